Source: an optimization exercise on an open RTL-to-GDS flow (aim: small area). Production flows keep margins and buffers that such runs may drop.
The RTL was checked by simulation tests, not by an equivalence proof against the original design.
The runs stand in the order in which they began. Some may have run side by side, so a run need not build on the results above it, and the first need not be the original design.
Not every run is shown, and edits may drop behaviour that the tests do not exercise.

## flow/config.mk

```make
export PLATFORM = sky130hd
export DESIGN_NAME = riscv_core
export DESIGN_NICKNAME = riscv_core
export VERILOG_FILES = /design/flow/design.v
export SDC_FILE = /design/flow/constraint.sdc
export NUM_CORES = 4
export LEC_CHECK = 0
export CAP_MARGIN = 20
export CORE_MARGIN = 2
export CORE_UTILIZATION = 40
export SLEW_MARGIN = 20
```

## flow/design.v

```verilog
`default_nettype none
package riscv_isa_pkg;
	localparam int xlen = 32;
	typedef struct packed {
		logic [6:0] funct7;
		logic [4:0] rs2;
		logic [4:0] rs1;
		logic [2:0] funct3;
		logic [4:0] rd;
		logic [6:0] opcode;
	} r_fmt_t;
	typedef struct packed {
		logic [11:0] imm11_0;
		logic [4:0]  rs1;
		logic [2:0]  funct3;
		logic [4:0]  rd;
		logic [6:0]  opcode;
	} i_fmt_t;
	typedef struct packed {
		logic [6:0] imm11_5;
		logic [4:0] rs2;
		logic [4:0] rs1;
		logic [2:0] funct3;
		logic [4:0] imm4_0;
		logic [6:0] opcode;
	} s_fmt_t;
	typedef struct packed {
		logic       imm12;
		logic [5:0] imm10_5;
		logic [4:0] rs2;
		logic [4:0] rs1;
		logic [2:0] funct3;
		logic [3:0] imm4_1;
		logic       imm11;
		logic [6:0] opcode;
	} b_fmt_t;
	typedef struct packed {
		logic       imm20;
		logic [9:0] imm10_1;
		logic       imm11;
		logic [7:0] imm19_12;
		logic [4:0] rd;
		logic [6:0] opcode;
	} j_fmt_t;
	typedef union packed {
		r_fmt_t r;
		i_fmt_t i;
		s_fmt_t s;
		b_fmt_t b;
		j_fmt_t j;
	} instr_t;
	localparam logic [6:0] op_rtype  = 7'b0110011;
	localparam logic [6:0] op_itype  = 7'b0010011;
	localparam logic [6:0] op_load   = 7'b0000011;
	localparam logic [6:0] op_store  = 7'b0100011;
	localparam logic [6:0] op_branch = 7'b1100011;
	localparam logic [6:0] op_jal    = 7'b1101111;
	localparam logic [2:0] f3_add  = 3'b000;  
	localparam logic [2:0] f3_sll  = 3'b001;
	localparam logic [2:0] f3_slt  = 3'b010;
	localparam logic [2:0] f3_sltu = 3'b011;
	localparam logic [2:0] f3_xor  = 3'b100;
	localparam logic [2:0] f3_srl  = 3'b101;  
	localparam logic [2:0] f3_or   = 3'b110;
	localparam logic [2:0] f3_and  = 3'b111;
	localparam logic [31:0] nop_instr = 32'h0000_0013;  
endpackage
`default_nettype wire
`default_nettype none
package core_ctrl_pkg;
	typedef enum logic [3:0] {
		alu_add  = 4'b0000,
		alu_sll  = 4'b0001,
		alu_slt  = 4'b0010,
		alu_sltu = 4'b0011,
		alu_xor  = 4'b0100,
		alu_srl  = 4'b0101,
		alu_or   = 4'b0110,
		alu_and  = 4'b0111,
		alu_sub  = 4'b1000,
		alu_sra  = 4'b1101
	} alu_op_e;
	typedef enum logic [1:0] {
		class_add = 2'b00,  
		class_sub = 2'b01,  
		class_reg = 2'b10,
		class_imm = 2'b11
	} alu_class_e;
	typedef enum logic [1:0] {
		res_alu = 2'b00,
		res_mem = 2'b01,
		res_pc4 = 2'b10
	} result_sel_e;
	typedef struct packed {
		logic        reg_write;
		logic        alu_src_imm;
		logic        mem_write;
		logic        branch;
		logic        jump;
		result_sel_e result_sel;
	} ctrl_t;
	typedef struct packed {
		logic                          valid;
		logic [31:0] addr;
		logic [31:0] data;
	} store_bus_t;
	localparam int dmem_words = 64;
endpackage
`default_nettype wire
`timescale 1ns/1ps
`default_nettype none
import riscv_isa_pkg::*;
import core_ctrl_pkg::*;
module main_decoder (
	input  logic [6:0]                opcode,
	input  logic [2:0]                funct3,
	output core_ctrl_pkg::ctrl_t      ctrl,
	output core_ctrl_pkg::alu_class_e alu_class
);
	logic imm_shift;
	assign imm_shift = (funct3 == f3_sll) || (funct3 == f3_srl);
	always_comb begin
		ctrl       = '0;
		ctrl.result_sel = res_alu;
		alu_class  = class_add;
		case (opcode)
			op_rtype: begin
				ctrl.reg_write = 1'b1;
				alu_class      = class_reg;
			end
			op_itype: begin
				if (!imm_shift) begin  
					ctrl.reg_write   = 1'b1;
					ctrl.alu_src_imm = 1'b1;
					alu_class        = class_imm;
				end
			end
			op_load: begin
				ctrl.reg_write   = 1'b1;
				ctrl.alu_src_imm = 1'b1;
				ctrl.result_sel  = res_mem;
			end
			op_store: begin
				ctrl.alu_src_imm = 1'b1;
				ctrl.mem_write   = 1'b1;
			end
			op_branch: begin
				ctrl.branch = 1'b1;
				alu_class   = class_sub;  
			end
			op_jal: begin
				ctrl.reg_write  = 1'b1;
				ctrl.jump       = 1'b1;
				ctrl.result_sel = res_pc4;  
			end
			default: ;  
		endcase
	end
endmodule
`default_nettype wire
`timescale 1ns/1ps
`default_nettype none
import riscv_isa_pkg::*;
import core_ctrl_pkg::*;
module alu_decoder (
	input  core_ctrl_pkg::alu_class_e alu_class,
	input  logic [2:0]                funct3,
	input  logic                      funct7_5,
	output core_ctrl_pkg::alu_op_e    alu_op
);
	logic alt;  
	assign alt = (alu_class == class_reg) && funct7_5;
	always_comb begin
		alu_op = alu_add;
		case (alu_class)
			class_add: alu_op = alu_add;
			class_sub: alu_op = alu_sub;
			class_reg, class_imm: begin
				case (funct3)
					f3_add:  alu_op = alt ? alu_sub : alu_add;
					f3_sll:  alu_op = alu_sll;
					f3_slt:  alu_op = alu_slt;
					f3_sltu: alu_op = alu_sltu;
					f3_xor:  alu_op = alu_xor;
					f3_srl:  alu_op = alt ? alu_sra : alu_srl;
					f3_or:   alu_op = alu_or;
					f3_and:  alu_op = alu_and;
				endcase
			end
		endcase
	end
endmodule
`default_nettype wire
`timescale 1ns/1ps
`default_nettype none
import core_ctrl_pkg::*;
module controller (
	input  riscv_isa_pkg::instr_t   instr,
	input  logic                    zero,
	output core_ctrl_pkg::ctrl_t    ctrl,
	output core_ctrl_pkg::alu_op_e  alu_op,
	output logic                    pc_src
);
	core_ctrl_pkg::alu_class_e alu_class;
	main_decoder md0 (
		.opcode    (instr.r.opcode),
		.funct3    (instr.r.funct3),
		.ctrl      (ctrl),
		.alu_class (alu_class)
	);
	alu_decoder ad0 (
		.alu_class (alu_class),
		.funct3    (instr.r.funct3),
		.funct7_5  (instr.r.funct7[5]),
		.alu_op    (alu_op)
	);
	assign pc_src = (ctrl.branch & zero) | ctrl.jump;
endmodule
`default_nettype wire
`timescale 1ns/1ps
`default_nettype none
import riscv_isa_pkg::*;
import core_ctrl_pkg::*;
module alu (
	input  logic [riscv_isa_pkg::xlen-1:0] a,
	input  logic [riscv_isa_pkg::xlen-1:0] b,
	input  core_ctrl_pkg::alu_op_e         op,
	output logic [riscv_isa_pkg::xlen-1:0] y,
	output logic                           zero
);
	logic [4:0] shamt;
	assign shamt = b[4:0];
	always_comb begin
		case (op)
			alu_add:  y = a + b;
			alu_sub:  y = a - b;
			alu_sll:  y = a << shamt;
			alu_slt:  y = {{(xlen-1){1'b0}}, $signed(a) < $signed(b)};
			alu_sltu: y = {{(xlen-1){1'b0}}, a < b};
			alu_xor:  y = a ^ b;
			alu_srl:  y = a >> shamt;
			alu_sra:  y = $unsigned($signed(a) >>> shamt);  
			alu_or:   y = a | b;
			alu_and:  y = a & b;
			default:  y = '0;
		endcase
	end
	assign zero = (y == '0);
endmodule
`default_nettype wire
`timescale 1ns/1ps
`default_nettype none
import riscv_isa_pkg::*;
module register_file (
	input  logic                           clk,
	input  logic                           rst,
	input  logic [4:0]                     ra1,
	input  logic [4:0]                     ra2,
	input  logic [4:0]                     wa,
	input  logic                           we,
	input  logic [riscv_isa_pkg::xlen-1:0] wd,
	output logic [riscv_isa_pkg::xlen-1:0] rd1,
	output logic [riscv_isa_pkg::xlen-1:0] rd2
);
	logic [xlen-1:0] regs [0:32-1];
	always_ff @(posedge clk) begin
		if (rst)
			for (int k = 0; k < 32; k++)
				regs[k] <= '0;
		else if (we && (wa != 5'd0))  
			regs[wa] <= wd;
	end
	assign rd1 = regs[ra1];
	assign rd2 = regs[ra2];
endmodule
`default_nettype wire
`timescale 1ns/1ps
`default_nettype none
import riscv_isa_pkg::*;
import core_ctrl_pkg::*;
module datapath (
	input  logic                            clk,
	input  logic                            rst,
	input  riscv_isa_pkg::instr_t           instr,
	input  core_ctrl_pkg::ctrl_t            ctrl,
	input  core_ctrl_pkg::alu_op_e          alu_op,
	input  logic                            pc_src,
	input  logic [riscv_isa_pkg::xlen-1:0]  mem_rdata,
	output logic [riscv_isa_pkg::xlen-1:0]  pc,
	output logic                            zero,
	output logic [riscv_isa_pkg::xlen-1:0]  alu_result,
	output logic [riscv_isa_pkg::xlen-1:0]  rs2_data
);
	logic [xlen-1:0] pc_plus4, pc_target, pc_next;
	logic [xlen-1:0] imm_i, imm_s, imm_b, imm_j;
	logic [xlen-1:0] rs1_data, src_b, result;
	always_ff @(posedge clk) begin
		if (rst)
			pc <= '0;
		else
			pc <= pc_next;
	end
	assign imm_i = {{20{instr.i.imm11_0[11]}}, instr.i.imm11_0};
	assign imm_s = {{20{instr.s.imm11_5[6]}}, instr.s.imm11_5, instr.s.imm4_0};
	assign imm_b = {{19{instr.b.imm12}}, instr.b.imm12, instr.b.imm11,
	                instr.b.imm10_5, instr.b.imm4_1, 1'b0};
	assign imm_j = {{11{instr.j.imm20}}, instr.j.imm20, instr.j.imm19_12,
	                instr.j.imm11, instr.j.imm10_1, 1'b0};
	assign pc_plus4  = pc + 32'd4;
	assign pc_target = pc + (ctrl.jump ? imm_j : imm_b);
	assign pc_next   = pc_src ? pc_target : pc_plus4;
	register_file rf0 (
		.clk (clk),
		.rst (rst),
		.ra1 (instr.r.rs1),
		.ra2 (instr.r.rs2),
		.wa  (instr.r.rd),
		.we  (ctrl.reg_write),
		.wd  (result),
		.rd1 (rs1_data),
		.rd2 (rs2_data)
	);
	assign src_b = !ctrl.alu_src_imm ? rs2_data :
	               ctrl.mem_write    ? imm_s    : imm_i;
	alu alu0 (
		.a    (rs1_data),
		.b    (src_b),
		.op   (alu_op),
		.y    (alu_result),
		.zero (zero)
	);
	always_comb begin
		case (ctrl.result_sel)
			res_mem: result = mem_rdata;
			res_pc4: result = pc_plus4;
			default: result = alu_result;
		endcase
	end
endmodule
`default_nettype wire
`timescale 1ns/1ps
`default_nettype none
import riscv_isa_pkg::*;
import core_ctrl_pkg::*;
module data_memory (
	input  logic                           clk,
	input  logic                           rst,
	input  logic                           we,
	input  logic [riscv_isa_pkg::xlen-1:0] addr,
	input  logic [riscv_isa_pkg::xlen-1:0] wdata,
	output logic [riscv_isa_pkg::xlen-1:0] rdata
);
	logic [xlen-1:0] mem [0:dmem_words-1];
	logic [$clog2(dmem_words)-1:0] idx;  
	assign idx = addr[$clog2(dmem_words)+1:2];
	always_ff @(posedge clk) begin
		if (rst)
			for (int k = 0; k < dmem_words; k++)
				mem[k] <= '0;
		else if (we)
			mem[idx] <= wdata;
	end
	assign rdata = mem[idx];
endmodule
`default_nettype wire
`timescale 1ns/1ps
`default_nettype none
import riscv_isa_pkg::*;
import core_ctrl_pkg::*;
module riscv_core (
	input  logic                           clk,
	input  logic                           rst,
	input  logic [31:0]                    instr,
	output logic [riscv_isa_pkg::xlen-1:0] pc,
	output logic                           store_valid,
	output logic [31:0]                    store_addr,
	output logic [31:0]                    store_data
);
	core_ctrl_pkg::ctrl_t           ctrl;
	core_ctrl_pkg::alu_op_e         alu_op;
	logic            pc_src, zero;
	logic [xlen-1:0] alu_result, rs2_data, mem_rdata;
	controller ctrl0 (
		.instr  (instr),
		.zero   (zero),
		.ctrl   (ctrl),
		.alu_op (alu_op),
		.pc_src (pc_src)
	);
	datapath dp0 (
		.clk        (clk),
		.rst        (rst),
		.instr      (instr),
		.ctrl       (ctrl),
		.alu_op     (alu_op),
		.pc_src     (pc_src),
		.mem_rdata  (mem_rdata),
		.pc         (pc),
		.zero       (zero),
		.alu_result (alu_result),
		.rs2_data   (rs2_data)
	);
	data_memory dmem0 (
		.clk   (clk),
		.rst   (rst),
		.we    (ctrl.mem_write),
		.addr  (alu_result),
		.wdata (rs2_data),
		.rdata (mem_rdata)
	);
	assign store_valid = ctrl.mem_write & ~rst;
	assign store_addr  = alu_result;
	assign store_data  = rs2_data;
endmodule
`default_nettype wire
```

## flow/constraint.sdc

```tcl
create_clock -name core_clock -period 14.0 [get_ports {clk}]
set_input_delay 2.8000 -clock core_clock [delete_from_list [all_inputs] [get_ports {clk}]]
set_output_delay 2.8000 -clock core_clock [all_outputs]
set_load 0.01 [all_outputs]
```

## flow/run.sh

```bash
#!/bin/bash
# synth_recipe.tcl (not shown) runs the flow's synth.tcl, then flattens the netlist and writes it again
# the make line also repeats each setting of config.mk as NAME=value (left out here)
make -C /OpenROAD-flow-scripts/flow DESIGN_CONFIG=/design/flow/config.mk WORK_HOME=/design/flow/orfs CLKGATE_MAP_FILE= SYNTH_SCRIPT=/design/flow/synth_recipe.tcl finish
```

==> impl_summary.txt, run 1 <==
----------------------------------------------------
[Finish]
  Layout net count ... 13667
  Non-Filler Instances ... 19001
  Area growth from synthesis to final layout ... 12.2%
  Fill cell instance count of the final layout ... 35062
  Register area ... 92900 sq um
  Leading cell type in the layout, fill and taps excluded ... sky130_fd_sc_hd__nor2_1
  Final std cell area, no fill ... 174000 sq um
  Fraction of final layout cells with drive strength greater than 1 ... 0.126
  Most used cells in the layout excluding fill and tap cells ... sky130_fd_sc_hd__nor2_1, sky130_fd_sc_hd__edfxtp_1, sky130_fd_sc_hd__nand2_1
  Multi-input logic area ... 57400 sq um

[Route]
  Number of routed nets with antenna violations ... 0
  Drt initial violations ... 18599
  Vias after detailed routing ... 118984
  Mean number of vias per cell ... 6.26
  Overall routed net length ... 636000 um
  Routed len/inst ... 33.5 um
  DRT Pass-1 Iters ... 9
  DRC errors left ... 0

[Synthesis]
  Count of flip-flops with a built-in enable after synthesis ... 3072
  Number of storage elements in the synthesis netlist ... 3103
  Sequential area share after synthesis ... 0.598
  Async SR Flop Fraction ... 0
  Netlist Area Pre-Place ... 155000 sq um
  Warnings from Yosys ... 6
  Leading register cell type out of synthesis ... sky130_fd_sc_hd__edfxtp_1
  Post-Synthesis Mean Instance Area ... 11.3 sq um
  Number of different library cells in the post-synthesis netlist ... 106
  Cell types occupying the most area after synthesis ... sky130_fd_sc_hd__edfxtp_1, sky130_fd_sc_hd__nor2_1, sky130_fd_sc_hd__mux4_2, sky130_fd_sc_hd__mux2i_1, sky130_fd_sc_hd__nand2_1
  Instance count of the mapped netlist ... 13789
  Yosys top cell area share ... 0.594
  Cell type contributing the most total cell area after synthesis ... sky130_fd_sc_hd__edfxtp_1

[Floorplan]
  Count of standard-cell rows ... 228
  Horiz. Die Dim ... 627 um
  Area enclosed by the die boundary ... 393000 sq um
  Vert. Die Dim ... 627 um
  Initial standard-cell utilization of the core ... 0.402
  Core Box Area ... 386000 sq um
  Top-level I/O count ... 131

[STA]
  Post-route clock period utilization ... 0.964
  Fin. max-slew vios ... 0
  Unrepaired setup endpoints after global routing ... no
  Remaining max-slew budget at the tightest pin ... 0.166
  Maximum clock frequency ... 74.1 MHz
  Final min period ... 13.50 ns
  Slew at the pin closest to its max-slew limit ... 1.25 ns
  Sum of negative setup slack ... 0 ns
  Number of setup violations in the final report ... 0
  Worst Clk Skew ... 0.123 ns
  Final hold violation count ... 0

[Clocking]
  Number of levels in the clock H-tree ... 5
  Number of sinks driven by the clock tree ... 3103
  Clock Tree Buf Depth ... 4
  Insertion delay of the later-clocked pin in the worst-skew pair ... 1.00 ns
  Clock Tree Root ... sky130_fd_sc_hd__clkbuf_16
  Count of buffers added by post-CTS timing repair for setup ... 0
  Clock slew at reported path FFs ... 0.06 ns
  Number of CTS-inserted buffers ... 345
  Number of hold buffers added after cts ... 0
  Clock tree from TritonCTS ... built
  Post-cts sizing count ... 0

[Min path]
  Hold endpoint ... dp0.pc[1]
  Count of cells along the worst hold path ... 2
  Kind of path behind the tightest hold check ... reg -> reg
  Startpoint of the lowest-slack hold path ... dp0.pc[1]

[GRT]
  Total congestion overflow ... 0
  Pin count of the biggest net entering global routing ... 139
  Wire length of the first global-routing pass ... 877000 um
  Number of antenna violations at the first check in global routing ... 38
  Vias in the first global route ... 110874
  All-layer global routing usage ... 0.316

[Setup path]
  Crit Reg-Reg Endpoint ... dp0.rf0.regs[28][15]
  Worst Path Class, Setup ... in -> out
  Peak fanout along the critical path ... 44
  FF-to-FF Start ... dp0.rf0.regs[31][1]
  Kind of end point of the critical path ... primary output
  Required time of the worst setup path ... 11.20 ns
  Worst Setup Start Kind ... input pin
  R2R setup slack ... 4.12 ns
  Arrival time worst endpoint ... 10.70 ns
  Path depth of the worst reg2reg path ... 27

[Placement]
  Final weighted congestion of routability-driven global placement ... 1.05
  Estimated wirelength of the detail-placed design ... 401000 um
  Area after detailed placement ... 163000 sq um
  IO Port Bufs ... 129
  Total instance count after detailed placement ... 18323

[Job]
  Max-capacitance violation count ... 0

[Status]
  Result of the run ... timing/DRC/antenna clean

----------------------------------------------------
==> critical path: stages <==
cell	delay [ns]
sky130_fd_sc_hd__clkdlybuf4s50_1	1.00
sky130_fd_sc_hd__nor2b_4	0.42
sky130_fd_sc_hd__buf_4	0.69
sky130_fd_sc_hd__a22oi_1	0.23
sky130_fd_sc_hd__nand3_1	0.14
sky130_fd_sc_hd__nand4_1	0.31
sky130_fd_sc_hd__buf_4	0.30
sky130_fd_sc_hd__ha_1	0.38
sky130_fd_sc_hd__and4_1	0.22
sky130_fd_sc_hd__o311a_1	0.39
sky130_fd_sc_hd__o311ai_0	0.66
sky130_fd_sc_hd__a211oi_1	0.21
sky130_fd_sc_hd__o21ai_0	0.53
sky130_fd_sc_hd__a21oi_1	0.32
sky130_fd_sc_hd__a311oi_1	0.40
sky130_fd_sc_hd__o21ai_0	0.11
sky130_fd_sc_hd__o21ai_0	0.14
sky130_fd_sc_hd__nand4bb_1	0.64
sky130_fd_sc_hd__clkdlybuf4s50_1	0.70
==> logic make-up after synthesis <==
| family | Yosys count | share of synthesized area |
|---|---|---|
| muxes | 1123 | 0.106 |
| DFF | 3103 | 0.598 |
| AOI/OAI and AO/OA | 1638 | 0.0721 |
| adders and majority gates | 135 | 0.0110 |
| buffers and inverters | 1450 | 0.0411 |
| other | 1 | 0.0000242 |
| and+or+nand+nor | 6278 | 0.168 |
| xor gates and xnor gates | 61 | 0.00344 |
==> Yosys cell counts (all sizes together) (93+ instances only) <==
cell type,n
nand4,93
nand2,1749
inv,147
o21ai,166
nor3,166
clkbuf,763
mux4,420
edfxtp,3072
nand3,574
mux2i,685
o22ai,120
nand2b,115
a21oi,439
ha,132
buf,536
nor2,3253
a22oi,234
==> per-stage QoR <==
stage | hold slack, ns | util | worst slack, ns
3_5_place_dp | 0.620 | 0.422 | 0.954
6_report | 0.646 | 0.451 | 0.503
4_1_cts | 0.627 | 0.451 | 0.933
2_1_floorplan | 0.555 | - | 2.22
5_1_grt | 0.626 | 0.451 | 0.485
3_3_place_gp | 0.628 | 0.421 | 0.946
==> worst max path at each step <==
stage	cells after the start	to	startpoint	slack, ns
2_1_floorplan	24	store_addr[29]	instr[20]	2.22
3_3_place_gp	19	store_addr[28]	instr[15]	0.95
3_5_place_dp	20	store_addr[31]	instr[19]	0.95
4_1_cts	20	store_addr[31]	instr[19]	0.93
5_1_grt	20	store_addr[31]	instr[19]	0.48
6_report	19	store_addr[24]	instr[19]	0.50
==> layer usage <==
metal  vias up  GRT usage  share of wire
met3      1728     0.0828           0.13
li1      49190          -              -
met1     59595      0.408           0.36
met2      8439      0.466           0.43
met4        32      0.214          0.081
met5         -          0        0.00032
==> state kept, by name (all words and copies together), names as in the netlist <==
signal,flops
dmem0.mem,2048
dp0.rf0.regs,1024
dp0.pc,31
==> final cells by class <==
type	instances	area share
Timing Repair Buffer	629	0.0309
Sequential cell	3103	0.533
Clock buffer	416	0.0513
Clock inverter	214	0.0135
Tap cell	5175	0.0372
Inverter	151	0.00341
Multi-Input combinational cell	9268	0.330
Antenna cell	45	0.000647
Power of run 1 is not shown: the default activity estimate is doubtful for this run.
==> run 2, diff against run 1 <==
==> flow/design.v (replaced) <==
`default_nettype none
package riscv_isa_pkg;
	localparam int xlen = 32;
	typedef struct packed {
		logic [6:0] funct7;
		logic [4:0] rs2;
		logic [4:0] rs1;
		logic [2:0] funct3;
		logic [4:0] rd;
		logic [6:0] opcode;
	} r_fmt_t;
	typedef struct packed {
		logic [11:0] imm11_0;
		logic [4:0]  rs1;
		logic [2:0]  funct3;
		logic [4:0]  rd;
		logic [6:0]  opcode;
	} i_fmt_t;
	typedef struct packed {
		logic [6:0] imm11_5;
		logic [4:0] rs2;
		logic [4:0] rs1;
		logic [2:0] funct3;
		logic [4:0] imm4_0;
		logic [6:0] opcode;
	} s_fmt_t;
	typedef struct packed {
		logic       imm12;
		logic [5:0] imm10_5;
		logic [4:0] rs2;
		logic [4:0] rs1;
		logic [2:0] funct3;
		logic [3:0] imm4_1;
		logic       imm11;
		logic [6:0] opcode;
	} b_fmt_t;
	typedef struct packed {
		logic       imm20;
		logic [9:0] imm10_1;
		logic       imm11;
		logic [7:0] imm19_12;
		logic [4:0] rd;
		logic [6:0] opcode;
	} j_fmt_t;
	typedef union packed {
		r_fmt_t r;
		i_fmt_t i;
		s_fmt_t s;
		b_fmt_t b;
		j_fmt_t j;
	} instr_t;
	localparam logic [6:0] op_rtype  = 7'b0110011;
	localparam logic [6:0] op_itype  = 7'b0010011;
	localparam logic [6:0] op_load   = 7'b0000011;
	localparam logic [6:0] op_store  = 7'b0100011;
	localparam logic [6:0] op_branch = 7'b1100011;
	localparam logic [6:0] op_jal    = 7'b1101111;
	localparam logic [2:0] f3_add  = 3'b000;  
	localparam logic [2:0] f3_sll  = 3'b001;
	localparam logic [2:0] f3_slt  = 3'b010;
	localparam logic [2:0] f3_sltu = 3'b011;
	localparam logic [2:0] f3_xor  = 3'b100;
	localparam logic [2:0] f3_srl  = 3'b101;  
	localparam logic [2:0] f3_or   = 3'b110;
	localparam logic [2:0] f3_and  = 3'b111;
	localparam logic [31:0] nop_instr = 32'h0000_0013;  
endpackage
`default_nettype wire
`default_nettype none
package core_ctrl_pkg;
	typedef enum logic [3:0] {
		alu_add  = 4'b0000,
		alu_sll  = 4'b0001,
		alu_slt  = 4'b0010,
		alu_sltu = 4'b0011,
		alu_xor  = 4'b0100,
		alu_srl  = 4'b0101,
		alu_or   = 4'b0110,
		alu_and  = 4'b0111,
		alu_sub  = 4'b1000,
		alu_sra  = 4'b1101
	} alu_op_e;
	typedef enum logic [1:0] {
		class_add = 2'b00,  
		class_sub = 2'b01,  
		class_reg = 2'b10,
		class_imm = 2'b11
	} alu_class_e;
	typedef enum logic [1:0] {
		res_alu = 2'b00,
		res_mem = 2'b01,
		res_pc4 = 2'b10
	} result_sel_e;
	typedef struct packed {
		logic        reg_write;
		logic        alu_src_imm;
		logic        mem_write;
		logic        branch;
		logic        jump;
		result_sel_e result_sel;
	} ctrl_t;
	typedef struct packed {
		logic                          valid;
		logic [31:0] addr;
		logic [31:0] data;
	} store_bus_t;
	localparam int dmem_words = 64;
endpackage
`default_nettype wire
`timescale 1ns/1ps
`default_nettype none
module add4 (
	input  logic [3:0] a,
	input  logic [3:0] b,
	input  logic       ci,
	output logic [3:0] s,
	output logic [3:0] p,
	output logic [3:0] g,
	output logic       bp,
	output logic       bg
);
	logic [3:0] c;
	assign p = a ^ b;
	assign g = a & b;
	assign c[0] = ci;
	assign c[1] = g[0] | (p[0] & c[0]);
	assign c[2] = g[1] | (p[1] & c[1]);
	assign c[3] = g[2] | (p[2] & c[2]);
	assign s    = p ^ c;
	assign bp = &p;
	assign bg = g[3] | (p[3] & g[2]) | (p[3] & p[2] & g[1]) | (p[3] & p[2] & p[1] & g[0]);
endmodule
module carry8 (
	input  logic       ci,
	input  logic [7:0] bp,
	input  logic [7:0] bg,
	output logic [8:0] c
);
	assign c[0] = ci;
	for (genvar k = 0; k < 8; k++) begin : g_c
		assign c[k+1] = bg[k] | (bp[k] & c[k]);
	end
endmodule
module add32 (
	input  logic [31:0] a,
	input  logic [31:0] b,
	input  logic        ci,
	output logic [31:0] s,
	output logic [31:0] p,   
	output logic [31:0] g,   
	output logic        co
);
	logic [7:0] bp, bg;
	logic [8:0] c;
	for (genvar k = 0; k < 8; k++) begin : g_blk
		add4 u_blk (
			.a  (a[4*k +: 4]),
			.b  (b[4*k +: 4]),
			.ci (c[k]),
			.s  (s[4*k +: 4]),
			.p  (p[4*k +: 4]),
			.g  (g[4*k +: 4]),
			.bp (bp[k]),
			.bg (bg[k])
		);
	end
	carry8 u_c (.ci(ci), .bp(bp), .bg(bg), .c(c));
	assign co = c[8];
endmodule
module sh_stage #(
	parameter int K = 1
) (
	input  logic [31:0] x,
	input  logic        s,
	input  logic        fill,
	output logic [31:0] y
);
	for (genvar b = 0; b < 32; b++) begin : g_b
		g_mux2 u_mux (.a0(x[b]), .a1((b + K < 32) ? x[(b + K) % 32] : fill), .s(s), .s_n(~s), .y(y[b]));
	end
endmodule
module alu (
	input  logic [31:0] x,
	input  logic [4:0]  sh,
	input  logic        fill,
	output logic [31:0] y
);
	logic [31:0] t1, t2, t4, t8;
	sh_stage #(.K(16)) u_s16 (.x(x),  .s(sh[4]), .fill(fill), .y(t1));
	sh_stage #(.K(8))  u_s8  (.x(t1), .s(sh[3]), .fill(fill), .y(t2));
	sh_stage #(.K(4))  u_s4  (.x(t2), .s(sh[2]), .fill(fill), .y(t4));
	sh_stage #(.K(2))  u_s2  (.x(t4), .s(sh[1]), .fill(fill), .y(t8));
	sh_stage #(.K(1))  u_s1  (.x(t8), .s(sh[0]), .fill(fill), .y(y));
endmodule
`default_nettype wire
`timescale 1ns/1ps
`default_nettype none
module reg_ctl (
	input  logic a1_n, b1_n,
	input  logic a2_n, b2_n,
	input  logic aw_n, bw_n,
	input  logic rst,
	output logic sel1,
	output logic sel2,
	output logic set,
	output logic keep
);
	g_nor2 u_sel1 (.a(a1_n), .b(b1_n), .y(sel1));
	g_nor2 u_sel2 (.a(a2_n), .b(b2_n), .y(sel2));
	g_nor2 u_set  (.a(aw_n), .b(bw_n), .y(set));
	g_nor2 u_keep (.a(set),  .b(rst),  .y(keep));
endmodule
module register_file (
	input  logic        clk,
	input  logic        rst,
	input  logic [4:0]  ra1,
	input  logic [4:0]  ra2,
	input  logic [4:0]  wa,
	input  logic        we,
	input  logic [31:0] wd,
	output logic [31:0] rd1,
	output logic [31:0] rd2
);
	logic [31:0][31:1] bits;  
	logic [1:0][31:1] sel1, sel2, set, keep;  
	logic [3:0]  a1_n, a2_n, aw_n;
	logic [7:0]  b1_n, b2_n, bw_n;
	always_comb begin
		for (int i = 0; i < 4; i++) begin
			a1_n[i] = ~(ra1[1:0] == i[1:0]);
			a2_n[i] = ~(ra2[1:0] == i[1:0]);
			aw_n[i] = ~((wa[1:0] == i[1:0]) & we & ~rst);
		end
		for (int i = 0; i < 8; i++) begin
			b1_n[i] = ~(ra1[4:2] == i[2:0]);
			b2_n[i] = ~(ra2[4:2] == i[2:0]);
			bw_n[i] = ~(wa[4:2] == i[2:0]);
		end
	end
	for (genvar k = 1; k < 32; k++) begin : g_ctl
		for (genvar h = 0; h < 2; h++) begin : g_h
			reg_ctl u_ctl (
				.a1_n (a1_n[k % 4]), .b1_n (b1_n[k / 4]),
				.a2_n (a2_n[k % 4]), .b2_n (b2_n[k / 4]),
				.aw_n (aw_n[k % 4]), .bw_n (bw_n[k / 4]),
				.rst  (rst),
				.sel1 (sel1[h][k]),
				.sel2 (sel2[h][k]),
				.set  (set[h][k]),
				.keep (keep[h][k])
			);
		end
	end
	for (genvar k = 1; k < 32; k++) begin : g_reg
		for (genvar b = 0; b < 32; b++) begin : g_bit
			store_bit u_bit (
				.clk  (clk),
				.set  (set[b / 16][k]),
				.keep (keep[b / 16][k]),
				.w    (wd[b]),
				.q    (bits[b][k])
			);
		end
	end
	for (genvar b = 0; b < 32; b++) begin : g_rd
		read_or #(.N(31)) u_rd1 (.d(bits[b]), .sel(sel1[b / 16]), .y(rd1[b]));
		read_or #(.N(31)) u_rd2 (.d(bits[b]), .sel(sel2[b / 16]), .y(rd2[b]));
	end
endmodule
`default_nettype wire
`timescale 1ns/1ps
`default_nettype none
module store_bit (
	input  logic clk,
	input  logic set,
	input  logic keep,
	input  logic w,
	output logic q
);
	always_ff @(posedge clk)
		q <= (q & keep) | (w & set);
endmodule
module sel3_n (
	input  logic [2:0] d,
	input  logic [2:0] s,
	output logic       y_n
);
	assign y_n = ~|(d & s);
endmodule
module g_nor2 (
	input  logic a,
	input  logic b,
	output logic y
);
	assign y = ~(a | b);
endmodule
module g_mux2 (
	input  logic a0,
	input  logic a1,
	input  logic s,
	input  logic s_n,
	output logic y
);
	assign y = (a0 & s_n) | (a1 & s);
endmodule
module or_n #(
	parameter int N = 4
) (
	input  logic [N-1:0] a_n,
	output logic         y
);
	assign y = ~&a_n;
endmodule
module sel1_n (
	input  logic d,
	input  logic s,
	output logic y_n
);
	assign y_n = ~(d & s);
endmodule
module read_or #(
	parameter int N = 32
) (
	input  logic [N-1:0] d,
	input  logic [N-1:0] sel,
	output logic         y
);
	localparam int G3 = N / 3;           
	localparam int R  = N - 3 * G3;      
	localparam int G  = G3 + (R > 0);
	logic [G-1:0] t_n;
	for (genvar g = 0; g < G3; g++) begin : g_grp
		sel3_n u_sel (.d(d[3*g +: 3]), .s(sel[3*g +: 3]), .y_n(t_n[g]));
	end
	if (R == 1) begin : g_r1
		sel1_n u_sel (.d(d[N-1]), .s(sel[N-1]), .y_n(t_n[G-1]));
	end else if (R == 2) begin : g_r2
		assign t_n[G-1] = ~|(d[N-1 -: 2] & sel[N-1 -: 2]);
	end
	or_n #(.N(G)) u_or (.a_n(t_n), .y(y));
endmodule
`default_nettype wire
`timescale 1ns/1ps
`default_nettype none
module word_ctl (
	input  logic lr_n,
	input  logic lw_n,
	input  logic h_n,
	input  logic rst,
	output logic rsel,
	output logic set,
	output logic keep
);
	g_nor2 u_rsel (.a(lr_n), .b(h_n), .y(rsel));
	g_nor2 u_set  (.a(lw_n), .b(h_n), .y(set));
	g_nor2 u_keep (.a(set),  .b(rst), .y(keep));
endmodule
module data_memory (
	input  logic        clk,
	input  logic        rst,
	input  logic        we,
	input  logic        re,
	input  logic [5:0]  idx,
	input  logic [31:0] wdata,
	output logic [31:0] rdata
);
	logic [31:0][63:0] bits;  
	logic [1:0][63:0] rsel, set, keep;  
	logic [7:0]  lr_n, lw_n, h_n;
	always_comb begin
		for (int i = 0; i < 8; i++) begin
			lr_n[i] = ~((idx[2:0] == i[2:0]) & re);
			lw_n[i] = ~((idx[2:0] == i[2:0]) & we & ~rst);
			h_n[i]  = ~(idx[5:3] == i[2:0]);
		end
	end
	for (genvar k = 0; k < 64; k++) begin : g_ctl
		for (genvar h = 0; h < 2; h++) begin : g_h
			word_ctl u_ctl (
				.lr_n (lr_n[k % 8]),
				.lw_n (lw_n[k % 8]),
				.h_n  (h_n[k / 8]),
				.rst  (rst),
				.rsel (rsel[h][k]),
				.set  (set[h][k]),
				.keep (keep[h][k])
			);
		end
	end
	for (genvar k = 0; k < 64; k++) begin : g_word
		for (genvar b = 0; b < 32; b++) begin : g_bit
			store_bit u_bit (
				.clk  (clk),
				.set  (set[b / 16][k]),
				.keep (keep[b / 16][k]),
				.w    (wdata[b]),
				.q    (bits[b][k])
			);
		end
	end
	for (genvar b = 0; b < 32; b++) begin : g_rd
		read_or #(.N(64)) u_rd (.d(bits[b]), .sel(rsel[b / 16]), .y(rdata[b]));
	end
endmodule
`default_nettype wire
`timescale 1ns/1ps
`default_nettype none
module wd_bit (
	input  logic sum, p, g, pc4, sr, sl, mem,
	input  logic s_add, s_p, s_g, s_jal, s_sr, s_sl,
	output logic y
);
	assign y = (sum & s_add) | (p & s_p) | (g & s_g) |
	           (pc4 & s_jal) | (sr & s_sr) | (sl & s_sl) | mem;
endmodule
module pc_bit (
	input  logic clk,
	input  logic tk,
	input  logic ntk,
	input  logic t,
	input  logic n,
	output logic q
);
	always_ff @(posedge clk)
		q <= (t & tk) | (n & ntk);
endmodule
module riscv_core (
	input  logic        clk,
	input  logic        rst,
	input  logic [31:0] instr,
	output logic [31:0] pc,
	output logic        store_valid,
	output logic [31:0] store_addr,
	output logic [31:0] store_data
);
	logic [6:0] opcode;
	logic [2:0] f3;
	logic       is_r, is_iop, is_i, is_alu, is_ld, is_st, is_br, is_jal;
	logic       reg_write, sub_mode, pc_op;
	assign opcode = instr[6:0];
	assign f3     = instr[14:12];
	assign is_r   = (opcode == 7'b0110011);
	assign is_iop = (opcode == 7'b0010011);
	assign is_i   = is_iop & (f3[1:0] != 2'b01);  
	assign is_alu = is_r | is_i;
	assign is_ld  = (opcode == 7'b0000011);
	assign is_st  = (opcode == 7'b0100011);
	assign is_br  = (opcode == 7'b1100011);
	assign is_jal = (opcode == 7'b1101111);
	assign reg_write = is_alu | is_ld | is_jal;
	assign pc_op     = is_br | is_jal;
	assign sub_mode  = (is_r & (f3 == 3'b000) & instr[30]) |
	                   (is_alu & (f3[2:1] == 2'b01));
	logic [31:1] pc_q;
	logic [31:0] rs1, rs2, wd, mem_rdata;
	assign pc = {pc_q, 1'b0};  
	logic [31:0] imm;
	assign imm[31:20] = {12{instr[31]}};
	assign imm[19:12] = is_jal ? instr[19:12] : {8{instr[31]}};
	assign imm[11]    = is_br ? instr[7] : is_jal ? instr[20] : instr[31];
	assign imm[10:5]  = instr[30:25];
	assign imm[4:1]   = (is_st | is_br) ? instr[11:8] : instr[24:21];
	assign imm[0]     = is_st ? instr[7] : (is_br | is_jal) ? 1'b0 : instr[20];
	logic [31:0] op_a, op_b, sum, p, g;
	logic        cout, lt, ltu;
	assign op_a[0] = rs1[0] & ~pc_op;
	for (genvar b = 1; b < 32; b++) begin : g_opa
		g_mux2 u_opa (.a0(rs1[b]), .a1(pc_q[b]), .s(pc_op), .s_n(~pc_op), .y(op_a[b]));
	end
	assign op_b = (is_r ? rs2 : imm) ^ {32{sub_mode}};
	add32 u_add (
		.a  (op_a),
		.b  (op_b),
		.ci (sub_mode),
		.s  (sum),
		.p  (p),
		.g  (g),
		.co (cout)
	);
	assign ltu = ~cout;
	assign lt  = p[31] ? sum[31] : rs1[31];
	logic [31:0] sh_in, sh_out;
	logic        left;
	assign left = ~f3[2];
	for (genvar b = 0; b < 32; b++) begin : g_rev
		g_mux2 u_rev (.a0(rs1[b]), .a1(rs1[31-b]), .s(left), .s_n(f3[2]), .y(sh_in[b]));
	end
	alu u_sh (
		.x    (sh_in),
		.sh   (rs2[4:0]),
		.fill (instr[30] & f3[2] & rs1[31]),
		.y    (sh_out)
	);
	logic [31:0] pc4;
	logic s_add, s_slt, s_sltu, s_xor, s_or, s_and, s_sll, s_sr;
	assign pc4 = {pc_q[31:2] + 30'd1, pc_q[1], 1'b0};
	assign s_add  = is_alu & (f3 == 3'b000);
	assign s_sll  = is_r   & (f3 == 3'b001);
	assign s_slt  = is_alu & (f3 == 3'b010);
	assign s_sltu = is_alu & (f3 == 3'b011);
	assign s_xor  = is_alu & (f3 == 3'b100);
	assign s_sr   = is_r   & (f3 == 3'b101);
	assign s_or   = is_alu & (f3 == 3'b110);
	assign s_and  = is_alu & (f3 == 3'b111);
	for (genvar b = 0; b < 32; b++) begin : g_wd
		logic extra;
		if (b == 0) begin : g_lt
			assign extra = mem_rdata[0] | (lt & s_slt) | (ltu & s_sltu);
		end else begin : g_m
			assign extra = mem_rdata[b];
		end
		wd_bit u_wd (
			.sum (sum[b]), .p (p[b]), .g (g[b]), .pc4 (pc4[b]),
			.sr (sh_out[b]), .sl (sh_out[31-b]), .mem (extra),
			.s_add (s_add), .s_p (s_xor | s_or), .s_g (s_or | s_and),
			.s_jal (is_jal), .s_sr (s_sr), .s_sl (s_sll),
			.y (wd[b])
		);
	end
	register_file rf0 (
		.clk (clk),
		.rst (rst),
		.ra1 (instr[19:15]),
		.ra2 (instr[24:20]),
		.wa  (instr[11:7]),
		.we  (reg_write),
		.wd  (wd),
		.rd1 (rs1),
		.rd2 (rs2)
	);
	data_memory dmem0 (
		.clk   (clk),
		.rst   (rst),
		.we    (is_st),
		.re    (is_ld),
		.idx   (sum[7:2]),
		.wdata (rs2),
		.rdata (mem_rdata)
	);
	logic take, tk, ntk;
	assign take = is_jal | (is_br & (rs1 == rs2));
	assign tk   = take & ~rst;
	assign ntk  = ~(take | rst);
	for (genvar b = 1; b < 32; b++) begin : g_pc
		pc_bit u_pc (
			.clk (clk),
			.tk  (tk),
			.ntk (ntk),
			.t   (sum[b]),
			.n   (pc4[b]),
			.q   (pc_q[b])
		);
	end
	assign store_valid = is_st & ~rst;
	assign store_addr  = sum;
	assign store_data  = rs2;
endmodule
`default_nettype wire
--- a/flow/config.mk
+++ b/flow/config.mk
@@ -9,3 +9,6 @@
 export CORE_MARGIN = 2
-export CORE_UTILIZATION = 40
+export CORE_UTILIZATION = 50
+export CTS_CLUSTER_DIAMETER = 60
+export CTS_CLUSTER_SIZE = 25
 export SLEW_MARGIN = 20
+export SYNTH_HIERARCHICAL = 1
==> run 2 against run 1 <==
Flip-flop and latch count fell by 32. Core utilization rose by 13 points. Setup slack improved by 0.11 ns. Sequential share of layout area fell by 6.5 points. Critical path type unchanged. Critical endpoint is now store_addr[22]. Still clean on timing, DRC and antenna. Non-clock buffer count rose by 101. Critical path depth rose by 2.
==> impl_summary.txt, run 2 <==
----------------------------------------------------
[Clocking]
  Post-cts sizing count ... 0
  Clock tree from TritonCTS ... built
  Clock slew at reported path FFs ... 0.08 ns
  Number of hold buffers added after cts ... 0
  Insertion delay of the later-clocked pin in the worst-skew pair ... 0.91 ns
  Number of levels in the clock H-tree ... 4
  Number of sinks driven by the clock tree ... 3071
  Count of buffers added by post-CTS timing repair for setup ... 0
  Number of CTS-inserted buffers ... 191
  Clock Tree Buf Depth ... 3
  Clock Tree Root ... sky130_fd_sc_hd__clkbuf_16

[Synthesis]
  Cell type contributing the most total cell area after synthesis ... sky130_fd_sc_hd__dfxtp_1
  Warnings from Yosys ... 10
  Adder and majority cell fraction of the synthesized area ... 0.00784
  Netlist Area Pre-Place ... 114000 sq um
  Sequential area share after synthesis ... 0.540
  Xor and xnor fraction of the mapped netlist area ... 0.00769
  Async SR Flop Fraction ... 0
  Most frequent cell after synthesis ... sky130_fd_sc_hd__a22o_1
  Yosys top cell area share ... 0.540
  Leading register cell type out of synthesis ... sky130_fd_sc_hd__dfxtp_1
  Cell types occupying the most area after synthesis ... sky130_fd_sc_hd__dfxtp_1, sky130_fd_sc_hd__a22o_1, sky130_fd_sc_hd__a222oi_1, sky130_fd_sc_hd__nor2_1, sky130_fd_sc_hd__nand4_1
  Count of flip-flops with a built-in enable after synthesis ... 0
  Post-synthesis share of cell area spent on and, or, nand and nor gates ... 0.0619
  Number of storage elements in the synthesis netlist ... 3071
  Post-synthesis mux area share ... 0.000967
  Number of different library cells in the post-synthesis netlist ... 55
  Top cell types by occurrence after synthesis ... sky130_fd_sc_hd__a22o_1, sky130_fd_sc_hd__dfxtp_1, sky130_fd_sc_hd__a222oi_1
  Main combinational cell family by area after synthesis ... compound AO/OA/AOI/OAI gates
  Instance count of the mapped netlist ... 9535
  Fraction of the mapped netlist area in compound gates ... 0.379
  Post-Synthesis Mean Instance Area ... 11.9 sq um

[Placement]
  Total instance count after detailed placement ... 13255
  IO Port Bufs ... 129
  Estimated wirelength of the detail-placed design ... 334000 um
  Final weighted congestion of routability-driven global placement ... 1.01

[STA]
  Post-route clock period utilization ... 0.956
  Unrepaired setup endpoints after global routing ... no
  Final hold violation count ... 0
  Worst Clk Skew ... 0.0529 ns
  Number of setup violations in the final report ... 0
  Slew at the pin closest to its max-slew limit ... 1.20 ns
  Sum of negative setup slack ... 0 ns
  Maximum clock frequency ... 74.7 MHz
  Remaining max-slew budget at the tightest pin ... 0.196
  Final min period ... 13.39 ns
  Fin. max-slew vios ... 0

[Min path]
  Startpoint of the lowest-slack hold path ... dmem0.g_word[16].g_bit[2].u_bit.q
  Kind of path behind the tightest hold check ... reg -> reg

[Finish]
  Max reg flops ... 2048
  Leading cell type in the layout, fill and taps excluded ... sky130_fd_sc_hd__a22o_1
  Non-Filler Instances ... 13610
  Register with the most flip-flops ... dmem0.g_word.g_bit.u_bit.q
  Fraction of final layout cells with drive strength greater than 1 ... 0.117
  Largest regs ... dmem0.g_word.g_bit.u_bit.q (2048), rf0.g.g_bit.u_bit.q (992), g_pc.u_pc.q (31)
  Area growth from synthesis to final layout ... 15.2%
  Most used cells in the layout excluding fill and tap cells ... sky130_fd_sc_hd__a22o_1, sky130_fd_sc_hd__dfxtp_1, sky130_fd_sc_hd__a222oi_1
  Layout net count ... 10534

[Setup path]
  Worst Setup Start Kind ... input pin
  Peak fanout along the critical path ... 16
  Crit path top cell by count ... sky130_fd_sc_hd__fa_1
  CP top delay family ... simple AND/OR/NAND/NOR gates
  Worst Path Class, Setup ... in -> out
  Kind of end point of the critical path ... primary output
  Arrival time worst endpoint ... 10.59 ns
  Cell type of the slowest stage on the worst timing path ... sky130_fd_sc_hd__fa_1
  Required time of the worst setup path ... 11.20 ns
  Worst setup path startpoint ... instr[21]
  Buf/Inv on CP ... 4
  Series of cell instances along the critical path ... clkdlybuf4s50_1 -> nand2b_1 -> nor2_2 -> a222oi_1 -> nand4_1 -> or3_4 -> mux2i_1 -> xnor2_1 -> ha_1 -> nand2_1 -> o21ai_1 -> a211oi_2 -> o21bai_2 -> a21o_1 -> a21o_1 -> inv_1 -> fa_1 -> inv_1 -> fa_1 -> fa_1 -> clkdlybuf4s50_1
  FF-to-FF Start ... rf0.g_reg[1].g_bit[1].u_bit.q
  Longest individual stage delay on the worst path ... 1.01 ns

[GRT]
  Wire length of the first global-routing pass ... 717000 um
  All-layer global routing usage ... 0.415
  Total congestion overflow ... 0
  Pin count of the biggest net entering global routing ... 67
  Number of antenna violations at the first check in global routing ... 30
  Vias in the first global route ... 97168

[Route]
  Drt initial violations ... 21562
  Overall routed net length ... 507000 um
  Routed len/inst ... 37.2 um
  DRC errors left ... 0
  Mean number of vias per cell ... 7.84
  Number of routed nets with antenna violations ... 0
  Vias after detailed routing ... 106687
  DRT Pass-1 Iters ... 15

[Floorplan]
  Count of standard-cell rows ... 175
  Top-level I/O count ... 131
  Vert. Die Dim ... 481 um
  Horiz. Die Dim ... 481 um
  Area enclosed by the die boundary ... 232000 sq um
  Core Box Area ... 227000 sq um
  Initial standard-cell utilization of the core ... 0.502

[Job]
  Max-capacitance violation count ... 0

[Status]
  Result of the run ... timing/DRC/antenna clean

----------------------------------------------------
[run 2: cell types whose count changed in the layout (fill, tap and decap cells not counted), moves of 207 or more]
| cell | change |
|---|---|
| sky130_fd_sc_hd__a21oi_1 | -364 |
| sky130_fd_sc_hd__mux2i_1 | -646 |
| sky130_fd_sc_hd__mux4_2 | -420 |
| sky130_fd_sc_hd__edfxtp_1 | -3072 |
| sky130_fd_sc_hd__a222oi_1 | +1335 |
| sky130_fd_sc_hd__nand4_1 | +207 |
| sky130_fd_sc_hd__nand2_1 | -1563 |
| sky130_fd_sc_hd__nor2_1 | -2795 |
| sky130_fd_sc_hd__nand3_1 | -487 |
| sky130_fd_sc_hd__a22o_1 | +3291 |
| sky130_fd_sc_hd__dfxtp_1 | +3040 |
[run 2: area by class of cell]
type,count,area [sq um]
inverter,56,210
clock inverter,136,1790
tap,3009,3760
fill,19105,95600
multi-input combinational,6393,53000
clock buffer,203,4960
timing repair buffer,730,5970
antenna,12,30.0
sequential,3071,61500
[run 2: kinds of logic after synthesis]
| logic type | Yosys count |
|---|---|
| and+or+nand+nor | 1440 |
| buffers and inverters | 72 |
| xor gates and xnor gates | 100 |
| other | 1 |
| AOI/OAI and AO/OA | 4783 |
| DFF | 3071 |
| muxes | 11 |
| adders and majority gates | 57 |
[run 2: per-module statistics from Yosys (local to each module, per instance), a selection]
module,cell area (sq um),copies in the design,cells inside,flip-flops and latches
data_memory,199,1,36,0
riscv_core,1890,1,286,0
store_bit,28.8,3040,2,1
add4,165,8,18,0
carry8,118,1,15,0
sel3_n,10.0,1312,1,0
wd_bit,27.5,32,4,0
pc_bit,28.8,31,2,1
register_file,267,1,36,0
g_mux2,8.76,223,1,0
g_nor2,3.75,632,1,0
sel1_n,3.75,96,1,0
[run 2: final timing paths]
check / endpoint / slack (ns) / cells after the start
max reg2reg: rf0.g_reg[14].g_bit[24].u_bit.q / 4.41 / 29
min reg2reg: dmem0.g_word[16].g_bit[2].u_bit.q / 0.49 / 1
max: store_addr[22] / 0.61 / 21
min: dmem0.g_word[16].g_bit[2].u_bit.q / 0.49 / 1
[run 2: stage by stage]
step	util	hold WS, ns	setup WS (ns)	cell area [sq um]
detailed placement	0.547	0.470	0.855	124000
global placement	0.545	0.465	0.943	124000
CTS	0.577	0.493	0.870	131000
floorplan	-	0.455	2.20	114000
finish	0.579	0.490	0.613	131000
global route	0.578	0.500	0.637	131000
[run 2: per-layer routing]
metal  global-route usage  up-vias  share of wire
li1                     -    44084              -
met1                0.555    53673           0.38
met2                0.614     7602           0.43
met3               0.0907     1294           0.11
met4                0.246       34          0.072
met5                    0        -        0.00041
Power of run 2 is not shown: the default activity estimate is doubtful for this run.
==> run 3, diff against run 2 <==
==> flow/flow/run.sh (new file) <==
#!/bin/bash
# Layout flow: the standard ORFS flow (standard.sh, with its standard synthesis) with two
# changes:
#  - ports are buffered with buf_2 instead of the default delay cell,
#  - clock tree synthesis inserts no dummy loads (sinks clustered 25 per leaf, 60 um).
# The full output of the ORFS run (every tool) is written to orfs_flow.log in this folder;
# ORFS also keeps each step's own log under orfs/logs/.
set -euo pipefail
export BUFFER_PORTS_ARGS="-buffer_cell sky130_fd_sc_hd__buf_2"
export CTS_ARGS="-sink_clustering_enable -repair_clock_nets -sink_clustering_size 25 -sink_clustering_max_diameter 60 -dont_use_dummy_load"
bash standard.sh finish > orfs_flow.log 2>&1
==> flow/standard.sh (new file) <==
#!/bin/bash
# synth_recipe.tcl (not shown) runs the flow's synth.tcl, then flattens the netlist and writes it again
# the make line also repeats each setting of config.mk as NAME=value (left out here)
make -C /OpenROAD-flow-scripts/flow DESIGN_CONFIG=/design/flow/config.mk WORK_HOME=/design/flow/orfs CLKGATE_MAP_FILE= SYNTH_SCRIPT=/design/flow/synth_recipe.tcl "${@:-finish}"
--- a/flow/config.mk
+++ b/flow/config.mk
@@ -10,4 +10,2 @@
 export CORE_UTILIZATION = 50
-export CTS_CLUSTER_DIAMETER = 60
-export CTS_CLUSTER_SIZE = 25
 export SLEW_MARGIN = 20
removed: flow/run.sh
==> run 3 against run 2 <==
Cell count down 0.97%. Flip-flop and latch count stayed put. First-iteration DRC count decreased by 3.9%. Clock skew up 0.056 ns. Global-route usage down 0.27 points. Largest cell class unchanged.
==> impl_summary.txt, run 3 <==
----------------------------------------------------
[Finish]
  Multi-input logic area ... 53000 sq um
  Fill cell instance count of the final layout ... 19235
  Register area ... 61500 sq um
  Most used cells in the layout excluding fill and tap cells ... sky130_fd_sc_hd__a22o_1, sky130_fd_sc_hd__dfxtp_1, sky130_fd_sc_hd__a222oi_1
  Fraction of final layout cells with drive strength greater than 1 ... 0.115
  Area growth from synthesis to final layout ... 12.9%
  Non-Filler Instances ... 13478
  Final std cell area, no fill ... 129000 sq um
  Largest regs ... dmem0.g_word.g_bit.u_bit.q (2048), rf0.g.g_bit.u_bit.q (992), g_pc.u_pc.q (31)
  Register with the most flip-flops ... dmem0.g_word.g_bit.u_bit.q
  Max reg flops ... 2048
  Leading cell type in the layout, fill and taps excluded ... sky130_fd_sc_hd__a22o_1
  Layout net count ... 10550

[Synthesis]
  Yosys top cell area share ... 0.540
  Cell types occupying the most area after synthesis ... sky130_fd_sc_hd__dfxtp_1, sky130_fd_sc_hd__a22o_1, sky130_fd_sc_hd__a222oi_1, sky130_fd_sc_hd__nor2_1, sky130_fd_sc_hd__nand4_1
  Number of different library cells in the post-synthesis netlist ... 55
  Async SR Flop Fraction ... 0
  Instance count of the mapped netlist ... 9535
  Netlist Area Pre-Place ... 114000 sq um
  Number of storage elements in the synthesis netlist ... 3071
  Sequential area share after synthesis ... 0.540
  Top cell types by occurrence after synthesis ... sky130_fd_sc_hd__a22o_1, sky130_fd_sc_hd__dfxtp_1, sky130_fd_sc_hd__a222oi_1
  Leading register cell type out of synthesis ... sky130_fd_sc_hd__dfxtp_1
  Warnings from Yosys ... 10
  Post-Synthesis Mean Instance Area ... 11.9 sq um
  Count of flip-flops with a built-in enable after synthesis ... 0
  Cell type contributing the most total cell area after synthesis ... sky130_fd_sc_hd__dfxtp_1
  Most frequent cell after synthesis ... sky130_fd_sc_hd__a22o_1

[GRT]
  All-layer global routing usage ... 0.412
  Wire length of the first global-routing pass ... 712000 um
  Number of antenna violations at the first check in global routing ... 21
  Total congestion overflow ... 0
  Pin count of the biggest net entering global routing ... 67
  Vias in the first global route ... 96443

[Clocking]
  Post-cts sizing count ... 0
  Clock tree from TritonCTS ... built
  Clock Tree Buf Depth ... 3
  Number of hold buffers added after cts ... 0
  Clock Tree Root ... sky130_fd_sc_hd__clkbuf_16
  Count of buffers added by post-CTS timing repair for setup ... 0
  Clock slew at reported path FFs ... 0.04 ns
  Insertion delay of the later-clocked pin in the worst-skew pair ... 0.88 ns
  Number of sinks driven by the clock tree ... 3071
  Number of CTS-inserted buffers ... 188
  Number of levels in the clock H-tree ... 4

[Setup path]
  Cell type of the slowest stage on the worst timing path ... sky130_fd_sc_hd__nand2_1
  Buf/Inv on CP ... 4
  Worst Path Class, Setup ... in -> out
  Worst Setup Start Kind ... input pin
  Peak fanout along the critical path ... 25
  CP top delay family ... simple AND/OR/NAND/NOR gates
  Crit path top cell by count ... sky130_fd_sc_hd__fa_1
  Required time of the worst setup path ... 11.20 ns
  Longest individual stage delay on the worst path ... 0.83 ns
  Arrival time worst endpoint ... 9.95 ns
  Series of cell instances along the critical path ... buf_2 -> nand2_1 -> nor2_1 -> a222oi_1 -> nand4_1 -> or3_4 -> mux2i_1 -> xnor2_1 -> ha_1 -> a21oi_1 -> o21ai_1 -> a211oi_2 -> o21bai_2 -> o41a_1 -> a21o_1 -> inv_1 -> fa_1 -> inv_1 -> fa_1 -> fa_1 -> xor2_1 -> buf_2
  Worst setup path startpoint ... instr[20]
  Kind of end point of the critical path ... primary output
  FF-to-FF Start ... rf0.g_reg[19].g_bit[3].u_bit.q

[Floorplan]
  Vert. Die Dim ... 481 um
  Area enclosed by the die boundary ... 232000 sq um
  Core Box Area ... 227000 sq um
  Top-level I/O count ... 131
  Horiz. Die Dim ... 481 um
  Count of standard-cell rows ... 175
  Initial standard-cell utilization of the core ... 0.502

[Route]
  Met2 wire length ... 209000 um
  Wire length the detailed router placed on met1 ... 197000 um
  DRC errors left ... 0
  Mean number of vias per cell ... 7.85
  Number of routed nets with antenna violations ... 0
  Routed len/inst ... 37.4 um
  Overall routed net length ... 504000 um
  Drt initial violations ... 20730
  Vias after detailed routing ... 105836
  Top routing layer in use ... met5
  Detail Route met3 WL ... 60900 um
  DRT Pass-1 Iters ... 13

[Placement]
  IO Port Bufs ... 129
  Area after detailed placement ... 124000 sq um
  Estimated wirelength of the detail-placed design ... 334000 um
  Final weighted congestion of routability-driven global placement ... 1.00
  Total instance count after detailed placement ... 13274

[Min path]
  Startpoint of the lowest-slack hold path ... dmem0.g_word[39].g_bit[0].u_bit.q
  Kind of path behind the tightest hold check ... reg -> reg

[STA]
  Final hold violation count ... 0
  Worst Clk Skew ... 0.109 ns
  Unrepaired setup endpoints after global routing ... no
  Post-route clock period utilization ... 0.911
  Number of setup violations in the final report ... 0
  Sum of negative setup slack ... 0 ns
  Maximum clock frequency ... 78.4 MHz
  Remaining max-slew budget at the tightest pin ... 0.193
  Hold WS ... 0.484 ns
  Fin. max-slew vios ... 0
  Final min period ... 12.75 ns
  Slew at the pin closest to its max-slew limit ... 1.21 ns

[Job]
  Max-capacitance violation count ... 0

[Status]
  Result of the run ... timing/DRC/antenna clean

----------------------------------------------------
-- run 3: cell types whose count changed in the layout (fill, tap and decap cells not counted), moves of 26 or more --
| cell | before | now |
|---|---|---|
| sky130_fd_sc_hd__nor2_2 | 209 | 176 |
| sky130_fd_sc_hd__buf_2 | 0 | 128 |
| sky130_fd_sc_hd__inv_6 | 30 | 0 |
| sky130_fd_sc_hd__inv_8 | 26 | 0 |
| sky130_fd_sc_hd__nor2_1 | 442 | 475 |
| sky130_fd_sc_hd__buf_4 | 580 | 607 |
| sky130_fd_sc_hd__clkdlybuf4s50_1 | 128 | 0 |
-- run 3: logic make-up after synthesis --
logic type | after synthesis | share of synthesized area
AO/OA/AOI/OAI | 4783 | 0.379
AND/OR/NAND/NOR | 1440 | 0.0619
other | 1 | 0.0000329
multiplexers | 11 | 0.000967
adder cells (fa/ha/maj) | 57 | 0.00784
buffers and inverters | 72 | 0.00267
XOR/XNOR | 100 | 0.00769
flip-flops | 3071 | 0.540
-- run 3: layout make-up --
| cell class | count | area share |
|---|---|---|
| antenna | 12 | 0.000234 |
| clock buffer | 188 | 0.0366 |
| inverter | 56 | 0.00164 |
| multi-input combinational | 6393 | 0.412 |
| sequential | 3071 | 0.478 |
| tap | 3009 | 0.0293 |
| timing repair buffer | 749 | 0.0420 |
-- run 3: modules after synthesis, one instance, submodules excluded, excerpt --
module / cells inside / flip-flops and latches / cell area (sq um)
data_memory: 36 / 0 / 199
sel3_n: 1 / 0 / 10.0
carry8: 15 / 0 / 118
register_file: 36 / 0 / 267
g_mux2: 1 / 0 / 8.76
pc_bit: 2 / 1 / 28.8
riscv_core: 286 / 0 / 1890
store_bit: 2 / 1 / 28.8
add4: 18 / 0 / 165
-- run 3: worst paths after layout --
path	endpoint	slack [ns]	cells past startpoint
worst min-delay path	dmem0.g_word[39].g_bit[0].u_bit.q	0.48	1
worst max register to register	rf0.g_reg[23].g_bit[10].u_bit.q	4.67	27
worst max-delay path	store_addr[31]	1.25	22
worst min register to register	dmem0.g_word[39].g_bit[0].u_bit.q	0.48	1
-- run 3: through the flow --
step                      setup slack, ns   util
final                                1.25  0.567
after floorplan                      2.20      -
after CTS                            1.45  0.566
after detailed placement             1.40  0.545
after global routing                 1.18  0.567
after global placement               1.04  0.543
-- run 3: routing by layer --
metal,track usage,vias up
met5,0.00414,-
met2,0.594,7710
met3,0.0952,1354
met1,0.562,52814
li1,-,43932
met4,0.242,26
Power of run 3 is not shown: the default activity estimate is doubtful for this run.
==> run 4, diff against run 3 <==
--- a/flow/flow/run.sh
+++ b/flow/flow/run.sh
@@ -4,3 +4,4 @@
 #  - ports are buffered with buf_2 instead of the default delay cell,
-#  - clock tree synthesis inserts no dummy loads (sinks clustered 25 per leaf, 60 um).
+#  - clock tree synthesis inserts no dummy loads (sinks clustered 25 per leaf, 60 um),
+#  - after global routing, gates off the critical paths are downsized (RECOVER_POWER).
 # The full output of the ORFS run (every tool) is written to orfs_flow.log in this folder;
@@ -9,2 +10,3 @@
 export BUFFER_PORTS_ARGS="-buffer_cell sky130_fd_sc_hd__buf_2"
+export RECOVER_POWER=100
 export CTS_ARGS="-sink_clustering_enable -repair_clock_nets -sink_clustering_size 25 -sink_clustering_max_diameter 60 -dont_use_dummy_load"
==> run 4 against run 3 <==
Now fails the layout checks on max-capacitance violations, max-slew violations. Synthesized cell count stayed put. Register-to-register slack worse by 0.58 ns. First-iteration DRC count is 2.7% lower. Critical path type is now in -> reg. Largest cell class unchanged.
==> impl_summary.txt, run 4 <==
----------------------------------------------------
[Status]
  Result of the run ... complete, but fails checks
  Layout Check Failures ... max-capacitance violations, max-slew violations

[Finish]
  Most used cells in the layout excluding fill and tap cells ... sky130_fd_sc_hd__a22o_1, sky130_fd_sc_hd__dfxtp_1, sky130_fd_sc_hd__a222oi_1
  Layout net count ... 10550
  Multi-input logic area ... 52600 sq um
  Largest regs ... dmem0.g_word.g_bit.u_bit.q (2048), rf0.g.g_bit.u_bit.q (992), g_pc.u_pc.q (31)
  Leading cell type in the layout, fill and taps excluded ... sky130_fd_sc_hd__a22o_1
  Register with the most flip-flops ... dmem0.g_word.g_bit.u_bit.q
  Fill cell instance count of the final layout ... 19510
  Fraction of final layout cells with drive strength greater than 1 ... 0.0803
  Register area ... 61500 sq um
  Max reg flops ... 2048
  Area growth from synthesis to final layout ... 11.9%

[Clocking]
  Clock tree from TritonCTS ... built
  Clock slew at reported path FFs ... 0.07 ns
  Number of hold buffers added after cts ... 0
  Insertion delay of the later-clocked pin in the worst-skew pair ... 0.88 ns
  Post-cts sizing count ... 0
  Clock Tree Root ... sky130_fd_sc_hd__clkbuf_16
  Number of sinks driven by the clock tree ... 3071
  Clock Tree Buf Depth ... 3
  Number of levels in the clock H-tree ... 4
  Number of CTS-inserted buffers ... 188
  Count of buffers added by post-CTS timing repair for setup ... 0

[STA]
  Maximum clock frequency ... 74.9 MHz
  Worst Clk Skew ... 0.111 ns
  Number of setup violations in the final report ... 0
  Sum of negative setup slack ... 0 ns
  Unrepaired setup endpoints after global routing ... no
  Fin. max-slew vios ... 374
  Remaining max-slew budget at the tightest pin ... -2.30
  Slew at the pin closest to its max-slew limit ... 4.95 ns
  Post-route clock period utilization ... 0.954
  Final hold violation count ... 0
  Final min period ... 13.35 ns

[Route]
  Mean number of vias per cell ... 7.86
  Overall routed net length ... 504000 um
  DRT Pass-1 Iters ... 17
  Vias after detailed routing ... 105991
  Number of routed nets with antenna violations ... 0
  Drt initial violations ... 20180
  DRC errors left ... 0
  Routed len/inst ... 37.4 um

[Min path]
  Hold endpoint ... dmem0.g_word[2].g_bit[6].u_bit.q
  Kind of path behind the tightest hold check ... reg -> reg
  Count of cells along the worst hold path ... 1
  Startpoint of the lowest-slack hold path ... dmem0.g_word[2].g_bit[6].u_bit.q

[Synthesis]
  Cell types occupying the most area after synthesis ... sky130_fd_sc_hd__dfxtp_1, sky130_fd_sc_hd__a22o_1, sky130_fd_sc_hd__a222oi_1, sky130_fd_sc_hd__nor2_1, sky130_fd_sc_hd__nand4_1
  Instance count of the mapped netlist ... 9535
  Number of different library cells in the post-synthesis netlist ... 55
  Yosys top cell area share ... 0.540
  Most frequent cell after synthesis ... sky130_fd_sc_hd__a22o_1
  Async SR Flop Fraction ... 0
  Post-Synthesis Mean Instance Area ... 11.9 sq um
  Sequential area share after synthesis ... 0.540
  Warnings from Yosys ... 10
  Number of storage elements in the synthesis netlist ... 3071
  Netlist Area Pre-Place ... 114000 sq um
  Leading register cell type out of synthesis ... sky130_fd_sc_hd__dfxtp_1
  Cell type contributing the most total cell area after synthesis ... sky130_fd_sc_hd__dfxtp_1
  Count of flip-flops with a built-in enable after synthesis ... 0
  Top cell types by occurrence after synthesis ... sky130_fd_sc_hd__a22o_1, sky130_fd_sc_hd__dfxtp_1, sky130_fd_sc_hd__a222oi_1

[Placement]
  IO Port Bufs ... 129
  Estimated wirelength of the detail-placed design ... 334000 um
  Final weighted congestion of routability-driven global placement ... 1.00

[GRT]
  Wire length of the first global-routing pass ... 712000 um
  Total congestion overflow ... 0
  Pin count of the biggest net entering global routing ... 67
  Vias in the first global route ... 96443
  All-layer global routing usage ... 0.412
  Number of antenna violations at the first check in global routing ... 23

[Setup path]
  CP top delay family ... simple AND/OR/NAND/NOR gates
  Peak fanout along the critical path ... 36
  Worst Path Class, Setup ... in -> reg
  Required time of the worst setup path ... 14.74 ns
  Buf/Inv on CP ... 10
  Cell type of the slowest stage on the worst timing path ... sky130_fd_sc_hd__nand2_1
  Crit Reg-Reg Endpoint ... rf0.g_reg[27].g_bit[25].u_bit.q
  Path depth of the worst reg2reg path ... 31
  FF-to-FF Start ... rf0.g_reg[19].g_bit[3].u_bit.q
  Kind of end point of the critical path ... register
  Arrival time worst endpoint ... 14.09 ns
  Crit path top cell by count ... sky130_fd_sc_hd__clkbuf_1
  R2R setup slack ... 4.09 ns
  Longest individual stage delay on the worst path ... 0.85 ns
  Worst Setup Start Kind ... input pin

[Floorplan]
  Vert. Die Dim ... 481 um
  Core Box Area ... 227000 sq um
  Horiz. Die Dim ... 481 um
  Count of standard-cell rows ... 175
  Top-level I/O count ... 131
  Initial standard-cell utilization of the core ... 0.502
  Area enclosed by the die boundary ... 232000 sq um

[Job]
  Max-capacitance violation count ... 10

----------------------------------------------------
run 4: cell counts after synthesis:
Identical to the previous run, type by type.
run 4: worst max-delay path by stage:
stage,to,slack [ns],startpoint,depth (start not counted)
3_3_place_gp,rf0.g_reg[29].g_bit[1].u_bit.q,1.04,instr[21],32
2_1_floorplan,store_addr[31],2.20,instr[23],20
3_5_place_dp,rf0.g_reg[6].g_bit[3].u_bit.q,1.40,instr[23],33
4_1_cts,store_addr[31],1.45,instr[20],22
5_1_grt,store_addr[31],0.62,instr[20],24
6_report,rf0.g_reg[27].g_bit[25].u_bit.q,0.65,instr[20],35
run 4: cell families after synthesis:
logic type                 after synthesis  synth area share
adders and majority gates               57           0.00784
buffers and inverters                   72           0.00267
xor gates and xnor gates               100           0.00769
and+or+nand+nor                       1440            0.0619
AOI/OAI and AO/OA                     4783             0.379
DFF                                   3071             0.540
other                                    1         0.0000329
muxes                                   11          0.000967
run 4: modules after synthesis (local to each module, per instance), a selection:
module	cells inside	cell area [sq um]	times used	flip-flops and latches
riscv_core	286	1890	1	0
register_file	36	267	1	0
data_memory	36	199	1	0
add4	18	165	8	0
pc_bit	2	28.8	31	1
wd_bit	4	27.5	32	0
sel3_n	1	10.0	1312	0
g_mux2	1	8.76	223	0
g_nor2	1	3.75	632	0
sel1_n	1	3.75	96	0
run 4: area by class of cell:
class,instances,share of cell area
flip-flops and latches,3071,0.483
multi-input cells,6393,0.413
clock buffers,188,0.0369
repair buffers,749,0.0361
well taps,3009,0.0296
inverters,56,0.00165
diodes,11,0.000216
run 4: stage by stage:
stage | util | hold slack, ns | instances | worst slack, ns | area [sq um]
6_report | 0.562 | 0.485 | 13477 | 0.647 | 127000
5_1_grt | 0.562 | 0.495 | 13471 | 0.621 | 127000
4_1_cts | 0.566 | 0.485 | 13462 | 1.45 | 128000
3_5_place_dp | 0.545 | 0.470 | 13274 | 1.40 | 124000
3_3_place_gp | 0.543 | 0.465 | 13252 | 1.04 | 123000
2_1_floorplan | - | 0.455 | 9536 | 2.20 | 114000
run 4: layer usage:
metal | vias up | wire length (um) | global-route usage
li1 | 43945 | - | -
met1 | 53044 | 196000 | 0.562
met2 | 7623 | 209000 | 0.594
met3 | 1351 | 61200 | 0.0952
met4 | 28 | 37000 | 0.242
met5 | - | 299 | 0.00414
Power of run 4 is not shown: the default activity estimate is doubtful for this run.
==> run 5, diff against run 4 <==
--- a/flow/design.v
+++ b/flow/design.v
@@ -219,5 +219,8 @@
 	input  logic        we,
-	input  logic [31:0] wd,
+	input  logic [31:0] wd_lo,   
+	input  logic [31:0] wd_hi,   
 	output logic [31:0] rd1,
-	output logic [31:0] rd2
+	output logic [31:0] rd2,
+	output logic [31:0] rd2_m0,  
+	output logic [31:0] rd2_m1
 );
@@ -259,3 +262,3 @@
 				.keep (keep[b / 16][k]),
-				.w    (wd[b]),
+				.w    ((k < 16) ? wd_lo[b] : wd_hi[b]),
 				.q    (bits[b][k])
@@ -266,3 +269,7 @@
 		read_or #(.N(31)) u_rd1 (.d(bits[b]), .sel(sel1[b / 16]), .y(rd1[b]));
-		read_or #(.N(31)) u_rd2 (.d(bits[b]), .sel(sel2[b / 16]), .y(rd2[b]));
+		read_or_dup #(.N(31), .NOUT(3)) u_rd2 (
+			.d   (bits[b]),
+			.sel (sel2[b / 16]),
+			.y   ({rd2_m1[b], rd2_m0[b], rd2[b]})
+		);
 	end
@@ -341,2 +348,48 @@
 endmodule
+module or_lvl1 #(
+	parameter int G = 4
+) (
+	input  logic [G-1:0]         a_n,
+	output logic [(G+3)/4-1:0]   h
+);
+	for (genvar j = 0; j < (G + 3) / 4; j++) begin : g_h
+		localparam int W = (4 * j + 4 <= G) ? 4 : G - 4 * j;
+		assign h[j] = ~&a_n[4*j +: W];
+	end
+endmodule
+module g_or #(
+	parameter int M = 3
+) (
+	input  logic [M-1:0] a,
+	output logic         y
+);
+	assign y = |a;
+endmodule
+module read_or_dup #(
+	parameter int N    = 31,
+	parameter int NOUT = 2
+) (
+	input  logic [N-1:0]    d,
+	input  logic [N-1:0]    sel,
+	output logic [NOUT-1:0] y
+);
+	localparam int G3 = N / 3;
+	localparam int R  = N - 3 * G3;
+	localparam int G  = G3 + (R > 0);
+	localparam int M  = (G + 3) / 4;
+	logic [G-1:0] t_n;
+	logic [M-1:0] h;
+	for (genvar g = 0; g < G3; g++) begin : g_grp
+		sel3_n u_sel (.d(d[3*g +: 3]), .s(sel[3*g +: 3]), .y_n(t_n[g]));
+	end
+	if (R == 1) begin : g_r1
+		sel1_n u_sel (.d(d[N-1]), .s(sel[N-1]), .y_n(t_n[G-1]));
+	end else if (R == 2) begin : g_r2
+		assign t_n[G-1] = ~|(d[N-1 -: 2] & sel[N-1 -: 2]);
+	end
+	or_lvl1 #(.G(G)) u_l1 (.a_n(t_n), .h(h));
+	for (genvar o = 0; o < NOUT; o++) begin : g_out
+		g_or #(.M(M)) u_or (.a(h), .y(y[o]));
+	end
+endmodule
 `default_nettype wire
@@ -363,3 +416,4 @@
 	input  logic [5:0]  idx,
-	input  logic [31:0] wdata,
+	input  logic [31:0] wdata_lo,  
+	input  logic [31:0] wdata_hi,  
 	output logic [31:0] rdata
@@ -395,3 +449,3 @@
 				.keep (keep[b / 16][k]),
-				.w    (wdata[b]),
+				.w    ((k < 32) ? wdata_lo[b] : wdata_hi[b]),
 				.q    (bits[b][k])
@@ -410,6 +464,18 @@
 	input  logic s_add, s_p, s_g, s_jal, s_sr, s_sl,
+	output logic y0,
+	output logic y1
+);
+	logic t1_n, t2_n;
+	sel3_n u_t1 (.d({sum, p, g}),  .s({s_add, s_p, s_g}),  .y_n(t1_n));
+	sel3_n u_t2 (.d({pc4, sr, sl}), .s({s_jal, s_sr, s_sl}), .y_n(t2_n));
+	wd_fin u_y0 (.t1_n(t1_n), .t2_n(t2_n), .m(mem), .y(y0));
+	wd_fin u_y1 (.t1_n(t1_n), .t2_n(t2_n), .m(mem), .y(y1));
+endmodule
+module wd_fin (
+	input  logic t1_n,
+	input  logic t2_n,
+	input  logic m,
 	output logic y
 );
-	assign y = (sum & s_add) | (p & s_p) | (g & s_g) |
-	           (pc4 & s_jal) | (sr & s_sr) | (sl & s_sl) | mem;
+	assign y = ~t1_n | ~t2_n | m;
 endmodule
@@ -454,3 +520,3 @@
 	logic [31:1] pc_q;
-	logic [31:0] rs1, rs2, wd, mem_rdata;
+	logic [31:0] rs1, rs2, rs2_m0, rs2_m1, wd_lo, wd_hi, mem_rdata;
 	assign pc = {pc_q, 1'b0};  
@@ -516,3 +582,4 @@
 			.s_jal (is_jal), .s_sr (s_sr), .s_sl (s_sll),
-			.y (wd[b])
+			.y0 (wd_lo[b]),
+			.y1 (wd_hi[b])
 		);
@@ -526,5 +593,8 @@
 		.we  (reg_write),
-		.wd  (wd),
-		.rd1 (rs1),
-		.rd2 (rs2)
+		.wd_lo  (wd_lo),
+		.wd_hi  (wd_hi),
+		.rd1    (rs1),
+		.rd2    (rs2),
+		.rd2_m0 (rs2_m0),
+		.rd2_m1 (rs2_m1)
 	);
@@ -536,3 +606,4 @@
 		.idx   (sum[7:2]),
-		.wdata (rs2),
+		.wdata_lo (rs2_m0),
+		.wdata_hi (rs2_m1),
 		.rdata (mem_rdata)
==> flow/flow/run.sh (replaced) <==
#!/bin/bash
# Layout flow: the standard ORFS flow (standard.sh, with its standard synthesis) with two
# changes:
#  - ports are buffered with buf_1 instead of the default delay cell,
#  - clock tree synthesis inserts no dummy loads (sinks clustered 26 per leaf, 90 um).
# The full output of the ORFS run (every tool) is written to orfs_flow.log in this folder;
# ORFS also keeps each step's own log under orfs/logs/.
set -euo pipefail
export BUFFER_PORTS_ARGS="-buffer_cell sky130_fd_sc_hd__buf_1"
export CTS_ARGS="-sink_clustering_enable -repair_clock_nets -sink_clustering_size 26 -sink_clustering_max_diameter 90 -dont_use_dummy_load"
bash standard.sh finish > orfs_flow.log 2>&1
==> run 5 against run 4 <==
The run now finishes clean. Global-route usage grew 1.5 points. Sequential share of layout area hardly changed. Routed wire length up 4.0%. First-iteration DRC count is 13% higher. Count of clock-buffer cells in the layout down 44. Synthesized cell count rose by 0.67%. Final area increased by 0.10%. Setup slack worse by 0.51 ns. Critical endpoint is now store_addr[31]. Highest routed layer unchanged.
==> impl_summary.txt, run 5 <==
----------------------------------------------------
[Status]
  Result of the run ... timing/DRC/antenna clean

[Setup path]
  Longest individual stage delay on the worst path ... 1.02 ns
  Worst Path Class, Setup ... in -> out
  CP top delay family ... simple AND/OR/NAND/NOR gates
  Cell type of the slowest stage on the worst timing path ... sky130_fd_sc_hd__nor2_2
  Required time of the worst setup path ... 11.20 ns
  Series of cell instances along the critical path ... buf_1 -> nand3_1 -> nor2_2 -> a222oi_1 -> nand3_1 -> or3_1 -> mux2i_1 -> xnor2_1 -> ha_1 -> a21oi_1 -> o21ai_1 -> a211oi_2 -> o21bai_2 -> o41a_1 -> a21o_1 -> inv_1 -> fa_1 -> inv_1 -> fa_1 -> fa_1 -> xor2_1 -> buf_1
  Worst Setup Start Kind ... input pin
  Kind of end point of the critical path ... primary output
  Buf/Inv on CP ... 4
  Crit path top cell by count ... sky130_fd_sc_hd__fa_1
  Arrival time worst endpoint ... 11.06 ns
  Peak fanout along the critical path ... 16

[STA]
  Post-route clock period utilization ... 0.990
  Worst setup margin ... 0.136 ns
  Unrepaired setup endpoints after global routing ... no
  Worst Clk Skew ... 0.106 ns
  Maximum clock frequency ... 72.1 MHz
  Remaining max-slew budget at the tightest pin ... 0.163
  Final hold violation count ... 0
  Fin. max-slew vios ... 0
  Final min period ... 13.86 ns
  Number of setup violations in the final report ... 0
  Hold WS ... 0.492 ns
  Slew at the pin closest to its max-slew limit ... 1.24 ns

[Floorplan]
  Top-level I/O count ... 131
  Area enclosed by the die boundary ... 233000 sq um
  Horiz. Die Dim ... 483 um
  Initial standard-cell utilization of the core ... 0.503
  Vert. Die Dim ... 483 um
  Count of standard-cell rows ... 175
  Core Box Area ... 227000 sq um

[Clocking]
  Count of buffers added by post-CTS timing repair for setup ... 0
  Number of hold buffers added after cts ... 0
  Insertion delay of the later-clocked pin in the worst-skew pair ... 0.86 ns
  Number of levels in the clock H-tree ... 4
  Post-cts sizing count ... 0
  Clock tree from TritonCTS ... built
  Clock Tree Buf Depth ... 3
  Clock Tree Root ... sky130_fd_sc_hd__clkbuf_16
  Number of sinks driven by the clock tree ... 3071
  Clock slew at reported path FFs ... 0.09 ns
  Number of CTS-inserted buffers ... 144

[Synthesis]
  Leading register cell type out of synthesis ... sky130_fd_sc_hd__dfxtp_1
  Sequential area share after synthesis ... 0.537
  Warnings from Yosys ... 10
  Instance count of the mapped netlist ... 9599
  Cell types occupying the most area after synthesis ... sky130_fd_sc_hd__dfxtp_1, sky130_fd_sc_hd__a22o_1, sky130_fd_sc_hd__a222oi_1, sky130_fd_sc_hd__nor2_1, sky130_fd_sc_hd__nand4_1
  Most frequent cell after synthesis ... sky130_fd_sc_hd__a22o_1
  Netlist Area Pre-Place ... 115000 sq um
  Top cell types by occurrence after synthesis ... sky130_fd_sc_hd__a22o_1, sky130_fd_sc_hd__dfxtp_1, sky130_fd_sc_hd__a222oi_1
  Number of different library cells in the post-synthesis netlist ... 55
  Yosys top cell area share ... 0.537
  Async SR Flop Fraction ... 0
  Post-Synthesis Mean Instance Area ... 11.9 sq um
  Count of flip-flops with a built-in enable after synthesis ... 0
  Cell type contributing the most total cell area after synthesis ... sky130_fd_sc_hd__dfxtp_1
  Number of storage elements in the synthesis netlist ... 3071

[GRT]
  Vias in the first global route ... 97992
  All-layer global routing usage ... 0.427
  Wire length of the first global-routing pass ... 735000 um
  Number of antenna violations at the first check in global routing ... 18
  Pin count of the biggest net entering global routing ... 123
  Total congestion overflow ... 0

[Finish]
  Largest regs ... dmem0.g_word.g_bit.u_bit.q (2048), rf0.g.g_bit.u_bit.q (992), g_pc.u_pc.q (31)
  Core occupancy in the finished layout ... 0.561
  Leading cell type in the layout, fill and taps excluded ... sky130_fd_sc_hd__a22o_1
  Non-Filler Instances ... 13452
  Max reg flops ... 2048
  Most used cells in the layout excluding fill and tap cells ... sky130_fd_sc_hd__a22o_1, sky130_fd_sc_hd__dfxtp_1, sky130_fd_sc_hd__a222oi_1
  Layout net count ... 10529
  Register with the most flip-flops ... dmem0.g_word.g_bit.u_bit.q
  Fraction of final layout cells with drive strength greater than 1 ... 0.100
  Area growth from synthesis to final layout ... 11.3%

[Route]
  Number of routed nets with antenna violations ... 0
  Vias after detailed routing ... 107688
  DRC errors left ... 0
  Overall routed net length ... 524000 um
  Routed len/inst ... 39.0 um
  DRT Pass-1 Iters ... 17
  Mean number of vias per cell ... 8.01
  Drt initial violations ... 22895

[Placement]
  Estimated wirelength of the detail-placed design ... 355000 um
  IO Port Bufs ... 129
  Placement-stage worst setup slack ... -0.0330 ns
  Total instance count after detailed placement ... 13296
  Final weighted congestion of routability-driven global placement ... 1.03

[Min path]
  Kind of path behind the tightest hold check ... reg -> reg

[Job]
  Max-capacitance violation count ... 0

----------------------------------------------------
==> run 5: cell types whose count changed after synthesis, sizes merged <==
cell and delta:
nand3b +64, or3 +64, a21oi -32, a222oi +32, a22oi -32, nand3 -32
==> run 5: final timing paths <==
kind                                 startpoint                            endpoint  slack [ns]  cells past startpoint
min          dmem0.g_word[63].g_bit[23].u_bit.q  dmem0.g_word[63].g_bit[23].u_bit.q        0.49                      1
max                                   instr[24]                      store_addr[31]        0.14                     22
min reg2reg  dmem0.g_word[63].g_bit[23].u_bit.q  dmem0.g_word[63].g_bit[23].u_bit.q        0.49                      1
max reg2reg      rf0.g_reg[28].g_bit[1].u_bit.q      rf0.g_reg[29].g_bit[0].u_bit.q        3.89                     25
==> run 5: cell type report <==
| class | count | area, sq um |
|---|---|---|
| inverters | 56 | 210 |
| repair buffers | 708 | 4930 |
| flip-flops and latches | 3071 | 61500 |
| multi-input cells | 6457 | 53500 |
| diodes | 7 | 17.5 |
| well taps | 3009 | 3760 |
| clock buffers | 144 | 3600 |
| fillers | 19321 | 100000 |
==> run 5: worst reg2reg max path: cells and delay by family, from the launching register on <==
family,cells,cell delay [ns]
AO/OA/AOI/OAI,8,3.26
buffers and inverters,4,0.71
flip-flops,1,0.35
adder cells (fa/ha/maj),4,1.28
XOR/XNOR,1,0.35
AND/OR/NAND/NOR,8,4.05
==> run 5: metal layers <==
| metal | track usage | vias up | share of wire |
|---|---|---|---|
| li1 | - | 44082 | - |
| met1 | 0.561 | 54033 | 0.38 |
| met2 | 0.625 | 8082 | 0.42 |
| met3 | 0.114 | 1471 | 0.12 |
| met4 | 0.258 | 20 | 0.073 |
| met5 | 0 | - | 0.00026 |
==> run 5: metrics by stage <==
stage                     TNS [ns]  area, sq um
after global placement           0       123000
after detailed placement    -0.321       124000
after global routing             0       128000
after floorplan                  0       115000
after CTS                        0       127000
final                            0       128000
==> run 5: cells by family (layout without fill, tap and decap cells) <==
group / Yosys count / count (layout) / synth area share
fa+ha+maj: 57 / 57 / 0.00780
xor+xnor: 100 / 100 / 0.00765
buf+inv: 72 / 908 / 0.00265
simple gates: 1536 / 1536 / 0.0679
mux: 11 / 11 / 0.000961
other cells: 1 / 9 / 0.0000327
flops: 3071 / 3071 / 0.537
compound gates: 4751 / 4751 / 0.376
==> run 5: per-module statistics from Yosys, one instance, submodules excluded, a selection <==
| module | cells inside | cell area (sq um) | flip-flops and latches | times used |
|---|---|---|---|---|
| carry8 | 15 | 118 | 0 | 1 |
| add4 | 18 | 165 | 0 | 8 |
| register_file | 36 | 267 | 0 | 1 |
| pc_bit | 2 | 28.8 | 1 | 31 |
| g_mux2 | 1 | 8.76 | 0 | 223 |
| store_bit | 2 | 28.8 | 1 | 3040 |
| riscv_core | 286 | 1890 | 0 | 1 |
| sel3_n | 1 | 10.0 | 0 | 1376 |
| sel1_n | 1 | 3.75 | 0 | 96 |
| g_nor2 | 1 | 3.75 | 0 | 632 |
| data_memory | 36 | 199 | 0 | 1 |
| wd_fin | 1 | 7.51 | 0 | 64 |
Power of run 5 is not shown: the default activity estimate is doubtful for this run.
==> run 6, diff against run 5 <==
--- a/flow/design.v
+++ b/flow/design.v
@@ -198,15 +198,17 @@
 module reg_ctl (
-	input  logic a1_n, b1_n,
-	input  logic a2_n, b2_n,
-	input  logic aw_n, bw_n,
-	input  logic rst,
-	output logic sel1,
-	output logic sel2,
-	output logic set,
-	output logic keep
-);
-	g_nor2 u_sel1 (.a(a1_n), .b(b1_n), .y(sel1));
-	g_nor2 u_sel2 (.a(a2_n), .b(b2_n), .y(sel2));
-	g_nor2 u_set  (.a(aw_n), .b(bw_n), .y(set));
-	g_nor2 u_keep (.a(set),  .b(rst),  .y(keep));
+	input  logic       a1_n, b1_n,
+	input  logic       a2_n, b2_n,
+	input  logic       aw_n, bw_n,
+	input  logic       rst,
+	output logic [1:0] sel1,
+	output logic [1:0] sel2,
+	output logic [1:0] set,
+	output logic       keep
+);
+	for (genvar q = 0; q < 2; q++) begin : g_q
+		g_nor2 u_sel1 (.a(a1_n), .b(b1_n), .y(sel1[q]));
+		g_nor2 u_sel2 (.a(a2_n), .b(b2_n), .y(sel2[q]));
+		g_nor2 u_set  (.a(aw_n), .b(bw_n), .y(set[q]));
+	end
+	g_nor2 u_keep (.a(set[0]), .b(rst), .y(keep));
 endmodule
@@ -219,11 +221,9 @@
 	input  logic        we,
-	input  logic [31:0] wd_lo,   
-	input  logic [31:0] wd_hi,   
+	input  logic [31:0] wd,
 	output logic [31:0] rd1,
-	output logic [31:0] rd2,
-	output logic [31:0] rd2_m0,  
-	output logic [31:0] rd2_m1
+	output logic [31:0] rd2
 );
 	logic [31:0][31:1] bits;  
-	logic [1:0][31:1] sel1, sel2, set, keep;  
+	logic [3:0][31:1] sel1, sel2, set;  
+	logic [1:0][31:1] keep;             
 	logic [3:0]  a1_n, a2_n, aw_n;
@@ -249,5 +249,5 @@
 				.rst  (rst),
-				.sel1 (sel1[h][k]),
-				.sel2 (sel2[h][k]),
-				.set  (set[h][k]),
+				.sel1 ({sel1[2*h+1][k], sel1[2*h][k]}),
+				.sel2 ({sel2[2*h+1][k], sel2[2*h][k]}),
+				.set  ({set[2*h+1][k], set[2*h][k]}),
 				.keep (keep[h][k])
@@ -260,5 +260,5 @@
 				.clk  (clk),
-				.set  (set[b / 16][k]),
+				.set  (set[b / 8][k]),
 				.keep (keep[b / 16][k]),
-				.w    ((k < 16) ? wd_lo[b] : wd_hi[b]),
+				.w    (wd[b]),
 				.q    (bits[b][k])
@@ -268,8 +268,4 @@
 	for (genvar b = 0; b < 32; b++) begin : g_rd
-		read_or #(.N(31)) u_rd1 (.d(bits[b]), .sel(sel1[b / 16]), .y(rd1[b]));
-		read_or_dup #(.N(31), .NOUT(3)) u_rd2 (
-			.d   (bits[b]),
-			.sel (sel2[b / 16]),
-			.y   ({rd2_m1[b], rd2_m0[b], rd2[b]})
-		);
+		read_or #(.N(31)) u_rd1 (.d(bits[b]), .sel(sel1[b / 8]), .y(rd1[b]));
+		read_or #(.N(31)) u_rd2 (.d(bits[b]), .sel(sel2[b / 8]), .y(rd2[b]));
 	end
@@ -348,48 +344,2 @@
 endmodule
-module or_lvl1 #(
-	parameter int G = 4
-) (
-	input  logic [G-1:0]         a_n,
-	output logic [(G+3)/4-1:0]   h
-);
-	for (genvar j = 0; j < (G + 3) / 4; j++) begin : g_h
-		localparam int W = (4 * j + 4 <= G) ? 4 : G - 4 * j;
-		assign h[j] = ~&a_n[4*j +: W];
-	end
-endmodule
-module g_or #(
-	parameter int M = 3
-) (
-	input  logic [M-1:0] a,
-	output logic         y
-);
-	assign y = |a;
-endmodule
-module read_or_dup #(
-	parameter int N    = 31,
-	parameter int NOUT = 2
-) (
-	input  logic [N-1:0]    d,
-	input  logic [N-1:0]    sel,
-	output logic [NOUT-1:0] y
-);
-	localparam int G3 = N / 3;
-	localparam int R  = N - 3 * G3;
-	localparam int G  = G3 + (R > 0);
-	localparam int M  = (G + 3) / 4;
-	logic [G-1:0] t_n;
-	logic [M-1:0] h;
-	for (genvar g = 0; g < G3; g++) begin : g_grp
-		sel3_n u_sel (.d(d[3*g +: 3]), .s(sel[3*g +: 3]), .y_n(t_n[g]));
-	end
-	if (R == 1) begin : g_r1
-		sel1_n u_sel (.d(d[N-1]), .s(sel[N-1]), .y_n(t_n[G-1]));
-	end else if (R == 2) begin : g_r2
-		assign t_n[G-1] = ~|(d[N-1 -: 2] & sel[N-1 -: 2]);
-	end
-	or_lvl1 #(.G(G)) u_l1 (.a_n(t_n), .h(h));
-	for (genvar o = 0; o < NOUT; o++) begin : g_out
-		g_or #(.M(M)) u_or (.a(h), .y(y[o]));
-	end
-endmodule
 `default_nettype wire
@@ -398,13 +348,15 @@
 module word_ctl (
-	input  logic lr_n,
-	input  logic lw_n,
-	input  logic h_n,
-	input  logic rst,
-	output logic rsel,
-	output logic set,
-	output logic keep
-);
-	g_nor2 u_rsel (.a(lr_n), .b(h_n), .y(rsel));
-	g_nor2 u_set  (.a(lw_n), .b(h_n), .y(set));
-	g_nor2 u_keep (.a(set),  .b(rst), .y(keep));
+	input  logic       lr_n,
+	input  logic       lw_n,
+	input  logic       h_n,
+	input  logic       rst,
+	output logic [1:0] rsel,
+	output logic [1:0] set,
+	output logic       keep
+);
+	for (genvar q = 0; q < 2; q++) begin : g_q
+		g_nor2 u_rsel (.a(lr_n), .b(h_n), .y(rsel[q]));
+		g_nor2 u_set  (.a(lw_n), .b(h_n), .y(set[q]));
+	end
+	g_nor2 u_keep (.a(set[0]), .b(rst), .y(keep));
 endmodule
@@ -416,4 +368,3 @@
 	input  logic [5:0]  idx,
-	input  logic [31:0] wdata_lo,  
-	input  logic [31:0] wdata_hi,  
+	input  logic [31:0] wdata,
 	output logic [31:0] rdata
@@ -421,3 +372,4 @@
 	logic [31:0][63:0] bits;  
-	logic [1:0][63:0] rsel, set, keep;  
+	logic [3:0][63:0] rsel, set;  
+	logic [1:0][63:0] keep;       
 	logic [7:0]  lr_n, lw_n, h_n;
@@ -437,4 +389,4 @@
 				.rst  (rst),
-				.rsel (rsel[h][k]),
-				.set  (set[h][k]),
+				.rsel ({rsel[2*h+1][k], rsel[2*h][k]}),
+				.set  ({set[2*h+1][k], set[2*h][k]}),
 				.keep (keep[h][k])
@@ -447,5 +399,5 @@
 				.clk  (clk),
-				.set  (set[b / 16][k]),
+				.set  (set[b / 8][k]),
 				.keep (keep[b / 16][k]),
-				.w    ((k < 32) ? wdata_lo[b] : wdata_hi[b]),
+				.w    (wdata[b]),
 				.q    (bits[b][k])
@@ -455,3 +407,3 @@
 	for (genvar b = 0; b < 32; b++) begin : g_rd
-		read_or #(.N(64)) u_rd (.d(bits[b]), .sel(rsel[b / 16]), .y(rdata[b]));
+		read_or #(.N(64)) u_rd (.d(bits[b]), .sel(rsel[b / 8]), .y(rdata[b]));
 	end
@@ -464,18 +416,6 @@
 	input  logic s_add, s_p, s_g, s_jal, s_sr, s_sl,
-	output logic y0,
-	output logic y1
-);
-	logic t1_n, t2_n;
-	sel3_n u_t1 (.d({sum, p, g}),  .s({s_add, s_p, s_g}),  .y_n(t1_n));
-	sel3_n u_t2 (.d({pc4, sr, sl}), .s({s_jal, s_sr, s_sl}), .y_n(t2_n));
-	wd_fin u_y0 (.t1_n(t1_n), .t2_n(t2_n), .m(mem), .y(y0));
-	wd_fin u_y1 (.t1_n(t1_n), .t2_n(t2_n), .m(mem), .y(y1));
-endmodule
-module wd_fin (
-	input  logic t1_n,
-	input  logic t2_n,
-	input  logic m,
 	output logic y
 );
-	assign y = ~t1_n | ~t2_n | m;
+	assign y = (sum & s_add) | (p & s_p) | (g & s_g) |
+	           (pc4 & s_jal) | (sr & s_sr) | (sl & s_sl) | mem;
 endmodule
@@ -520,3 +460,3 @@
 	logic [31:1] pc_q;
-	logic [31:0] rs1, rs2, rs2_m0, rs2_m1, wd_lo, wd_hi, mem_rdata;
+	logic [31:0] rs1, rs2, wd, mem_rdata;
 	assign pc = {pc_q, 1'b0};  
@@ -582,4 +522,3 @@
 			.s_jal (is_jal), .s_sr (s_sr), .s_sl (s_sll),
-			.y0 (wd_lo[b]),
-			.y1 (wd_hi[b])
+			.y (wd[b])
 		);
@@ -593,8 +532,5 @@
 		.we  (reg_write),
-		.wd_lo  (wd_lo),
-		.wd_hi  (wd_hi),
-		.rd1    (rs1),
-		.rd2    (rs2),
-		.rd2_m0 (rs2_m0),
-		.rd2_m1 (rs2_m1)
+		.wd  (wd),
+		.rd1 (rs1),
+		.rd2 (rs2)
 	);
@@ -606,4 +542,3 @@
 		.idx   (sum[7:2]),
-		.wdata_lo (rs2_m0),
-		.wdata_hi (rs2_m1),
+		.wdata (rs2),
 		.rdata (mem_rdata)
==> run 6 against run 5 <==
Area after synthesis rose by 0.89%. Final area fell by 1.1%. Sequential share of layout area rose by 0.52 points. Maximum frequency rose by 2.7%. Via count fell by 1.6%. Still clean on timing, DRC and antenna. Hold slack barely moved. Routed wire length fell by 6.5%. Register-to-register slack improved by 0.64 ns. Die area rose by 0.88%.
==> impl_summary.txt, run 6 <==
----------------------------------------------------
[Finish]
  Register area ... 61500 sq um
  Register with the most flip-flops ... dmem0.g_word.g_bit.u_bit.q
  Area growth from synthesis to final layout ... 9.19%
  Max reg flops ... 2048
  Layout net count ... 10584
  Multi-input logic area ... 54500 sq um
  Most used cells in the layout excluding fill and tap cells ... sky130_fd_sc_hd__a22o_1, sky130_fd_sc_hd__dfxtp_1, sky130_fd_sc_hd__a222oi_1
  Fraction of final layout cells with drive strength greater than 1 ... 0.0564
  Largest regs ... dmem0.g_word.g_bit.u_bit.q (2048), rf0.g.g_bit.u_bit.q (992), g_pc.u_pc.q (31)
  Leading cell type in the layout, fill and taps excluded ... sky130_fd_sc_hd__a22o_1
  Fill cell instance count of the final layout ... 19860

[Route]
  Drt initial violations ... 20108
  DRT Pass-1 Iters ... 19
  DRC errors left ... 0
  Number of routed nets with antenna violations ... 0
  Routed len/inst ... 36.2 um
  Mean number of vias per cell ... 7.83
  Vias after detailed routing ... 106014
  Overall routed net length ... 490000 um

[Setup path]
  Required time of the worst setup path ... 11.20 ns
  Cell type of the slowest stage on the worst timing path ... sky130_fd_sc_hd__or3b_1
  Crit Reg-Reg Endpoint ... rf0.g_reg[6].g_bit[0].u_bit.q
  Peak fanout along the critical path ... 35
  Longest individual stage delay on the worst path ... 0.85 ns
  FF-to-FF Start ... rf0.g_reg[7].g_bit[3].u_bit.q
  Kind of end point of the critical path ... primary output
  Path depth of the worst reg2reg path ... 27
  Crit path top cell by count ... sky130_fd_sc_hd__fa_1
  R2R setup slack ... 4.53 ns
  Worst Setup Start Kind ... input pin
  Worst Path Class, Setup ... in -> out
  Series of cell instances along the critical path ... buf_1 -> or3b_1 -> buf_4 -> nor2_1 -> a222oi_1 -> nand3_1 -> or3_4 -> buf_16 -> nand2_1 -> a221o_1 -> xnor2_1 -> ha_1 -> a21oi_1 -> o21ai_1 -> o21bai_2 -> o41a_1 -> a21o_1 -> inv_1 -> fa_1 -> inv_1 -> fa_1 -> fa_1 -> xor2_1 -> buf_1
  Arrival time worst endpoint ... 10.71 ns

[Floorplan]
  Core Box Area ... 230000 sq um
  Area enclosed by the die boundary ... 235000 sq um
  Vert. Die Dim ... 485 um
  Horiz. Die Dim ... 485 um
  Top-level I/O count ... 131
  Initial standard-cell utilization of the core ... 0.503
  Count of standard-cell rows ... 176

[GRT]
  Wire length of the first global-routing pass ... 697000 um
  All-layer global routing usage ... 0.393
  Total congestion overflow ... 0
  Vias in the first global route ... 97560
  Pin count of the biggest net entering global routing ... 68
  Number of antenna violations at the first check in global routing ... 27

[Min path]
  Hold endpoint ... dmem0.g_word[55].g_bit[23].u_bit.q
  Count of cells along the worst hold path ... 1
  Kind of path behind the tightest hold check ... reg -> reg
  Startpoint of the lowest-slack hold path ... dmem0.g_word[55].g_bit[23].u_bit.q

[Status]
  Result of the run ... timing/DRC/antenna clean

[Clocking]
  Post-cts sizing count ... 0
  Number of hold buffers added after cts ... 0
  Number of sinks driven by the clock tree ... 3071
  Insertion delay of the later-clocked pin in the worst-skew pair ... 0.87 ns
  Clock Tree Root ... sky130_fd_sc_hd__clkbuf_16
  Clock tree from TritonCTS ... built
  Clock Tree Buf Depth ... 3
  Number of CTS-inserted buffers ... 145
  Number of levels in the clock H-tree ... 4
  Clock slew at reported path FFs ... 0.10 ns
  Count of buffers added by post-CTS timing repair for setup ... 0

[Synthesis]
  Yosys top cell area share ... 0.532
  Instance count of the mapped netlist ... 9977
  Async SR Flop Fraction ... 0
  Leading register cell type out of synthesis ... sky130_fd_sc_hd__dfxtp_1
  Number of storage elements in the synthesis netlist ... 3071
  Sequential area share after synthesis ... 0.532
  Netlist Area Pre-Place ... 116000 sq um
  Cell type contributing the most total cell area after synthesis ... sky130_fd_sc_hd__dfxtp_1
  Post-Synthesis Mean Instance Area ... 11.6 sq um
  Most frequent cell after synthesis ... sky130_fd_sc_hd__a22o_1
  Top cell types by occurrence after synthesis ... sky130_fd_sc_hd__a22o_1, sky130_fd_sc_hd__dfxtp_1, sky130_fd_sc_hd__a222oi_1
  Count of flip-flops with a built-in enable after synthesis ... 0
  Number of different library cells in the post-synthesis netlist ... 55
  Warnings from Yosys ... 10
  Cell types occupying the most area after synthesis ... sky130_fd_sc_hd__dfxtp_1, sky130_fd_sc_hd__a22o_1, sky130_fd_sc_hd__a222oi_1, sky130_fd_sc_hd__nor2_1, sky130_fd_sc_hd__nand4_1

[STA]
  Post-route clock period utilization ... 0.965
  Worst Clk Skew ... 0.111 ns
  Slew at the pin closest to its max-slew limit ... 1.24 ns
  Final hold violation count ... 0
  Sum of negative setup slack ... 0 ns
  Fin. max-slew vios ... 0
  Maximum clock frequency ... 74.0 MHz
  Worst setup margin ... 0.495 ns
  Number of setup violations in the final report ... 0
  Remaining max-slew budget at the tightest pin ... 0.173
  Unrepaired setup endpoints after global routing ... no
  Final min period ... 13.51 ns

[Placement]
  Estimated wirelength of the detail-placed design ... 338000 um
  IO Port Bufs ... 129
  Placement-stage worst setup slack ... 0.453 ns
  Final weighted congestion of routability-driven global placement ... 1.00

[Job]
  Max-capacitance violation count ... 0

----------------------------------------------------
-- run 6: routing by layer --
metal,vias up,part of all wire,track usage
met5,-,0.00038,0
met4,28,0.074,0.239
met3,1468,0.11,0.0781
met2,7265,0.43,0.601
met1,52681,0.39,0.513
li1,44572,-,-
-- run 6: area by class of cell --
class	count	share of cell area
Tap cell	3026	0.0300
Inverter	56	0.00167
Multi-Input combinational cell	6835	0.432
Clock buffer	145	0.0288
Antenna cell	17	0.000337
Timing Repair Buffer	384	0.0199
Sequential cell	3071	0.487
-- run 6: worst max-delay path by stage --
stage	from	to	slack, ns
after global placement	instr[22]	rf0.g_reg[15].g_bit[0].u_bit.q	0.41
final	instr[23]	store_addr[31]	0.49
after global routing	instr[23]	store_addr[31]	0.55
after floorplan	instr[20]	rf0.g_reg[10].g_bit[0].u_bit.q	1.89
after CTS	instr[23]	store_addr[31]	0.48
after detailed placement	instr[22]	rf0.g_reg[10].g_bit[0].u_bit.q	0.45
-- run 6: worst max-delay path: cells and delay by family --
kind / cells / cell delay, ns
adder cells (fa/ha/maj): 4 / 1.32
AND/OR/NAND/NOR: 5 / 2.36
buffers and inverters: 6 / 1.44
AO/OA/AOI/OAI: 7 / 2.16
XOR/XNOR: 2 / 0.56
-- run 6: through the flow --
stage	util	area, sq um	hold slack [ns]	cells
floorplan	-	116000	0.455	9978
global placement	0.531	122000	0.465	13355
detailed placement	0.532	122000	0.470	13359
CTS	0.547	126000	0.492	13504
global route	0.549	126000	0.503	13521
finish	0.549	126000	0.492	13534
-- run 6: kinds of logic (layout without fill, tap and decap cells) --
group | after synthesis | after routing | synth area share
compound gates | 4783 | 4783 | 0.374
xor+xnor | 100 | 100 | 0.00758
fa+ha+maj | 57 | 57 | 0.00773
buf+inv | 72 | 585 | 0.00263
flops | 3071 | 3071 | 0.532
mux | 11 | 11 | 0.000953
other cells | 1 | 19 | 0.0000325
simple gates | 1882 | 1882 | 0.0754
-- run 6: Yosys stat by module (local to each module, per instance), excerpt --
module / cells inside / flip-flops and latches / times used
sel3_n: 1 / 0 / 1312
pc_bit: 2 / 1 / 31
data_memory: 36 / 0 / 1
wd_bit: 4 / 0 / 32
riscv_core: 286 / 0 / 1
g_mux2: 1 / 0 / 223
g_nor2: 1 / 0 / 1074
store_bit: 2 / 1 / 3040
add4: 18 / 0 / 8
carry8: 15 / 0 / 1
sel1_n: 1 / 0 / 96
register_file: 36 / 0 / 1
Power of run 6 is not shown: the default activity estimate is doubtful for this run.
==> run 7, diff against run 6 <==
==> flow/flow/run.sh (replaced) <==
#!/bin/bash
# Layout flow: the standard ORFS flow (standard.sh, with its standard synthesis) with two
# changes:
#  - ports are buffered with buf_1 instead of the default delay cell,
#  - clock tree synthesis inserts no dummy loads (sinks clustered 28 per leaf, 90 um).
# The full output of the ORFS run (every tool) is written to orfs_flow.log in this folder;
# ORFS also keeps each step's own log under orfs/logs/.
set -euo pipefail
export BUFFER_PORTS_ARGS="-buffer_cell sky130_fd_sc_hd__buf_1"
export CTS_ARGS="-sink_clustering_enable -repair_clock_nets -sink_clustering_size 28 -sink_clustering_max_diameter 90 -dont_use_dummy_load"
bash standard.sh finish > orfs_flow.log 2>&1
--- a/flow/config.mk
+++ b/flow/config.mk
@@ -10,2 +10,3 @@
 export CORE_UTILIZATION = 50
+export PLACE_DENSITY = 0.66
 export SLEW_MARGIN = 20
==> run 7 against run 6 <==
Critical path depth decreased by 2. Final area about the same. Global-route usage is 0.49 points higher. Core utilization barely moved. Cell count grew 0.17%. Register-to-register slack improved by 0.11 ns. Non-clock buffer count rose by 25. Setup slack improved by 0.85 ns. Maximum frequency rose by 6.7%. First-iteration DRC count rose by 10%.
==> impl_summary.txt, run 7 <==
----------------------------------------------------
[Route]
  Vias after detailed routing ... 107711
  Routed len/inst ... 36.5 um
  Top routing layer in use ... met5
  DRC errors left ... 0
  Met2 wire length ... 209000 um
  Number of routed nets with antenna violations ... 0
  Overall routed net length ... 494000 um
  Wire length the detailed router placed on met1 ... 186000 um
  Mean number of vias per cell ... 7.95
  Drt initial violations ... 22171
  Detail Route met3 WL ... 59000 um
  DRT Pass-1 Iters ... 19

[Placement]
  IO Port Bufs ... 129
  Final weighted congestion of routability-driven global placement ... 1.05
  Area after detailed placement ... 122000 sq um
  Estimated wirelength of the detail-placed design ... 337000 um

[STA]
  Number of setup violations in the final report ... 0
  Unrepaired setup endpoints after global routing ... no
  Sum of negative setup slack ... 0 ns
  Slew at the pin closest to its max-slew limit ... 1.30 ns
  Final hold violation count ... 0
  Post-route clock period utilization ... 0.904
  Maximum clock frequency ... 79.0 MHz
  Fin. max-slew vios ... 0
  Remaining max-slew budget at the tightest pin ... 0.133
  Final min period ... 12.66 ns
  Worst Clk Skew ... 0.0955 ns

[Floorplan]
  Initial standard-cell utilization of the core ... 0.503
  Vert. Die Dim ... 485 um
  Area enclosed by the die boundary ... 235000 sq um
  Core Box Area ... 230000 sq um
  Top-level I/O count ... 131
  Count of standard-cell rows ... 176
  Horiz. Die Dim ... 485 um

[GRT]
  Pin count of the biggest net entering global routing ... 108
  All-layer global routing usage ... 0.398
  Total congestion overflow ... 0
  Number of antenna violations at the first check in global routing ... 20
  Vias in the first global route ... 98679
  Wire length of the first global-routing pass ... 705000 um

[Job]
  Max-capacitance violation count ... 0

[Setup path]
  Worst Setup Start Kind ... input pin
  Crit Reg-Reg Endpoint ... rf0.g_reg[15].g_bit[0].u_bit.q
  Path depth of the worst reg2reg path ... 26
  Arrival time worst endpoint ... 9.86 ns
  Kind of end point of the critical path ... primary output
  Worst setup path startpoint ... instr[16]
  Worst Path Class, Setup ... in -> out
  Destination of the critical timing path ... store_addr[31]
  Required time of the worst setup path ... 11.20 ns
  FF-to-FF Start ... rf0.g_reg[21].g_bit[3].u_bit.q
  Peak fanout along the critical path ... 26
  R2R setup slack ... 4.64 ns

[Finish]
  Largest regs ... dmem0.g_word.g_bit.u_bit.q (2048), rf0.g.g_bit.u_bit.q (992), g_pc.u_pc.q (31)
  Fraction of final layout cells with drive strength greater than 1 ... 0.0610
  Leading cell type in the layout, fill and taps excluded ... sky130_fd_sc_hd__a22o_1
  Core occupancy in the finished layout ... 0.549
  Final std cell area, no fill ... 126000 sq um
  Register with the most flip-flops ... dmem0.g_word.g_bit.u_bit.q
  Most used cells in the layout excluding fill and tap cells ... sky130_fd_sc_hd__a22o_1, sky130_fd_sc_hd__dfxtp_1, sky130_fd_sc_hd__a222oi_1
  Max reg flops ... 2048
  Layout net count ... 10604
  Area growth from synthesis to final layout ... 9.21%

[Clocking]
  Number of levels in the clock H-tree ... 4
  Insertion delay of the later-clocked pin in the worst-skew pair ... 0.85 ns
  Number of sinks driven by the clock tree ... 3071
  Clock Tree Buf Depth ... 3
  Post-cts sizing count ... 0
  Clock Tree Root ... sky130_fd_sc_hd__clkbuf_16
  Clock tree from TritonCTS ... built
  Clock slew at reported path FFs ... 0.10 ns
  Count of buffers added by post-CTS timing repair for setup ... 0
  Number of CTS-inserted buffers ... 140
  Number of hold buffers added after cts ... 0

[Synthesis]
  Count of flip-flops with a built-in enable after synthesis ... 0
  Post-Synthesis Mean Instance Area ... 11.6 sq um
  Leading register cell type out of synthesis ... sky130_fd_sc_hd__dfxtp_1
  Instance count of the mapped netlist ... 9977
  Number of different library cells in the post-synthesis netlist ... 55
  Sequential area share after synthesis ... 0.532
  Netlist Area Pre-Place ... 116000 sq um
  Yosys top cell area share ... 0.532
  Async SR Flop Fraction ... 0
  Warnings from Yosys ... 10
  Most frequent cell after synthesis ... sky130_fd_sc_hd__a22o_1
  Number of storage elements in the synthesis netlist ... 3071
  Top cell types by occurrence after synthesis ... sky130_fd_sc_hd__a22o_1, sky130_fd_sc_hd__dfxtp_1, sky130_fd_sc_hd__a222oi_1
  Cell types occupying the most area after synthesis ... sky130_fd_sc_hd__dfxtp_1, sky130_fd_sc_hd__a22o_1, sky130_fd_sc_hd__a222oi_1, sky130_fd_sc_hd__nor2_1, sky130_fd_sc_hd__nand4_1
  Cell type contributing the most total cell area after synthesis ... sky130_fd_sc_hd__dfxtp_1

[Status]
  Result of the run ... timing/DRC/antenna clean

[Min path]
  Kind of path behind the tightest hold check ... reg -> reg

----------------------------------------------------
## run 7: cell counts after synthesis
No cell type changed its count.
## run 7: worst min-delay path by stage
stage,start,slack [ns],to,cells past startpoint
floorplan,dmem0.g_word[0].g_bit[0].u_bit.q,0.46,dmem0.g_word[0].g_bit[0].u_bit.q,1
global placement,dmem0.g_word[57].g_bit[2].u_bit.q,0.47,dmem0.g_word[57].g_bit[2].u_bit.q,1
detailed placement,dmem0.g_word[33].g_bit[6].u_bit.q,0.47,dmem0.g_word[33].g_bit[6].u_bit.q,1
CTS,dmem0.g_word[38].g_bit[3].u_bit.q,0.50,dmem0.g_word[38].g_bit[3].u_bit.q,1
global route,dmem0.g_word[52].g_bit[4].u_bit.q,0.50,dmem0.g_word[52].g_bit[4].u_bit.q,1
finish,dmem0.g_word[1].g_bit[10].u_bit.q,0.50,dmem0.g_word[1].g_bit[10].u_bit.q,1
## run 7: cells by family after synthesis
logic type / after synthesis / share of synthesized area
AO/OA/AOI/OAI: 4783 / 0.374
XOR/XNOR: 100 / 0.00758
adder cells (fa/ha/maj): 57 / 0.00773
buffers and inverters: 72 / 0.00263
flip-flops: 3071 / 0.532
multiplexers: 11 / 0.000953
other: 1 / 0.0000325
AND/OR/NAND/NOR: 1882 / 0.0754
## run 7: layout make-up
type | instances | area [sq um]
timing repair buffer | 409 | 2640
inverter | 56 | 210
sequential | 3071 | 61500
clock buffer | 140 | 3500
antenna | 20 | 50.0
fill | 19863 | 104000
tap | 3026 | 3790
multi-input combinational | 6835 | 54500
## run 7: per-stage QoR
| stage | setup WS [ns] | hold slack, ns | cells |
|---|---|---|---|
| CTS | 1.69 | 0.496 | 13533 |
| global route | 1.26 | 0.504 | 13544 |
| finish | 1.34 | 0.495 | 13557 |
| global placement | 1.30 | 0.465 | 13386 |
| detailed placement | 1.25 | 0.470 | 13393 |
| floorplan | 1.89 | 0.455 | 9978 |
## run 7: layer usage
layer,track usage,up-vias
met2,0.592,8343
met4,0.264,8
li1,-,44571
met3,0.0824,1627
met5,0,-
met1,0.522,53162
## run 7: modules after synthesis (local to each module, per instance), excerpt
module | times used | cells | flops+latches
riscv_core | 1 | 286 | 0
register_file | 1 | 36 | 0
data_memory | 1 | 36 | 0
add4 | 8 | 18 | 0
carry8 | 1 | 15 | 0
pc_bit | 31 | 2 | 1
store_bit | 3040 | 2 | 1
wd_bit | 32 | 4 | 0
sel3_n | 1312 | 1 | 0
g_mux2 | 223 | 1 | 0
g_nor2 | 1074 | 1 | 0
sel1_n | 96 | 1 | 0
## run 7: critical path, cell delays in order
cell,delay [ns]
sky130_fd_sc_hd__buf_1,0.39
sky130_fd_sc_hd__nand2b_2,0.35
sky130_fd_sc_hd__buf_4,0.58
sky130_fd_sc_hd__nor2_1,0.29
sky130_fd_sc_hd__a222oi_1,0.63
sky130_fd_sc_hd__nand4_1,0.26
sky130_fd_sc_hd__or3_1,0.64
sky130_fd_sc_hd__a22o_1,0.36
sky130_fd_sc_hd__ha_1,0.33
sky130_fd_sc_hd__a21oi_1,0.17
sky130_fd_sc_hd__o21ai_1,0.19
sky130_fd_sc_hd__a211oi_2,0.34
sky130_fd_sc_hd__o21bai_2,0.17
sky130_fd_sc_hd__o41a_1,0.43
sky130_fd_sc_hd__a21o_1,0.21
sky130_fd_sc_hd__inv_1,0.06
sky130_fd_sc_hd__fa_1,0.15
sky130_fd_sc_hd__inv_1,0.05
sky130_fd_sc_hd__fa_1,0.37
sky130_fd_sc_hd__fa_1,0.38
sky130_fd_sc_hd__xor2_1,0.36
sky130_fd_sc_hd__buf_1,0.31
Power of run 7 is not shown: the default activity estimate is doubtful for this run.
==> run 8, diff against run 7 <==
--- a/flow/config.mk
+++ b/flow/config.mk
@@ -10,3 +10,2 @@
 export CORE_UTILIZATION = 50
-export PLACE_DENSITY = 0.66
 export SLEW_MARGIN = 20
==> run 8 against run 7 <==
Count of clock-buffer cells in the layout is 1 lower. Via count is 1.7% lower. Sequential share of layout area is 0.077 points higher. Die area stayed put.
==> impl_summary.txt, run 8 <==
----------------------------------------------------
[Setup path]
  FF-to-FF Start ... rf0.g_reg[7].g_bit[3].u_bit.q
  Series of cell instances along the critical path ... buf_1 -> or3b_1 -> buf_4 -> nor2_1 -> a222oi_1 -> nand3_1 -> or3_4 -> buf_16 -> nand2_1 -> a221o_1 -> xnor2_1 -> ha_1 -> a21oi_1 -> o21ai_1 -> o21bai_2 -> o41a_1 -> a21o_1 -> inv_1 -> fa_1 -> inv_1 -> fa_1 -> fa_1 -> xor2_1 -> buf_1
  Path depth of the worst reg2reg path ... 27
  Required time of the worst setup path ... 11.20 ns
  Peak fanout along the critical path ... 35
  Crit path top cell by count ... sky130_fd_sc_hd__fa_1
  Worst setup path startpoint ... instr[23]
  Worst Setup Start Kind ... input pin
  Buf/Inv on CP ... 6
  Cell type of the slowest stage on the worst timing path ... sky130_fd_sc_hd__or3b_1
  Arrival time worst endpoint ... 10.80 ns
  Worst Path Class, Setup ... in -> out
  Critical path depth in cells ... 24
  Kind of end point of the critical path ... primary output
  Longest individual stage delay on the worst path ... 0.86 ns
  CP top delay family ... simple AND/OR/NAND/NOR gates

[Synthesis]
  Post-Synthesis Mean Instance Area ... 11.6 sq um
  Netlist Area Pre-Place ... 116000 sq um
  Most frequent cell after synthesis ... sky130_fd_sc_hd__a22o_1
  Yosys top cell area share ... 0.532
  Number of different library cells in the post-synthesis netlist ... 55
  Top cell types by occurrence after synthesis ... sky130_fd_sc_hd__a22o_1, sky130_fd_sc_hd__dfxtp_1, sky130_fd_sc_hd__a222oi_1
  Number of storage elements in the synthesis netlist ... 3071
  Leading register cell type out of synthesis ... sky130_fd_sc_hd__dfxtp_1
  Async SR Flop Fraction ... 0
  Cell types occupying the most area after synthesis ... sky130_fd_sc_hd__dfxtp_1, sky130_fd_sc_hd__a22o_1, sky130_fd_sc_hd__a222oi_1, sky130_fd_sc_hd__nor2_1, sky130_fd_sc_hd__nand4_1
  Count of flip-flops with a built-in enable after synthesis ... 0
  Instance count of the mapped netlist ... 9977
  Warnings from Yosys ... 10
  Sequential area share after synthesis ... 0.532
  Cell type contributing the most total cell area after synthesis ... sky130_fd_sc_hd__dfxtp_1

[Finish]
  Fraction of final layout cells with drive strength greater than 1 ... 0.0555
  Multi-input logic area ... 54500 sq um
  Most used cells in the layout excluding fill and tap cells ... sky130_fd_sc_hd__a22o_1, sky130_fd_sc_hd__dfxtp_1, sky130_fd_sc_hd__a222oi_1
  Register with the most flip-flops ... dmem0.g_word.g_bit.u_bit.q
  Fill cell instance count of the final layout ... 19905
  Leading cell type in the layout, fill and taps excluded ... sky130_fd_sc_hd__a22o_1
  Layout net count ... 10575
  Largest regs ... dmem0.g_word.g_bit.u_bit.q (2048), rf0.g.g_bit.u_bit.q (992), g_pc.u_pc.q (31)
  Register area ... 61500 sq um
  Area growth from synthesis to final layout ... 9.04%
  Max reg flops ... 2048

[Clocking]
  Number of hold buffers added after cts ... 0
  Number of CTS-inserted buffers ... 139
  Insertion delay of the later-clocked pin in the worst-skew pair ... 0.88 ns
  Count of buffers added by post-CTS timing repair for setup ... 0
  Clock Tree Buf Depth ... 3
  Clock slew at reported path FFs ... 0.05 ns
  Clock Tree Root ... sky130_fd_sc_hd__clkbuf_16
  Clock tree from TritonCTS ... built
  Number of levels in the clock H-tree ... 4
  Post-cts sizing count ... 0
  Number of sinks driven by the clock tree ... 3071

[STA]
  Maximum clock frequency ... 73.5 MHz
  Slew at the pin closest to its max-slew limit ... 1.26 ns
  Remaining max-slew budget at the tightest pin ... 0.158
  Post-route clock period utilization ... 0.972
  Sum of negative setup slack ... 0 ns
  Worst Clk Skew ... 0.0860 ns
  Number of setup violations in the final report ... 0
  Final hold violation count ... 0
  Unrepaired setup endpoints after global routing ... no
  Final min period ... 13.60 ns
  Fin. max-slew vios ... 0

[Floorplan]
  Initial standard-cell utilization of the core ... 0.503
  Horiz. Die Dim ... 485 um
  Core Box Area ... 230000 sq um
  Count of standard-cell rows ... 176
  Area enclosed by the die boundary ... 235000 sq um
  Vert. Die Dim ... 485 um
  Top-level I/O count ... 131

[Route]
  Number of routed nets with antenna violations ... 0
  DRT Pass-1 Iters ... 17
  Mean number of vias per cell ... 7.83
  Drt initial violations ... 20130
  Vias after detailed routing ... 105889
  DRC errors left ... 0
  Overall routed net length ... 490000 um
  Routed len/inst ... 36.2 um

[GRT]
  Wire length of the first global-routing pass ... 697000 um
  Total congestion overflow ... 0
  All-layer global routing usage ... 0.393
  Pin count of the biggest net entering global routing ... 68
  Vias in the first global route ... 97438
  Number of antenna violations at the first check in global routing ... 28

[Job]
  Max-capacitance violation count ... 0

[Placement]
  IO Port Bufs ... 129
  Estimated wirelength of the detail-placed design ... 338000 um
  Final weighted congestion of routability-driven global placement ... 1.00

[Status]
  Result of the run ... timing/DRC/antenna clean

[Min path]
  Kind of path behind the tightest hold check ... reg -> reg
  Startpoint of the lowest-slack hold path ... dmem0.g_word[31].g_bit[20].u_bit.q
  Count of cells along the worst hold path ... 1

----------------------------------------------------
run 8: cell counts after synthesis:
Identical to the previous run, type by type.
run 8: modules after synthesis (local to each module, per instance), a selection:
module,area (sq um),flip-flops and latches,cells
sel1_n,3.75,0,1
data_memory,199,0,36
g_nor2,3.75,0,1
riscv_core,1890,0,286
pc_bit,28.8,1,2
wd_bit,27.5,0,4
register_file,267,0,36
store_bit,28.8,1,2
sel3_n,10.0,0,1
g_mux2,8.76,0,1
add4,165,0,18
run 8: metal layers:
layer  up-vias  GRT usage  wire [um]
met2      7361      0.601     213000
met5         -          0        324
met3      1390     0.0786      52600
li1      44555          -          -
met1     52557      0.512     189000
met4        26      0.239      35800
run 8: cell families after synthesis:
family / share of synthesized area
compound gates: 0.374
flops: 0.532
simple gates: 0.0754
xor+xnor: 0.00758
buf+inv: 0.00263
fa+ha+maj: 0.00773
mux: 0.000953
other cells: 0.0000325
run 8: area by class of cell:
class	count	share of cell area
Sequential cell	3071	0.488
Multi-Input combinational cell	6835	0.433
Tap cell	3026	0.0300
Clock buffer	139	0.0276
Timing Repair Buffer	381	0.0198
Inverter	56	0.00167
Antenna cell	14	0.000278
run 8: metrics by stage:
step | setup slack [ns] | util | std cells | area (sq um) | hold slack (ns)
floorplan | 1.89 | - | 9978 | 116000 | 0.455
global placement | 0.415 | 0.531 | 13355 | 122000 | 0.465
detailed placement | 0.453 | 0.532 | 13359 | 122000 | 0.470
CTS | 0.482 | 0.547 | 13498 | 126000 | 0.488
global route | 0.516 | 0.548 | 13511 | 126000 | 0.505
finish | 0.399 | 0.548 | 13522 | 126000 | 0.488
run 8: path summary, 6_finish.rpt:
kind / endpoint / slack (ns)
max: store_addr[31] / 0.40
min: dmem0.g_word[31].g_bit[20].u_bit.q / 0.49
max reg2reg: rf0.g_reg[6].g_bit[0].u_bit.q / 4.59
min reg2reg: dmem0.g_word[31].g_bit[20].u_bit.q / 0.49
Power of run 8 is not shown: the default activity estimate is doubtful for this run.

## afterwards: timing with drivers on the ports
Ports are ideal in the flow. The routed layouts listed here were re-timed in OpenROAD. Step 1 (the two cells are an assumption about what drives the block):
set clk [get_ports {clk}]
set_driving_cell -lib_cell sky130_fd_sc_hd__clkbuf_16 $clk
set_driving_cell -lib_cell sky130_fd_sc_hd__buf_2 [delete_from_list [all_inputs] $clk]
Step 2 moves the port delays by t, midway between the first and last clock arrival at a register: inputs arrive t later, outputs are due t later. That takes back most of the time a late clock gives input paths. a / b / c = ideal ports / drivers / drivers and shift; a / b = the first two.
run	shift t [ns]	setup slack, ns	latest minus earliest clock arrival (ns)
run 1	1.047	0.503 / 0.412 / 0.412	0.123 / 0.123
run 2	0.980	0.613 / 0.505 / 0.343	0.053 / 0.053
run 3	0.923	1.251 / 1.196 / 0.721	0.114 / 0.115
run 4	0.922	0.647 / 0.679 / -0.224	0.124 / 0.124
run 5	0.900	0.136 / 0.105 / -0.237	0.108 / 0.108
run 6	0.909	0.495 / 0.437 / 0.289	0.111 / 0.111
run 7	0.902	1.340 / 1.308 / 0.631	0.096 / 0.096
run 8	0.915	0.399 / 0.351 / 0.343	0.090 / 0.090
The setup slack of run 4, which loses most, moves by +0.032 ns with the drivers and by -0.871 ns with both steps.
